This design comes from an exercise in tuning for small area, a short achievable clock period and few clock cycles per item on the open sky130 flow, not from production work.
The RTL was checked by simulation tests, not by an equivalence proof against the original design.
The runs stand in the order in which they began. Some may have run side by side, so a run need not build on the results above it, and the first need not be the original design.
Not every run is shown, and edits may drop behaviour that the tests do not exercise.

`design/flow/run.sh`:
```
#!/bin/bash
# synth_recipe.tcl (not shown) runs the flow's synth.tcl, then flattens the netlist and writes it again
# the make line also repeats each setting of config.mk as NAME=value (left out here)
make -C /OpenROAD-flow-scripts/flow DESIGN_CONFIG=/design/flow/config.mk WORK_HOME=/design/flow/orfs CLKGATE_MAP_FILE= SYNTH_SCRIPT=/design/flow/synth_recipe.tcl finish
```
`design/flow/config.mk`:
```
export PLATFORM = sky130hd
export DESIGN_NAME = ray_convex_plane_clip
export DESIGN_NICKNAME = ray_convex_plane_clip
export VERILOG_FILES = /design/flow/design.v
export SDC_FILE = /design/flow/constraint.sdc
export NUM_CORES = 4
export LEC_CHECK = 0
export CAP_MARGIN = 20
export CORE_MARGIN = 2
export CORE_UTILIZATION = 40
export SLEW_MARGIN = 20
```
`design/flow/constraint.sdc`:
```
create_clock -name core_clock -period 12.0 [get_ports {clk_i}]
set_input_delay 2.4000 -clock core_clock [delete_from_list [all_inputs] [get_ports {clk_i}]]
set_output_delay 2.4000 -clock core_clock [all_outputs]
set_load 0.01 [all_outputs]
```
`design/flow/design.v`:
```
`default_nettype none
package rcpc_pkg;
  localparam int unsigned DataW = 32;
  localparam int unsigned DotW  = 66;
  typedef enum logic [2:0] {
    REG_START_X = 3'd0, REG_START_Y = 3'd1, REG_START_Z = 3'd2,
    REG_DIR_X   = 3'd3, REG_DIR_Y   = 3'd4, REG_DIR_Z   = 3'd5,
    REG_NEAR    = 3'd6, REG_FAR     = 3'd7
  } reg_idx_e;
  typedef enum logic [2:0] {
    FE_IDLE, FE_MUL, FE_SUM, FE_PUSH
  } fe_state_e;
  typedef enum logic [1:0] {
    BE_IDLE, BE_DIV, BE_UPD, BE_OUT
  } be_state_e;
  typedef struct packed {
    logic              first;
    logic              last;
    logic              parallel;
    logic              in_front;
    logic signed [DotW-1:0] num;
    logic signed [DotW-1:0] den;
  } plane_t;
endpackage
`default_nettype wire
`default_nettype none
module rcpc_front #(
  parameter int unsigned FracBits = 16
) (
  input  wire logic                 clk_i,
  input  wire logic                 rst_ni,
  input  wire logic [32*6-1:0]      cfg_i,
  input  wire logic                 in_valid_i,
  output logic                      in_ready_o,
  input  wire logic [129:0]         in_data_i,
  output logic                      push_o,
  output rcpc_pkg::plane_t          plane_o,
  input  wire logic                 full_i
);
  rcpc_pkg::fe_state_e state_q, state_d;
  logic [1:0] k_q, k_d;
  logic signed [31:0] n_q [3];
  logic signed [31:0] d_q;
  logic first_q, last_q;
  logic signed [63:0] pa_q, pp_q;
  logic signed [rcpc_pkg::DotW-1:0] sa_q, sp_q, la_q, lp_q;
  logic signed [rcpc_pkg::DotW-1:0] a_v, p_v, dd;
  logic signed [31:0] nsel, ssel, dsel;
  always_comb begin
    nsel = n_q[k_q];
    ssel = cfg_i[32*k_q +: 32];
    dsel = cfg_i[32*(32'(k_q)+3) +: 32];
  end
  always_comb begin
    a_v = sa_q + (la_q >>> FracBits);
    p_v = sp_q + (lp_q >>> FracBits);
    dd  = {{(rcpc_pkg::DotW-32){d_q[31]}}, d_q};
    plane_o.first    = first_q;
    plane_o.last     = last_q;
    plane_o.parallel = (a_v == '0);
    plane_o.in_front = (p_v > dd);
    plane_o.num      = dd - p_v;
    plane_o.den      = a_v;
  end
  always_comb begin
    state_d = state_q;
    k_d = k_q;
    in_ready_o = 1'b0;
    push_o = 1'b0;
    unique case (state_q)
      rcpc_pkg::FE_IDLE: begin
        in_ready_o = 1'b1;
        if (in_valid_i) begin
          state_d = rcpc_pkg::FE_MUL;
          k_d = 2'd0;
        end
      end
      rcpc_pkg::FE_MUL: state_d = rcpc_pkg::FE_SUM;
      rcpc_pkg::FE_SUM: begin
        if (k_q == 2'd2) state_d = rcpc_pkg::FE_PUSH;
        else begin
          k_d = k_q + 2'd1;
          state_d = rcpc_pkg::FE_MUL;
        end
      end
      rcpc_pkg::FE_PUSH: begin
        if (!full_i) begin
          push_o = 1'b1;
          state_d = rcpc_pkg::FE_IDLE;
        end
      end
      default: state_d = rcpc_pkg::FE_IDLE;
    endcase
  end
  always_ff @(posedge clk_i or negedge rst_ni) begin
    if (!rst_ni) begin
      state_q <= rcpc_pkg::FE_IDLE;
      k_q <= '0;
    end else begin
      state_q <= state_d;
      k_q <= k_d;
    end
  end
  localparam logic [63:0] LoMask = (64'd1 << FracBits) - 64'd1;
  always_ff @(posedge clk_i) begin
    if (state_q == rcpc_pkg::FE_IDLE && in_valid_i) begin
      n_q[0] <= in_data_i[31:0];
      n_q[1] <= in_data_i[63:32];
      n_q[2] <= in_data_i[95:64];
      d_q <= in_data_i[127:96];
      first_q <= in_data_i[128];
      last_q <= in_data_i[129];
      sa_q <= '0; sp_q <= '0; la_q <= '0; lp_q <= '0;
    end
    if (state_q == rcpc_pkg::FE_MUL) begin
      pa_q <= dsel * nsel;
      pp_q <= ssel * nsel;
    end
    if (state_q == rcpc_pkg::FE_SUM) begin
      sa_q <= sa_q + rcpc_pkg::DotW'(pa_q >>> FracBits);
      sp_q <= sp_q + rcpc_pkg::DotW'(pp_q >>> FracBits);
      la_q <= la_q + rcpc_pkg::DotW'(pa_q & LoMask);
      lp_q <= lp_q + rcpc_pkg::DotW'(pp_q & LoMask);
    end
  end
endmodule
`default_nettype wire
`default_nettype none
module rcpc_queue (
  input  wire logic         clk_i,
  input  wire logic         rst_ni,
  input  wire logic         push_i,
  input  rcpc_pkg::plane_t  data_i,
  output logic              full_o,
  input  wire logic         pop_i,
  output logic              empty_o,
  output rcpc_pkg::plane_t  data_o
);
  rcpc_pkg::plane_t mem0_q, mem1_q;
  logic wp_q, rp_q;
  logic [1:0] cnt_q;
  assign full_o  = (cnt_q == 2'd2);
  assign empty_o = (cnt_q == 2'd0);
  assign data_o  = rp_q ? mem1_q : mem0_q;
  always_ff @(posedge clk_i) begin
    if (push_i && !wp_q) mem0_q <= data_i;
    if (push_i && wp_q) mem1_q <= data_i;
  end
  always_ff @(posedge clk_i or negedge rst_ni) begin
    if (!rst_ni) begin
      wp_q <= 1'b0; rp_q <= 1'b0; cnt_q <= '0;
    end else begin
      if (push_i) wp_q <= ~wp_q;
      if (pop_i) rp_q <= ~rp_q;
      cnt_q <= cnt_q + {1'b0, push_i} - {1'b0, pop_i};
    end
  end
endmodule
`default_nettype wire
`default_nettype none
module rcpc_back #(
  parameter int unsigned FracBits = 16
) (
  input  wire logic               clk_i,
  input  wire logic               rst_ni,
  input  wire logic [31:0]        near_start_i,
  input  wire logic [31:0]        far_start_i,
  input  wire logic               empty_i,
  input  rcpc_pkg::plane_t        plane_i,
  output logic                    pop_o,
  output logic                    out_valid_o,
  input  wire logic               out_ready_i,
  output logic [66:0]             out_data_o
);
  localparam int unsigned QW = 66 + FracBits;
  localparam int unsigned CW = $clog2(QW + 1);
  rcpc_pkg::be_state_e state_q, state_d;
  logic [CW-1:0] cnt_q;
  logic [QW-1:0] n_q, q_q;
  logic [65:0] m_q, r_q;
  logic neg_q;
  rcpc_pkg::plane_t p_q;
  logic signed [31:0] near_q, far_q, t;
  logic ent_q, live_q, lst_q;
  logic [66:0] r_sh, r_sub;
  logic [QW-1:0] qsat;
  logic nl, ne;
  logic signed [31:0] nn, nf;
  always_comb begin
    r_sh  = {r_q, n_q[QW-1]};
    r_sub = r_sh - {1'b0, m_q};
  end
  always_comb begin
    qsat = q_q;
    if (neg_q) begin
      if (qsat > QW'(64'h80000000)) qsat = QW'(64'h80000000);
      t = 32'(-qsat);
    end else begin
      if (qsat > QW'(64'h7fffffff)) qsat = QW'(64'h7fffffff);
      t = 32'(qsat);
    end
  end
  always_comb begin
    state_d = state_q;
    pop_o = 1'b0;
    unique case (state_q)
      rcpc_pkg::BE_IDLE: if (!empty_i) begin
        pop_o = 1'b1;
        state_d = rcpc_pkg::BE_DIV;
      end
      rcpc_pkg::BE_DIV: if (cnt_q == '0) state_d = rcpc_pkg::BE_UPD;
      rcpc_pkg::BE_UPD: state_d = rcpc_pkg::BE_OUT;
      rcpc_pkg::BE_OUT: if (out_ready_i) state_d = rcpc_pkg::BE_IDLE;
      default: state_d = rcpc_pkg::BE_IDLE;
    endcase
  end
  assign out_valid_o = (state_q == rcpc_pkg::BE_OUT);
  assign out_data_o  = {lst_q, ent_q, far_q, near_q, live_q};
  always_comb begin
    nl = live_q; nn = near_q; nf = far_q; ne = ent_q;
    if (p_q.first) begin
      nl = 1'b1; nn = near_start_i; nf = far_start_i; ne = 1'b0;
    end
    if (nl) begin
      if (p_q.parallel) begin
        if (p_q.in_front) nl = 1'b0;
      end else if (p_q.in_front && t < 0) begin
        nl = 1'b0;
      end else if (p_q.in_front || t < 0) begin
        if (nn < t) begin nn = t; ne = 1'b1; end
      end else if (t < nf) begin
        nf = t;
      end
    end
  end
  always_ff @(posedge clk_i or negedge rst_ni) begin
    if (!rst_ni) begin
      state_q <= rcpc_pkg::BE_IDLE;
      near_q <= '0; far_q <= '0; ent_q <= 1'b0; live_q <= 1'b1;
    end else begin
      state_q <= state_d;
      if (state_q == rcpc_pkg::BE_UPD) begin
        live_q <= nl; near_q <= nn; far_q <= nf; ent_q <= ne;
      end
    end
  end
  always_ff @(posedge clk_i) begin
    if (pop_o) begin
      p_q <= plane_i;
      neg_q <= plane_i.num[65] ^ plane_i.den[65];
      n_q <= {(plane_i.num[65] ? 66'(-plane_i.num) : plane_i.num),
              {FracBits{1'b0}}};
      m_q <= plane_i.den[65] ? 66'(-plane_i.den) : plane_i.den;
      r_q <= '0; q_q <= '0;
      cnt_q <= CW'(QW);
    end else if (state_q == rcpc_pkg::BE_DIV && cnt_q != '0) begin
      n_q <= n_q << 1;
      if (!r_sub[66]) begin
        r_q <= r_sub[65:0]; q_q <= {q_q[QW-2:0], 1'b1};
      end else begin
        r_q <= r_sh[65:0]; q_q <= {q_q[QW-2:0], 1'b0};
      end
      cnt_q <= cnt_q - CW'(1);
    end
    if (state_q == rcpc_pkg::BE_UPD) lst_q <= p_q.last;
  end
endmodule
`default_nettype wire
`default_nettype none
module ray_convex_plane_clip #(
  parameter int unsigned FRAC_BITS = 16
) (
  input  wire logic          clk_i,
  input  wire logic          rst_ni,
  input  wire logic          psel,
  input  wire logic          penable,
  input  wire logic          pwrite,
  input  wire logic [4:0]    paddr,
  input  wire logic [31:0]   pwdata,
  output logic [31:0]        prdata,
  output logic               pready,
  input  wire logic          s_axis_tvalid,
  output logic               s_axis_tready,
  input  wire logic [127:0]  s_axis_tdata,
  input  wire logic          s_axis_tuser,
  input  wire logic          s_axis_tlast,
  output logic               m_axis_tvalid,
  input  wire logic          m_axis_tready,
  output logic [71:0]        m_axis_tdata,
  output logic               m_axis_tlast
);
  logic [31:0] cfg_q [8];
  logic [2:0] ridx;
  logic [32*6-1:0] cfg_flat;
  logic push, full, pop, empty;
  rcpc_pkg::plane_t qin, qout;
  logic [66:0] res;
  assign pready = 1'b1;
  assign ridx = paddr[4:2];
  assign prdata = cfg_q[ridx];
  always_ff @(posedge clk_i or negedge rst_ni) begin
    if (!rst_ni) begin
      for (int i = 0; i < 6; i++) cfg_q[i] <= '0;
      cfg_q[rcpc_pkg::REG_NEAR] <= 32'h80000000;
      cfg_q[rcpc_pkg::REG_FAR]  <= 32'h7fffffff;
    end else if (psel && penable && pwrite) begin
      cfg_q[ridx] <= pwdata;
    end
  end
  always_comb begin
    for (int i = 0; i < 6; i++) cfg_flat[32*i +: 32] = cfg_q[i];
  end
  rcpc_front #(.FracBits(FRAC_BITS)) u_front (
    .clk_i, .rst_ni, .cfg_i(cfg_flat),
    .in_valid_i(s_axis_tvalid), .in_ready_o(s_axis_tready),
    .in_data_i({s_axis_tlast, s_axis_tuser, s_axis_tdata}),
    .push_o(push), .plane_o(qin), .full_i(full)
  );
  rcpc_queue u_queue (
    .clk_i, .rst_ni, .push_i(push), .data_i(qin), .full_o(full),
    .pop_i(pop), .empty_o(empty), .data_o(qout)
  );
  rcpc_back #(.FracBits(FRAC_BITS)) u_back (
    .clk_i, .rst_ni,
    .near_start_i(cfg_q[rcpc_pkg::REG_NEAR]), .far_start_i(cfg_q[rcpc_pkg::REG_FAR]),
    .empty_i(empty), .plane_i(qout), .pop_o(pop),
    .out_valid_o(m_axis_tvalid), .out_ready_i(m_axis_tready), .out_data_o(res)
  );
  assign m_axis_tdata = {6'd0, res[65:0]};
  assign m_axis_tlast = res[66];
endmodule
`default_nettype wire
```
==> results of run 1 <==
## critical path: cells and delay by family, from the launching register on
kind,cells,cell delay [ns]
buffers and inverters,10,1.66
AND/OR/NAND/NOR,3,0.64
adder cells (fa/ha/maj),10,5.00
XOR/XNOR,1,0.18
flip-flops,1,0.49
AO/OA/AOI/OAI,11,2.88
## cell usage in the layout, fill, tap and decap left out, types with 235 or more instances in the layout
cell type / instances
sky130_fd_sc_hd__inv_1: 2270
sky130_fd_sc_hd__xnor2_1: 442
sky130_fd_sc_hd__nor2_1: 1750
sky130_fd_sc_hd__xor2_1: 281
sky130_fd_sc_hd__mux2i_1: 235
sky130_fd_sc_hd__fa_1: 2172
sky130_fd_sc_hd__o21ai_0: 610
sky130_fd_sc_hd__mux2_2: 361
sky130_fd_sc_hd__clkdlybuf4s50_1: 268
sky130_fd_sc_hd__dfrtp_1: 296
sky130_fd_sc_hd__a21o_1: 389
sky130_fd_sc_hd__buf_4: 440
sky130_fd_sc_hd__a21oi_1: 788
sky130_fd_sc_hd__nand2_1: 1911
sky130_fd_sc_hd__edfxtp_1: 932
sky130_fd_sc_hd__ha_1: 866
## logic make-up after synthesis
kind of cell | Yosys count | share of synthesized area (%)
AOI/OAI and AO/OA | 2759 | 11.1
DFF | 1419 | 25.3
and+or+nand+nor | 4706 | 12.9
adders and majority gates | 3040 | 34.9
xor gates and xnor gates | 725 | 4.08
buffers and inverters | 3045 | 7.39
muxes | 613 | 4.34
other | 2 | 0.00482
## state kept, by name (all words and copies together), names as in the netlist, 2 cells and up
register,count
u_queue.mem1_q,136
u_queue.cnt_q,2
u_back.q_q,82
u_back.near_q,32
u_front.la_q,66
u_front.n_q,96
u_back.n_q,66
u_back.r_q,66
u_front.sa_q,66
u_back.cnt_q,7
u_back.m_q,65
u_front.lp_q,66
u_queue.mem0_q,136
u_front.state_q,2
u_back.state_q,2
cfg_q,256
u_front.k_q,2
u_front.d_q,32
u_back.far_q,32
u_back.p_q,5
u_front.pp_q,64
u_front.pa_q,64
u_front.sp_q,66
## final timing paths
kind,start,slack [ns],cells after the start,end
max,u_front.k_q[0]$_DFFE_PN0P_,0.71,35,u_front.pa_q[63]$_DFFE_PP_
min,u_front.last_q$_DFFE_PP_,0.44,0,u_queue.mem1_q[134]$_DFFE_PP_
max reg2reg,u_front.k_q[0]$_DFFE_PN0P_,0.71,35,u_front.pa_q[63]$_DFFE_PP_
min reg2reg,u_front.last_q$_DFFE_PP_,0.44,0,u_queue.mem1_q[134]$_DFFE_PP_
max in group asynchronous,rst_ni,8.42,3,cfg_q[0][25]$_DFFE_PN0P_
min in group asynchronous,rst_ni,1.53,1,u_back.near_q[13]$_DFFE_PN0P_
## final cells by class
| class | count | area [um2] | share of cell area, % |
|---|---|---|---|
| Inverter | 2275 | 8550 | 4.97 |
| Antenna cell | 6 | 15.0 | 0.00873 |
| Clock buffer | 219 | 4640 | 2.70 |
| Clock inverter | 92 | 1090 | 0.631 |
| Sequential cell | 1419 | 39500 | 22.9 |
| Timing Repair Buffer | 729 | 6360 | 3.69 |
| Tap cell | 5197 | 6500 | 3.78 |
| Multi-Input combinational cell | 11850 | 105000 | 61.3 |
## metal layers
metal	wire, um	up-vias
met2	215000	4432
met1	208000	59321
met4	33300	24
met3	44000	1121
li1	-	53798
met5	176	-
## per-stage QoR
| stage | utilization [%] | setup WS (ns) | area, um2 | instances | hold WS, ns |
|---|---|---|---|---|---|
| after floorplan | - | 1.72 | 156000 | 16314 | 0.400 |
| after global placement | 42.8 | 1.01 | 166000 | 21469 | 0.423 |
| after detailed placement | 42.8 | 0.920 | 166000 | 21469 | 0.434 |
| after CTS | 44.3 | 0.869 | 172000 | 21780 | 0.442 |
| after global routing | 44.3 | 0.453 | 172000 | 21782 | 0.452 |
| final | 44.3 | 0.715 | 172000 | 21787 | 0.443 |
==> summary.txt, run 1 <==
======================================================================================
Global-route wire length before repair                                          751 mm
Library cell with the highest instance count after synthesis              sky130_fd_sc_hd__inv_1
Status                                                                    complete, no violations
Clock net sink count                                                              1419
Core region area                                                            388000 um2
# IOs                                                                              282
GPL Wtd Cong                                                                      1.04
Die Footprint                                                               394000 um2
Number of warning messages in the yosys log                                          7
Remaining Overflow, GRT                                                              0
Top cells by area in the synthesized netlist                              sky130_fd_sc_hd__fa_1 (28%), sky130_fd_sc_hd__edfxtp_1 (18%), sky130_fd_sc_hd__ha_1 (7.0%)
Setup repair after global routing missed its margin                                 no
Average instance area after synthesis                                         9.55 um2
Post-synthesis cell type with the largest combined area                   sky130_fd_sc_hd__fa_1
# H-tree levels                                                                      4
CTS-repair resized insts                                                             0
Cell area after synthesis                                                   156000 um2
Critical path launch point type                                              flip-flop
Slowest cell delay on critical path                                            0.73 ns
Ratio of cells with drive above 1 in the final layout                            7.81%
Post CTS Setup Buffer Count                                                          0
Die H                                                                           628 um
IO buf count                                                                       272
Insertion delay of the later-clocked pin in the worst-skew pair                0.92 ns
Post-route clock skew                                                        0.0867 ns
Final worst path period need                                                  11.29 ns
Hold Path Class                                                           flip-flop to flip-flop
Filler cell count in the final layout                                            37508
Number of buffers added by the clock tree synthesis step                           171
Critical Path RT                                                              12.65 ns
Std-Cell Rows                                                                      229
Post-synth top flop                                                       sky130_fd_sc_hd__edfxtp_1
Global route hottest layer                                                        met2
Post-detailed-route count of antenna-violating nets                                  0
Global-route met3 utilization                                                    5.94%
Final count of negative-setup-slack endpoints                                        0
Master cell of the clock root buffer                                      sky130_fd_sc_hd__clkbuf_16
Via/cell ratio                                                                    5.45
Global routing usage summed across all routing layers                            25.1%
Total number of vias                                                            118696
Final Hold Violating Endpoints                                                       0
Post-Synthesis Cells                                                             16309
Cell mode on critical path                                                sky130_fd_sc_hd__fa_1
Setup total negative slack                                                        0 ns
Die width                                                                       628 um
Wire length per cell                                                           23.0 um
Sequential cell area fraction in the yosys report                                25.3%
Library cells used by synthesis                                                     91
Initial antenna violation count                                                     26
Detailed-placement wirelength estimate                                          394 mm
Register bit total from synthesis                                                 1419
Worst path arrival time                                                       11.93 ns
Tcrit/Tclk final                                                                 94.0%
Met1 routing resource usage after global routing                                 33.3%
Detailed-routing iteration count for the pre-antenna-repair pass                     6
Routed wire length                                                              501 mm
Drt first-iter violations                                                         9451
Post-route DRC violation count                                                       0
Path type of the worst setup path                                         flip-flop to flip-flop
Clock slew seen by the registers of the worst setup and hold paths             0.06 ns
Maximum number of pins on one net before global-route repair                       137
Number of global-route vias before repair                                       119287
Most instantiated cells after synthesis                                   sky130_fd_sc_hd__inv_1 (2274), sky130_fd_sc_hd__fa_1 (2172), sky130_fd_sc_hd__nand2_1 (1911), sky130_fd_sc_hd__nor2_1 (1757), sky130_fd_sc_hd__edfxtp_1 (932)
Library cell contributing the largest single delay on the critical path   sky130_fd_sc_hd__ha_4
Count of max-cap constraint violations                                               0
Maximum clock frequency                                                     0.0886 GHz
Slew at the pin with the worst max-slew slack                                  1.27 ns
Critical path fanouts, max                                                          46
Final layout net count                                                           19660
Pins Over Slew Limit                                                                 0
Area share of the largest cell type after synthesis                              27.9%
Met2 usage                                                                       37.7%
Syn-to-layout area delta                                                         10.5%
Maximum root-to-sink buffer count                                                    4
Capturing element type of the critical path                                  flip-flop
Number of synthesized flops with an enable pin                                     932
Starting utilization of the core area                                            40.1%
Slew HR                                                                          14.1%
Post-cts hold buffer count                                                           0
CTS tree                                                                         built
Fraction of registers with async set or reset after synthesis                    23.4%
======================================================================================
Testbench counts, summed over its fixed seeds: cycles 209,300, items 2,398.
Power of run 1 is left out: the tool's default activity adds up to more than one toggle a clock period on the data nets, which glitch-free logic cannot reach.
==> inputs of run 2 (changes only) <==
==> design/flow/design.v (replaced) <==
`default_nettype none
package rcpc_pkg;
  localparam int unsigned DataW = 32;
  localparam int unsigned DotW  = 50;
endpackage
`default_nettype wire
`default_nettype none
module rcpc_csa_tree #(
  parameter int unsigned N = 9,
  parameter int unsigned W = 38
) (
  input  wire logic [N-1:0][W-1:0] rows_i,
  output logic [W-1:0]             s_o,
  output logic [W-1:0]             c_o
);
  function automatic integer rows_at(input integer lvl);
    integer n, i;
    n = N;
    for (i = 0; i < lvl; i = i + 1) n = (n / 3) * 2 + n % 3;
    rows_at = n;
  endfunction
  function automatic integer levels(input integer nn);
    integer n, l, i;
    n = nn; l = 0;
    for (i = 0; i < 16; i = i + 1)
      if (n > 2) begin n = (n / 3) * 2 + n % 3; l = l + 1; end
    levels = l;
  endfunction
  localparam int unsigned L = levels(N);
  logic [L:0][N-1:0][W-1:0] lv;
  assign lv[0] = rows_i;
  for (genvar l = 0; l < L; l++) begin : g_lvl
    localparam int unsigned NI = rows_at(l);
    localparam int unsigned NC = NI / 3;
    for (genvar k = 0; k < NC; k++) begin : g_csa
      assign lv[l+1][2*k] = lv[l][3*k] ^ lv[l][3*k+1] ^ lv[l][3*k+2];
      assign lv[l+1][2*k+1] = ((lv[l][3*k] & lv[l][3*k+1]) | (lv[l][3*k] & lv[l][3*k+2])
                              | (lv[l][3*k+1] & lv[l][3*k+2])) << 1;
    end
    for (genvar k = 0; k < NI - 3 * NC; k++) begin : g_pass
      assign lv[l+1][2*NC+k] = lv[l][3*NC+k];
    end
    for (genvar k = 2 * NC + NI - 3 * NC; k < N; k++) begin : g_zero
      assign lv[l+1][k] = '0;
    end
  end
  assign s_o = lv[L][0];
  assign c_o = lv[L][1];
endmodule
module rcpc_front #(
  parameter int unsigned K = 4                
) (
  input  wire logic                 clk_i,
  input  wire logic                 rst_ni,
  input  wire logic [32*6-1:0]      cfg_i,
  input  wire logic                 in_valid_i,
  output logic                      in_ready_o,
  input  wire logic [129:0]         in_data_i,
  output logic                      out_valid_o,
  input  wire logic                 out_ready_i,
  output logic [47:0]               out_a_o,      
  output logic [47:0]               out_num_o,    
  output logic                      out_neg_o,    
  output logic                      out_par_o,    
  output logic                      out_front_o,  
  output logic                      out_first_o,
  output logic                      out_last_o
);
  localparam int unsigned M  = 32 / K;        
  localparam int unsigned ND = K / 2;         
  localparam int unsigned W  = 34 + K;        
  localparam int unsigned LW = 16 - K;        
  localparam int unsigned CW = $clog2(M);
  localparam int unsigned NR = 3 + 3 * ND;    
  localparam logic [W-1:0] KA = W'((64'sd1 <<< (K + 4 - 8)) * 16 - (64'sd1 <<< (32 + K)));
  localparam logic [W-1:0] KP = W'(64'(KA) - (64'sd1 <<< (15 + K)));
  logic busy_q, done_q;
  logic [CW-1:0] cnt_q;
  logic [31:0] n_q [3];
  logic [2:0] nb_q;                           
  logic [31:0] d_q;
  logic first_q, last_q, rfirst_q, rlast_q;
  logic [W-1:0] as_q, ac_q, ps_q, pc_q;       
  logic [LW-1:0] loa_q, lop_q;
  logic start, step, take, lastd, z;
  logic [NR-1:0][W-1:0] ra;
  logic [NR:0][W-1:0] rp;
  logic [W-1:0] as_d, ac_d, ps_d, pc_d;
  logic [K:0] lowa, lowp;
  logic [K:0] bits;
  logic b0, b1, b2, one, two;
  logic [32:0] sela, selp;
  logic [2:0] nal, pnl;
  logic [1:0] nas, pns;
  logic [W-1:0] ha, hp;
  logic [49:0] av, nv;
  assign lastd = (cnt_q == CW'(M - 1));
  assign z     = (cnt_q == '0);
  assign take  = done_q && out_ready_i;
  assign step  = busy_q && (!done_q || take || !z);
  assign in_ready_o = !busy_q || lastd;
  assign start = in_valid_i && in_ready_o;
  always_comb begin
    lowa = {1'b0, as_q[K-1:0]} + {1'b0, ac_q[K-1:0]};
    lowp = {1'b0, ps_q[K-1:0]} + {1'b0, pc_q[K-1:0]};
    ra[0] = z ? '0 : (as_q >> K);
    ra[1] = z ? '0 : (ac_q >> K);
    rp[0] = z ? '0 : (ps_q >> K);
    rp[1] = z ? '0 : (pc_q >> K);
    rp[NR] = '0;
    if (int'(cnt_q) * K < 16) rp[NR] = W'((1 << K) - 1);
    else if (int'(cnt_q) * K == 16) rp[NR] = W'({~d_q[31], d_q[30:0]});
    for (int i = 0; i < 3; i++) begin
      bits = {n_q[i][K-1:0], nb_q[i]};
      for (int j = 0; j < ND; j++) begin
        b0 = bits[2*j]; b1 = bits[2*j+1]; b2 = bits[2*j+2];
        one = b1 ^ b0;
        two = (b2 & ~b1 & ~b0) | (~b2 & b1 & b0);
        sela = '0;
        if (one) sela = {cfg_i[32*(i+3)+31], cfg_i[32*(i+3) +: 32]};
        if (two) sela = {cfg_i[32*(i+3) +: 32], 1'b0};
        selp = '0;
        if (one) selp = {cfg_i[32*i+31], cfg_i[32*i +: 32]};
        if (two) selp = {cfg_i[32*i +: 32], 1'b0};
        sela = sela ^ {33{b2}};       
        selp = selp ^ {33{~b2}};      
        ra[2+3*j+i] = W'({~sela[32], sela[31:0]}) << (2*j);
        rp[2+3*j+i] = W'({~selp[32], selp[31:0]}) << (2*j);
        if (j > 0) begin
          ra[2+3*j+i][2*j-2] = bits[2*j];
          rp[2+3*j+i][2*j-2] = ~bits[2*j];
        end
        if (j == ND - 1) begin
          nal[i] = b2;
          pnl[i] = ~b2;
        end
      end
    end
    nas = {1'b0, nal[0]} + {1'b0, nal[1]} + {1'b0, nal[2]};
    pns = {1'b0, pnl[0]} + {1'b0, pnl[1]} + {1'b0, pnl[2]};
    ra[NR-1] = (W'(nas) << (K - 2)) | W'(z ? 1'b0 : lowa[K]);
    rp[NR-1] = (W'(pns) << (K - 2)) | W'(z ? 1'b0 : lowp[K]);
  end
  rcpc_csa_tree #(.N(NR), .W(W)) u_ta (.rows_i(ra), .s_o(as_d), .c_o(ac_d));
  rcpc_csa_tree #(.N(NR + 1), .W(W)) u_tp (.rows_i(rp), .s_o(ps_d), .c_o(pc_d));
  always_ff @(posedge clk_i or negedge rst_ni) begin
    if (!rst_ni) begin
      busy_q <= 1'b0; done_q <= 1'b0; cnt_q <= '0;
    end else begin
      if (start) busy_q <= 1'b1;
      else if (step && lastd) busy_q <= 1'b0;
      if (step && lastd) done_q <= 1'b1;
      else if (take) done_q <= 1'b0;
      if (step) cnt_q <= cnt_q + CW'(1);
    end
  end
  always_ff @(posedge clk_i) begin
    if (start) begin
      n_q[0] <= in_data_i[31:0];
      n_q[1] <= in_data_i[63:32];
      n_q[2] <= in_data_i[95:64];
      nb_q <= '0;
      d_q <= in_data_i[127:96];
      first_q <= in_data_i[128];
      last_q <= in_data_i[129];
    end else if (step) begin
      for (int i = 0; i < 3; i++) begin
        n_q[i] <= n_q[i] >> K;
        nb_q[i] <= n_q[i][K-1];
      end
    end
    if (step) begin
      as_q <= as_d; ac_q <= ac_d;
      ps_q <= ps_d; pc_q <= pc_d;
    end
    if (step && lastd) begin
      rfirst_q <= first_q;
      rlast_q <= last_q;
    end
  end
  if (LW > K) begin : g_lo_shift
    always_ff @(posedge clk_i) begin
      if (step) begin
        loa_q <= {lowa[K-1:0], loa_q[LW-1:K]};
        lop_q <= {lowp[K-1:0], lop_q[LW-1:K]};
      end
    end
  end else begin : g_lo_one
    always_ff @(posedge clk_i) begin
      if (step) begin
        loa_q <= lowa[K-1:0];
        lop_q <= lowp[K-1:0];
      end
    end
  end
  always_comb begin
    ha = as_q + ac_q + KA;
    hp = ps_q + pc_q + KP;
    av = {ha, loa_q};
    nv = {hp, lop_q};
    out_a_o     = 48'(av[49] ? -av : av);
    out_num_o   = 48'(nv[49] ? -nv : nv);
    out_neg_o   = av[49] ^ nv[49];
    out_par_o   = (av == '0);
    out_front_o = nv[49];
  end
  assign out_valid_o = done_q;
  assign out_first_o = rfirst_q;
  assign out_last_o  = rlast_q;
endmodule
`default_nettype wire
`default_nettype none
module rcpc_div (
  input  wire logic               clk_i,
  input  wire logic               rst_ni,
  input  wire logic               load_i,
  input  wire logic [47:0]        a_i,
  input  wire logic [47:0]        num_i,
  input  wire logic [4:0]         flags_i,
  output logic                    busy_o,
  output logic                    done_o,
  input  wire logic               take_i,
  output logic                    ovf_o,
  output logic [31:0]             q_o,
  output logic [4:0]              flags_o
);
  localparam int unsigned NC = 17;                  
  localparam int unsigned NS = 2 * NC;              
  logic busy_q, done_q;
  logic [4:0] cnt_q;
  logic [47:0] r_q, d_q;
  logic [NS-1:0] x_q;
  logic [NS+47:0] nsh;
  logic [49:0] r4;
  logic [50:0] c1, c2, c3;
  logic [50:0] e1, e2, t3, u3;
  logic [47:0] r_n;
  logic [1:0] qd;
  assign nsh = (NS+48)'({num_i, 16'd0});
  always_comb begin
    r4 = {r_q, x_q[NS-1:NS-2]};
    c1 = {1'b0, r4} - {3'b0, d_q};
    c2 = {1'b0, r4} - {2'b0, d_q, 1'b0};
    e1 = {3'b111, ~d_q};
    e2 = {2'b11, ~d_q, 1'b1};
    t3 = {1'b0, r4} ^ e1 ^ e2;
    u3 = (({1'b0, r4} & e1) | ({1'b0, r4} & e2) | (e1 & e2)) << 1;
    c3 = t3 + u3 + 51'd2;
    if (!c3[50]) begin
      r_n = c3[47:0]; qd = 2'd3;
    end else if (!c2[50]) begin
      r_n = c2[47:0]; qd = 2'd2;
    end else if (!c1[50]) begin
      r_n = c1[47:0]; qd = 2'd1;
    end else begin
      r_n = r4[47:0]; qd = 2'd0;
    end
  end
  always_ff @(posedge clk_i or negedge rst_ni) begin
    if (!rst_ni) begin
      busy_q <= 1'b0; done_q <= 1'b0; cnt_q <= '0;
    end else begin
      if (load_i) begin
        busy_q <= 1'b1; cnt_q <= 5'(NC);
      end else if (busy_q) begin
        cnt_q <= cnt_q - 5'd1;
        if (cnt_q == 5'd1) begin
          busy_q <= 1'b0; done_q <= 1'b1;
        end
      end else if (take_i) begin
        done_q <= 1'b0;
      end
    end
  end
  always_ff @(posedge clk_i) begin
    if (load_i) begin
      d_q <= a_i;
      r_q <= 48'(nsh >> NS);
      x_q <= nsh[NS-1:0];
      flags_o <= flags_i;
    end else if (busy_q) begin
      r_q <= r_n;
      x_q <= {x_q[NS-3:0], qd};
    end
  end
  assign ovf_o  = |x_q[NS-1:32];
  assign q_o    = x_q[31:0];
  assign busy_o = busy_q;
  assign done_o = done_q;
endmodule
`default_nettype wire
`default_nettype none
module rcpc_back #(
  parameter int unsigned ND = 5
) (
  input  wire logic               clk_i,
  input  wire logic               rst_ni,
  input  wire logic [31:0]        near_start_i,
  input  wire logic [31:0]        far_start_i,
  input  wire logic               in_valid_i,
  output logic                    in_ready_o,
  input  wire logic [47:0]        a_i,
  input  wire logic [47:0]        num_i,
  input  wire logic [4:0]         flags_i,    
  output logic                    out_valid_o,
  input  wire logic               out_ready_i,
  output logic [66:0]             out_data_o
);
  logic [ND-1:0] wp_q, rp_q;
  logic [ND-1:0] load, busy, done, take, ovf;
  logic [31:0] qv [ND];
  logic [4:0] fv [ND];
  logic [31:0] q;
  logic [4:0] f;
  logic o;
  logic signed [31:0] t;
  logic hv_q, hpar_q, hfront_q, hfirst_q, hlast_q;
  logic signed [31:0] ht_q;
  logic hd, ldh, upd;
  logic signed [31:0] near_q, far_q, nn, nf;
  logic ent_q, live_q, lst_q, valid_q, nl, ne;
  assign in_ready_o = |(wp_q & ~busy & ~done);
  assign hd  = |(rp_q & done);
  assign upd = hv_q && (!valid_q || out_ready_i);
  assign ldh = hd && (!hv_q || upd);
  for (genvar i = 0; i < ND; i++) begin : g_div
    assign load[i] = in_valid_i && in_ready_o && wp_q[i];
    assign take[i] = ldh && rp_q[i];
    rcpc_div u_div (
      .clk_i, .rst_ni, .load_i(load[i]), .a_i, .num_i, .flags_i,
      .busy_o(busy[i]), .done_o(done[i]), .take_i(take[i]),
      .ovf_o(ovf[i]), .q_o(qv[i]), .flags_o(fv[i])
    );
  end
  always_comb begin
    q = '0; f = '0; o = 1'b0;
    for (int i = 0; i < ND; i++) begin
      q = q | (qv[i] & {32{rp_q[i]}});
      f = f | (fv[i] & {5{rp_q[i]}});
      o = o | (ovf[i] & rp_q[i]);
    end
    if (f[0]) t = (o || (q[31] && |q[30:0])) ? 32'h80000000 : -q;
    else      t = (o || q[31]) ? 32'h7fffffff : q;
  end
  always_comb begin
    nl = live_q; nn = near_q; nf = far_q; ne = ent_q;
    if (hfirst_q) begin
      nl = 1'b1; nn = near_start_i; nf = far_start_i; ne = 1'b0;
    end
    if (nl) begin
      if (hpar_q) begin
        if (hfront_q) nl = 1'b0;
      end else if (hfront_q && ht_q < 0) begin
        nl = 1'b0;
      end else if (hfront_q || ht_q < 0) begin
        if (nn < ht_q) begin nn = ht_q; ne = 1'b1; end
      end else if (ht_q < nf) begin
        nf = ht_q;
      end
    end
  end
  always_ff @(posedge clk_i or negedge rst_ni) begin
    if (!rst_ni) begin
      wp_q <= ND'(1); rp_q <= ND'(1); hv_q <= 1'b0; valid_q <= 1'b0;
      near_q <= '0; far_q <= '0; ent_q <= 1'b0; live_q <= 1'b1;
    end else begin
      if (in_valid_i && in_ready_o) wp_q <= {wp_q[ND-2:0], wp_q[ND-1]};
      if (ldh) begin
        rp_q <= {rp_q[ND-2:0], rp_q[ND-1]};
        hv_q <= 1'b1;
      end else if (upd) begin
        hv_q <= 1'b0;
      end
      if (upd) begin
        valid_q <= 1'b1;
        live_q <= nl; near_q <= nn; far_q <= nf; ent_q <= ne;
      end else if (out_ready_i) begin
        valid_q <= 1'b0;
      end
    end
  end
  always_ff @(posedge clk_i) begin
    if (ldh) begin
      ht_q <= t;
      {hlast_q, hfirst_q, hfront_q, hpar_q} <= f[4:1];
    end
    if (upd) lst_q <= hlast_q;
  end
  assign out_valid_o = valid_q;
  assign out_data_o  = {lst_q, ent_q, far_q, near_q, live_q};
endmodule
`default_nettype wire
`default_nettype none
module ray_convex_plane_clip (
  input  wire logic          clk_i,
  input  wire logic          rst_ni,
  input  wire logic          psel,
  input  wire logic          penable,
  input  wire logic          pwrite,
  input  wire logic [4:0]    paddr,
  input  wire logic [31:0]   pwdata,
  output logic [31:0]        prdata,
  output logic               pready,
  input  wire logic          s_axis_tvalid,
  output logic               s_axis_tready,
  input  wire logic [127:0]  s_axis_tdata,
  input  wire logic          s_axis_tuser,
  input  wire logic          s_axis_tlast,
  output logic               m_axis_tvalid,
  input  wire logic          m_axis_tready,
  output logic [71:0]        m_axis_tdata,
  output logic               m_axis_tlast
);
  localparam int unsigned FrontK = 8;    
  localparam int unsigned NDiv   = 5;    
  logic [31:0] cfg_q [8], cfg [8];
  logic [7:0] wr_q;
  logic [2:0] ridx_q;
  logic [32*6-1:0] cfg_flat;
  logic fv, fr;
  logic [4:0] fflags;
  logic [47:0] fa, fnum;
  logic [66:0] res;
  assign pready = 1'b1;
  assign prdata = cfg[ridx_q];
  always_ff @(posedge clk_i) ridx_q <= paddr[4:2];
  always_ff @(posedge clk_i or negedge rst_ni) begin
    if (!rst_ni) wr_q <= '0;
    else if (psel && penable && pwrite) wr_q[ridx_q] <= 1'b1;
  end
  always_ff @(posedge clk_i) begin
    if (psel && penable && pwrite) cfg_q[ridx_q] <= pwdata;
  end
  always_comb begin
    for (int i = 0; i < 6; i++) cfg[i] = wr_q[i] ? cfg_q[i] : 32'h0;
    cfg[6] = wr_q[6] ? cfg_q[6] : 32'h80000000;
    cfg[7] = wr_q[7] ? cfg_q[7] : 32'h7fffffff;
    for (int i = 0; i < 6; i++) cfg_flat[32*i +: 32] = cfg[i];
  end
  rcpc_front #(.K(FrontK)) u_front (
    .clk_i, .rst_ni, .cfg_i(cfg_flat),
    .in_valid_i(s_axis_tvalid), .in_ready_o(s_axis_tready),
    .in_data_i({s_axis_tlast, s_axis_tuser, s_axis_tdata}),
    .out_valid_o(fv), .out_ready_i(fr), .out_a_o(fa), .out_num_o(fnum),
    .out_neg_o(fflags[0]), .out_par_o(fflags[1]), .out_front_o(fflags[2]),
    .out_first_o(fflags[3]), .out_last_o(fflags[4])
  );
  rcpc_back #(.ND(NDiv)) u_back (
    .clk_i, .rst_ni,
    .near_start_i(cfg[6]), .far_start_i(cfg[7]),
    .in_valid_i(fv), .in_ready_o(fr), .a_i(fa), .num_i(fnum), .flags_i(fflags),
    .out_valid_o(m_axis_tvalid), .out_ready_i(m_axis_tready), .out_data_o(res)
  );
  assign m_axis_tdata = {6'd0, res[65:0]};
  assign m_axis_tlast = res[66];
endmodule
`default_nettype wire
==> summary.txt, run 2 <==
======================================================================================
Post-Synthesis Cells                                                             21065
Register-to-register path setup slack                                          4.79 ns
Placed standard-cell area                                                   181000 um2
Family with the most delay on the worst path                              compound AO/OA/AOI/OAI gates
Worst hold slack                                                              0.438 ns
GPL Wtd Cong                                                                     0.992
Clock slew seen by the registers of the worst setup and hold paths             0.07 ns
Most frequent cells in the layout                                         sky130_fd_sc_hd__a21oi_1 (2453), sky130_fd_sc_hd__o21ai_0 (2172), sky130_fd_sc_hd__inv_1 (1627)
Sum of buffers and inverters on the critical path                                    2
Fin area                                                                    187000 um2
Library cell with the highest instance count after synthesis              sky130_fd_sc_hd__a21oi_1
Maximum clock frequency                                                      0.128 GHz
Critical path fanouts, max                                                         147
Clock net sink count                                                              1407
Syn-to-layout area delta                                                         8.10%
Library cell contributing the largest single delay on the critical path   sky130_fd_sc_hd__a31oi_1
Critical Path RT                                                               9.60 ns
Top cells by area in the synthesized netlist                              sky130_fd_sc_hd__edfxtp_1 (19%), sky130_fd_sc_hd__fa_1 (13%), sky130_fd_sc_hd__ha_1 (9.7%)
Cell mode on critical path                                                sky130_fd_sc_hd__nand2_1
Register area                                                                39900 um2
Register bit total from synthesis                                                 1407
Remaining Overflow, GRT                                                              0
Post-synthesis cell type with the largest combined area                   sky130_fd_sc_hd__edfxtp_1
Hold Path Sink                                                            u_back.lst_q$_DFFE_PP_
Slew at the pin with the worst max-slew slack                                  1.36 ns
Wire length per cell                                                           28.4 um
Cell area after synthesis                                                   173000 um2
Capturing element type of the critical path                                 output pin
Post CTS Setup Buffer Count                                                          0
Master cell of the clock root buffer                                      sky130_fd_sc_hd__clkbuf_16
Count of max-cap constraint violations                                               0
Library cells used by synthesis                                                    108
Maximum root-to-sink buffer count                                                    4
FF-to-FF Start                                                            wr_q[5]$_DFFE_PN0P_
# H-tree levels                                                                      4
# IOs                                                                              282
Maximum number of pins on one net before global-route repair                       148
Sequential cell area fraction in the yosys report                                23.0%
Number of global-route vias before repair                                       156652
Post-cts hold buffer count                                                           0
CTS-repair resized insts                                                             0
Final Hold Violating Endpoints                                                       0
Slack of the critical path                                                     4.20 ns
Core region area                                                            431000 um2
Global routing usage summed across all routing layers                            32.4%
Die H                                                                           662 um
Most instantiated cells after synthesis                                   sky130_fd_sc_hd__a21oi_1 (2455), sky130_fd_sc_hd__o21ai_0 (2174), sky130_fd_sc_hd__clkbuf_1 (1700), sky130_fd_sc_hd__inv_1 (1636), sky130_fd_sc_hd__nand2_1 (1519)
Hold depth                                                                           0
Detailed-placement wirelength estimate                                          540 mm
Worst setup path startpoint                                               wr_q[1]$_DFFE_PN0P_
Critical path launch point type                                              flip-flop
Slowest cell delay on critical path                                            1.10 ns
Fraction of registers with async set or reset after synthesis                    8.88%
Reg2Reg Depth                                                                       15
Post-detailed-route count of antenna-violating nets                                  0
Number of synthesized flops with an enable pin                                    1106
Starting utilization of the core area                                            40.2%
Final worst path period need                                                   7.80 ns
Number of buffers added by the clock tree synthesis step                           183
Area occupied by multi-input gates                                          122000 um2
CTS tree                                                                         built
Number of flip-flops under the largest register name                               256
Hold Path Class                                                           flip-flop to flip-flop
Average instance area after synthesis                                         8.22 um2
Post-route clock skew                                                        0.0971 ns
IO buf count                                                                       272
Status                                                                    complete, no violations
Final layout net count                                                           22681
Post-route DRC violation count                                                       0
Pins Over Slew Limit                                                                 0
Post-synth top flop                                                       sky130_fd_sc_hd__edfxtp_1
Worst path arrival time                                                        5.40 ns
Initial antenna violation count                                                     81
Slew HR                                                                          8.66%
Die Footprint                                                               438000 um2
Setup slack after placement                                                    5.05 ns
Filler cell count in the final layout                                            42713
Global-route wire length before repair                                         1060 mm
Min-Delay Startpoint                                                      u_back.hlast_q$_DFFE_PP_
Detailed-routing iteration count for the pre-antenna-repair pass                    12
Final count of negative-setup-slack endpoints                                        0
Ratio of cells with drive above 1 in the final layout                            5.21%
Number of warning messages in the yosys log                                          9
Commonest non-fill, non-tap cell in the layout                            sky130_fd_sc_hd__a21oi_1
Die width                                                                       662 um
Setup total negative slack                                                        0 ns
Setup repair after global routing missed its margin                                 no
Drt first-iter violations                                                        22236
Path type of the worst setup path                                         flip-flop to output pin
Routed wire length                                                              739 mm
Std-Cell Rows                                                                      241
Insertion delay of the later-clocked pin in the worst-skew pair                0.99 ns
Critical path cell sequence                                               buf_12, nand2_1, o21ai_0, nand2_1, a31oi_1, clkdlybuf4s50_1
Via/cell ratio                                                                    6.43
Capturing point of the worst reg2reg path                                 u_front.as_q[15]$_DFFE_PP_
Area share of the largest cell type after synthesis                              19.2%
Total number of vias                                                            167427
Tcrit/Tclk final                                                                 65.0%
======================================================================================
[run 2: changes by cell type after synthesis, moves of 350 or more]
cell,previous run,this run
sky130_fd_sc_hd__inv_1,2274,1636
sky130_fd_sc_hd__a21oi_1,808,2455
sky130_fd_sc_hd__nand2_1,1911,1519
sky130_fd_sc_hd__clkbuf_1,666,1700
sky130_fd_sc_hd__nor2_1,1757,1378
sky130_fd_sc_hd__a22oi_1,50,400
sky130_fd_sc_hd__ha_1,868,1345
sky130_fd_sc_hd__o21ai_0,634,2174
sky130_fd_sc_hd__fa_1,2172,1084
[run 2: final cells by class]
cell class                      instances  share of cell area (%)
Antenna cell                           88                   0.118
Clock buffer                          232                    2.63
Clock inverter                        103                   0.646
Sequential cell                      1407                    21.3
Tap cell                             5710                    3.82
Timing Repair Buffer                  652                    3.14
Multi-Input combinational cell      16182                    65.0
Inverter                             1652                    3.33
[run 2: how the worst max path moves through the flow]
stage	end	slack (ns)	cells after the start
floorplan	u_front.n_q[0][0]$_DFFE_PP_	3.27	5
global placement	u_front.as_q[20]$_DFFE_PP_	5.15	15
detailed placement	u_front.as_q[22]$_DFFE_PP_	5.05	14
CTS	prdata[8]	4.65	10
global route	prdata[0]	4.47	6
finish	prdata[0]	4.20	6
[run 2: per-stage QoR]
step	instances	util [%]
2_1_floorplan	21070	-
3_3_place_gp	25593	41.9
3_5_place_dp	25595	41.9
4_1_cts	25930	43.3
5_1_grt	25948	43.4
6_report	26026	43.4
[run 2: worst register-to-register path, stage by stage (launching register included)]
cell and delay (ns):
sky130_fd_sc_hd__dfrtp_4 0.73, sky130_fd_sc_hd__clkinv_1 0.75, sky130_fd_sc_hd__buf_4 0.53, sky130_fd_sc_hd__nor3_2 0.75
sky130_fd_sc_hd__buf_4 0.48, sky130_fd_sc_hd__nand2_1 0.11, sky130_fd_sc_hd__o21ai_0 0.10, sky130_fd_sc_hd__a221oi_1 0.23
sky130_fd_sc_hd__fa_1 0.62, sky130_fd_sc_hd__inv_1 0.06, sky130_fd_sc_hd__fa_1 0.57, sky130_fd_sc_hd__fa_1 0.45
sky130_fd_sc_hd__fa_1 0.54, sky130_fd_sc_hd__fa_1 0.47, sky130_fd_sc_hd__fa_1 0.50, sky130_fd_sc_hd__inv_1 0.04
[run 2: logic make-up (layout without fill, tap and decap cells)]
logic type                 Yosys count  count (layout)  synth area share [%]
AOI/OAI and AO/OA                 8200            8200                  29.7
and+or+nand+nor                   4468            4468                  11.7
buffers and inverters             3481            2639                  7.58
adders and majority gates         2429            2429                  22.2
DFF                               1407            1407                  23.0
xor gates and xnor gates           831             831                  4.22
muxes                              247             247                  1.49
other                                2              95               0.00434
[run 2: per-layer routing]
| metal | vias to the layer above | global-route usage, % | share of wire (%) |
|---|---|---|---|
| li1 | 74761 | - | - |
| met1 | 80563 | 39.9 | 37 |
| met2 | 9778 | 50.3 | 44 |
| met3 | 2293 | 8.34 | 11 |
| met4 | 32 | 21.2 | 7.7 |
| met5 | - | 0.144 | 0.042 |
Testbench counts for the RTL of run 2, summed over its fixed seeds: cycles 14,456, items 2,398.
Power of run 2 is left out for the same reason.
==> inputs of run 3 (changes only) <==
--- a/design/flow/design.v
+++ b/design/flow/design.v
@@ -6,12 +6,12 @@
 `default_nettype wire
 `default_nettype none
 module rcpc_csa_tree #(
-  parameter int unsigned N = 9,
-  parameter int unsigned W = 38
+  parameter int unsigned N  = 9,
+  parameter int unsigned W  = 38,
+  parameter int unsigned NO = 2               
 ) (
-  input  wire logic [N-1:0][W-1:0] rows_i,
-  output logic [W-1:0]             s_o,
-  output logic [W-1:0]             c_o
+  input  wire logic [N-1:0][W-1:0]  rows_i,
+  output logic [NO-1:0][W-1:0]      rows_o
 );
   function automatic integer rows_at(input integer lvl);
     integer n, i;
@@ -23,7 +23,7 @@
     integer n, l, i;
     n = nn; l = 0;
     for (i = 0; i < 16; i = i + 1)
-      if (n > 2) begin n = (n / 3) * 2 + n % 3; l = l + 1; end
+      if (n > NO) begin n = (n / 3) * 2 + n % 3; l = l + 1; end
     levels = l;
   endfunction
   localparam int unsigned L = levels(N);
@@ -44,8 +44,9 @@
       assign lv[l+1][k] = '0;
     end
   end
-  assign s_o = lv[L][0];
-  assign c_o = lv[L][1];
+  for (genvar k = 0; k < NO; k++) begin : g_out
+    assign rows_o[k] = lv[L][k];
+  end
 endmodule
 module rcpc_front #(
   parameter int unsigned K = 4                
@@ -58,11 +59,8 @@
   input  wire logic [129:0]         in_data_i,
   output logic                      out_valid_o,
   input  wire logic                 out_ready_i,
-  output logic [47:0]               out_a_o,      
-  output logic [47:0]               out_num_o,    
-  output logic                      out_neg_o,    
-  output logic                      out_par_o,    
-  output logic                      out_front_o,  
+  output logic [49:0]               out_a_o,      
+  output logic [49:0]               out_num_o,    
   output logic                      out_first_o,
   output logic                      out_last_o
 );
@@ -71,24 +69,30 @@
   localparam int unsigned W  = 34 + K;        
   localparam int unsigned LW = 16 - K;        
   localparam int unsigned CW = $clog2(M);
-  localparam int unsigned NR = 3 + 3 * ND;    
+  localparam int unsigned NV = 3;             
+  localparam int unsigned NR = NV + 1 + 3 * ND;   
   localparam logic [W-1:0] KA = W'((64'sd1 <<< (K + 4 - 8)) * 16 - (64'sd1 <<< (32 + K)));
   localparam logic [W-1:0] KP = W'(64'(KA) - (64'sd1 <<< (15 + K)));
-  logic busy_q, done_q;
+  logic busy_q, done_q, ov_q;
   logic [CW-1:0] cnt_q;
+  logic [49:0] oa_q, onum_q;
+  logic [1:0] ofl_q;
+  logic [3*ND-1:0] one_q, two_q, neg_q;       
+  logic [3*ND-1:0] one_d, two_d, neg_d;
   logic [31:0] n_q [3];
   logic [2:0] nb_q;                           
   logic [31:0] d_q;
   logic first_q, last_q, rfirst_q, rlast_q;
-  logic [W-1:0] as_q, ac_q, ps_q, pc_q;       
+  logic [NV-1:0][W-1:0] aa_q, pa_q;          
   logic [LW-1:0] loa_q, lop_q;
-  logic start, step, take, lastd, z;
+  logic start, step, xfer, lastd, z;
+  logic [1:0] fl;
   logic [NR-1:0][W-1:0] ra;
   logic [NR:0][W-1:0] rp;
-  logic [W-1:0] as_d, ac_d, ps_d, pc_d;
-  logic [K:0] lowa, lowp;
+  logic [NV-1:0][W-1:0] aa_d, pa_d;
+  logic [K+1:0] lowa, lowp;
   logic [K:0] bits;
-  logic b0, b1, b2, one, two;
+  logic b2, one, two, e0, e1, e2;
   logic [32:0] sela, selp;
   logic [2:0] nal, pnl;
   logic [1:0] nas, pns;
@@ -96,26 +100,27 @@
   logic [49:0] av, nv;
   assign lastd = (cnt_q == CW'(M - 1));
   assign z     = (cnt_q == '0);
-  assign take  = done_q && out_ready_i;
-  assign step  = busy_q && (!done_q || take || !z);
+  assign xfer  = done_q && (!ov_q || out_ready_i);
+  assign step  = busy_q && (!done_q || xfer || !z);
   assign in_ready_o = !busy_q || lastd;
   assign start = in_valid_i && in_ready_o;
   always_comb begin
-    lowa = {1'b0, as_q[K-1:0]} + {1'b0, ac_q[K-1:0]};
-    lowp = {1'b0, ps_q[K-1:0]} + {1'b0, pc_q[K-1:0]};
-    ra[0] = z ? '0 : (as_q >> K);
-    ra[1] = z ? '0 : (ac_q >> K);
-    rp[0] = z ? '0 : (ps_q >> K);
-    rp[1] = z ? '0 : (pc_q >> K);
+    lowa = '0;
+    lowp = '0;
+    for (int v = 0; v < NV; v++) begin
+      lowa = lowa + (K+2)'(aa_q[v][K-1:0]);
+      lowp = lowp + (K+2)'(pa_q[v][K-1:0]);
+      ra[v] = z ? '0 : (aa_q[v] >> K);
+      rp[v] = z ? '0 : (pa_q[v] >> K);
+    end
     rp[NR] = '0;
     if (int'(cnt_q) * K < 16) rp[NR] = W'((1 << K) - 1);
     else if (int'(cnt_q) * K == 16) rp[NR] = W'({~d_q[31], d_q[30:0]});
     for (int i = 0; i < 3; i++) begin
-      bits = {n_q[i][K-1:0], nb_q[i]};
       for (int j = 0; j < ND; j++) begin
-        b0 = bits[2*j]; b1 = bits[2*j+1]; b2 = bits[2*j+2];
-        one = b1 ^ b0;
-        two = (b2 & ~b1 & ~b0) | (~b2 & b1 & b0);
+        one = one_q[ND*i+j];
+        two = two_q[ND*i+j];
+        b2 = neg_q[ND*i+j];
         sela = '0;
         if (one) sela = {cfg_i[32*(i+3)+31], cfg_i[32*(i+3) +: 32]};
         if (two) sela = {cfg_i[32*(i+3) +: 32], 1'b0};
@@ -124,11 +129,11 @@
         if (two) selp = {cfg_i[32*i +: 32], 1'b0};
         sela = sela ^ {33{b2}};       
         selp = selp ^ {33{~b2}};      
-        ra[2+3*j+i] = W'({~sela[32], sela[31:0]}) << (2*j);
-        rp[2+3*j+i] = W'({~selp[32], selp[31:0]}) << (2*j);
+        ra[NV+3*j+i] = W'({~sela[32], sela[31:0]}) << (2*j);
+        rp[NV+3*j+i] = W'({~selp[32], selp[31:0]}) << (2*j);
         if (j > 0) begin
-          ra[2+3*j+i][2*j-2] = bits[2*j];
-          rp[2+3*j+i][2*j-2] = ~bits[2*j];
+          ra[NV+3*j+i][2*j-2] = neg_q[ND*i+j-1];
+          rp[NV+3*j+i][2*j-2] = ~neg_q[ND*i+j-1];
         end
         if (j == ND - 1) begin
           nal[i] = b2;
@@ -138,19 +143,33 @@
     end
     nas = {1'b0, nal[0]} + {1'b0, nal[1]} + {1'b0, nal[2]};
     pns = {1'b0, pnl[0]} + {1'b0, pnl[1]} + {1'b0, pnl[2]};
-    ra[NR-1] = (W'(nas) << (K - 2)) | W'(z ? 1'b0 : lowa[K]);
-    rp[NR-1] = (W'(pns) << (K - 2)) | W'(z ? 1'b0 : lowp[K]);
+    ra[NR-1] = (W'(nas) << (K - 2)) | W'(z ? 2'b0 : lowa[K+1:K]);
+    rp[NR-1] = (W'(pns) << (K - 2)) | W'(z ? 2'b0 : lowp[K+1:K]);
+  end
+  always_comb begin
+    for (int i = 0; i < 3; i++) begin
+      if (start) bits = {in_data_i[32*i +: K], 1'b0};
+      else       bits = {n_q[i][2*K-1:K], n_q[i][K-1]};
+      for (int j = 0; j < ND; j++) begin
+        e0 = bits[2*j]; e1 = bits[2*j+1]; e2 = bits[2*j+2];
+        one_d[ND*i+j] = e1 ^ e0;
+        two_d[ND*i+j] = (e2 & ~e1 & ~e0) | (~e2 & e1 & e0);
+        neg_d[ND*i+j] = e2;
+      end
+    end
   end
-  rcpc_csa_tree #(.N(NR), .W(W)) u_ta (.rows_i(ra), .s_o(as_d), .c_o(ac_d));
-  rcpc_csa_tree #(.N(NR + 1), .W(W)) u_tp (.rows_i(rp), .s_o(ps_d), .c_o(pc_d));
+  rcpc_csa_tree #(.N(NR), .W(W), .NO(NV)) u_ta (.rows_i(ra), .rows_o(aa_d));
+  rcpc_csa_tree #(.N(NR + 1), .W(W), .NO(NV)) u_tp (.rows_i(rp), .rows_o(pa_d));
   always_ff @(posedge clk_i or negedge rst_ni) begin
     if (!rst_ni) begin
-      busy_q <= 1'b0; done_q <= 1'b0; cnt_q <= '0;
+      busy_q <= 1'b0; done_q <= 1'b0; ov_q <= 1'b0; cnt_q <= '0;
     end else begin
       if (start) busy_q <= 1'b1;
       else if (step && lastd) busy_q <= 1'b0;
       if (step && lastd) done_q <= 1'b1;
-      else if (take) done_q <= 1'b0;
+      else if (xfer) done_q <= 1'b0;
+      if (xfer) ov_q <= 1'b1;
+      else if (out_ready_i) ov_q <= 1'b0;
       if (step) cnt_q <= cnt_q + CW'(1);
     end
   end
@@ -169,9 +188,15 @@
         nb_q[i] <= n_q[i][K-1];
       end
     end
+    if (start || step) begin
+      one_q <= one_d; two_q <= two_d; neg_q <= neg_d;
+    end
+    if (xfer) begin
+      oa_q <= av; onum_q <= nv; ofl_q <= fl;
+    end
     if (step) begin
-      as_q <= as_d; ac_q <= ac_d;
-      ps_q <= ps_d; pc_q <= pc_d;
+      aa_q <= aa_d;
+      pa_q <= pa_d;
     end
     if (step && lastd) begin
       rfirst_q <= first_q;
@@ -194,19 +219,16 @@
     end
   end
   always_comb begin
-    ha = as_q + ac_q + KA;
-    hp = ps_q + pc_q + KP;
+    ha = aa_q[0] + aa_q[1] + aa_q[2] + KA;
+    hp = pa_q[0] + pa_q[1] + pa_q[2] + KP;
     av = {ha, loa_q};
     nv = {hp, lop_q};
-    out_a_o     = 48'(av[49] ? -av : av);
-    out_num_o   = 48'(nv[49] ? -nv : nv);
-    out_neg_o   = av[49] ^ nv[49];
-    out_par_o   = (av == '0);
-    out_front_o = nv[49];
-  end
-  assign out_valid_o = done_q;
-  assign out_first_o = rfirst_q;
-  assign out_last_o  = rlast_q;
+    fl = {rlast_q, rfirst_q};
+  end
+  assign out_valid_o = ov_q;
+  assign out_a_o     = oa_q;
+  assign out_num_o   = onum_q;
+  assign {out_last_o, out_first_o} = ofl_q;
 endmodule
 `default_nettype wire
 `default_nettype none
@@ -233,7 +255,7 @@
   logic [NS+47:0] nsh;
   logic [49:0] r4;
   logic [50:0] c1, c2, c3;
-  logic [50:0] e1, e2, t3, u3;
+  logic [49:0] d3_q;
   logic [47:0] r_n;
   logic [1:0] qd;
   assign nsh = (NS+48)'({num_i, 16'd0});
@@ -241,12 +263,14 @@
     r4 = {r_q, x_q[NS-1:NS-2]};
     c1 = {1'b0, r4} - {3'b0, d_q};
     c2 = {1'b0, r4} - {2'b0, d_q, 1'b0};
-    e1 = {3'b111, ~d_q};
-    e2 = {2'b11, ~d_q, 1'b1};
-    t3 = {1'b0, r4} ^ e1 ^ e2;
-    u3 = (({1'b0, r4} & e1) | ({1'b0, r4} & e2) | (e1 & e2)) << 1;
-    c3 = t3 + u3 + 51'd2;
-    if (!c3[50]) begin
+    c3 = {1'b0, r4} - {1'b0, d3_q};
+    if (cnt_q == 5'(NC)) begin
+      if (!c1[50]) begin
+        r_n = c1[47:0]; qd = 2'd1;
+      end else begin
+        r_n = r4[47:0]; qd = 2'd0;
+      end
+    end else if (!c3[50]) begin
       r_n = c3[47:0]; qd = 2'd3;
     end else if (!c2[50]) begin
       r_n = c2[47:0]; qd = 2'd2;
@@ -279,6 +303,7 @@
       x_q <= nsh[NS-1:0];
       flags_o <= flags_i;
     end else if (busy_q) begin
+      if (cnt_q == 5'(NC)) d3_q <= {1'b0, d_q, 1'b0} + {2'b0, d_q};
       r_q <= r_n;
       x_q <= {x_q[NS-3:0], qd};
     end
@@ -299,9 +324,9 @@
   input  wire logic [31:0]        far_start_i,
   input  wire logic               in_valid_i,
   output logic                    in_ready_o,
-  input  wire logic [47:0]        a_i,
-  input  wire logic [47:0]        num_i,
-  input  wire logic [4:0]         flags_i,    
+  input  wire logic [49:0]        a_i,
+  input  wire logic [49:0]        num_i,
+  input  wire logic [1:0]         flags_i,    
   output logic                    out_valid_o,
   input  wire logic               out_ready_i,
   output logic [66:0]             out_data_o
@@ -319,6 +344,11 @@
   logic hd, ldh, upd;
   logic signed [31:0] near_q, far_q, nn, nf;
   logic ent_q, live_q, lst_q, valid_q, nl, ne;
+  logic [47:0] abs_a, abs_num;
+  logic [4:0] dfl;
+  assign abs_a   = 48'(a_i[49] ? -a_i : a_i);
+  assign abs_num = 48'(num_i[49] ? -num_i : num_i);
+  assign dfl = {flags_i, num_i[49], a_i == '0, a_i[49] ^ num_i[49]};
   assign in_ready_o = |(wp_q & ~busy & ~done);
   assign hd  = |(rp_q & done);
   assign upd = hv_q && (!valid_q || out_ready_i);
@@ -327,7 +357,7 @@
     assign load[i] = in_valid_i && in_ready_o && wp_q[i];
     assign take[i] = ldh && rp_q[i];
     rcpc_div u_div (
-      .clk_i, .rst_ni, .load_i(load[i]), .a_i, .num_i, .flags_i,
+      .clk_i, .rst_ni, .load_i(load[i]), .a_i(abs_a), .num_i(abs_num), .flags_i(dfl),
       .busy_o(busy[i]), .done_o(done[i]), .take_i(take[i]),
       .ovf_o(ovf[i]), .q_o(qv[i]), .flags_o(fv[i])
     );
@@ -415,21 +445,21 @@
   localparam int unsigned NDiv   = 5;    
   logic [31:0] cfg_q [8], cfg [8];
   logic [7:0] wr_q;
-  logic [2:0] ridx_q;
+  logic [31:0] prdata_q;
   logic [32*6-1:0] cfg_flat;
   logic fv, fr;
-  logic [4:0] fflags;
-  logic [47:0] fa, fnum;
+  logic [1:0] fflags;
+  logic [49:0] fa, fnum;
   logic [66:0] res;
   assign pready = 1'b1;
-  assign prdata = cfg[ridx_q];
-  always_ff @(posedge clk_i) ridx_q <= paddr[4:2];
+  assign prdata = prdata_q;
+  always_ff @(posedge clk_i) prdata_q <= cfg[paddr[4:2]];
   always_ff @(posedge clk_i or negedge rst_ni) begin
     if (!rst_ni) wr_q <= '0;
-    else if (psel && penable && pwrite) wr_q[ridx_q] <= 1'b1;
+    else if (psel && penable && pwrite) wr_q[paddr[4:2]] <= 1'b1;
   end
   always_ff @(posedge clk_i) begin
-    if (psel && penable && pwrite) cfg_q[ridx_q] <= pwdata;
+    if (psel && penable && pwrite) cfg_q[paddr[4:2]] <= pwdata;
   end
   always_comb begin
     for (int i = 0; i < 6; i++) cfg[i] = wr_q[i] ? cfg_q[i] : 32'h0;
@@ -442,8 +472,7 @@
     .in_valid_i(s_axis_tvalid), .in_ready_o(s_axis_tready),
     .in_data_i({s_axis_tlast, s_axis_tuser, s_axis_tdata}),
     .out_valid_o(fv), .out_ready_i(fr), .out_a_o(fa), .out_num_o(fnum),
-    .out_neg_o(fflags[0]), .out_par_o(fflags[1]), .out_front_o(fflags[2]),
-    .out_first_o(fflags[3]), .out_last_o(fflags[4])
+    .out_first_o(fflags[0]), .out_last_o(fflags[1])
   );
   rcpc_back #(.ND(NDiv)) u_back (
     .clk_i, .rst_ni,
==> design/flow/flow/run.sh (new file) <==
#!/bin/bash
set -euo pipefail
bash standard.sh SETUP_SLACK_MARGIN=7.5 finish > standard_flow.log 2>&1
==> design/flow/standard.sh (new file) <==
#!/bin/bash
# synth_recipe.tcl (not shown) runs the flow's synth.tcl, then flattens the netlist and writes it again
# the make line also repeats each setting of config.mk as NAME=value (left out here)
make -C /OpenROAD-flow-scripts/flow DESIGN_CONFIG=/design/flow/config.mk WORK_HOME=/design/flow/orfs CLKGATE_MAP_FILE= SYNTH_SCRIPT=/design/flow/synth_recipe.tcl "${@:-finish}"
removed: design/flow/run.sh
==> summary.txt, run 3 <==
==========================================================================================
Share of synthesized cell area in full adder, half adder and majority cells          19.8%
Number of synthesized flops with an enable pin                                        1541
Final Hold Violating Endpoints                                                           0
Count of placed standard cells in the final layout, fillers left out                 26702
Die width                                                                           670 um
Final cell utilization of the core                                                   46.2%
Fraction of the mapped netlist area in compound gates                                19.1%
Most instantiated cells after synthesis                                       sky130_fd_sc_hd__nand2_1 (3558), sky130_fd_sc_hd__o21ai_0 (1815), sky130_fd_sc_hd__inv_1 (1645), sky130_fd_sc_hd__edfxtp_1 (1541), sky130_fd_sc_hd__xnor2_1 (1403)
Pins Over Slew Limit                                                                     0
Global routing usage summed across all routing layers                                29.6%
Area occupied by multi-input gates                                              117000 um2
Library cell contributing the largest single delay on the critical path       sky130_fd_sc_hd__or4_4
Detailed-placement wirelength estimate                                              496 mm
Register-to-register path setup slack                                              7.04 ns
# H-tree levels                                                                          4
Post-route DRC violation count                                                           0
Critical path cell sequence                                                   or4_4, or4_4, or4b_4, or2_4, or3_4, or3_4, or4_4, or4_4, buf_12, o31ai_4, xnor2_2, buf_12, a21o_1
Fraction of registers with async set or reset after synthesis                        6.74%
Starting utilization of the core area                                                40.2%
Average instance area after synthesis                                             8.69 um2
Final worst path period need                                                       4.96 ns
Register bit total from synthesis                                                     1869
Die H                                                                               670 um
Post-Synthesis Cells                                                                 20425
Global-route wire length before repair                                              991 mm
Initial antenna violation count                                                        115
Wire length per cell                                                               27.6 um
Maximum number of pins on one net before global-route repair                            98
Sequential cell area fraction in the yosys report                                    30.1%
Final layout net count                                                               22841
Final count of negative-setup-slack endpoints                                            0
Cell mode on critical path                                                    sky130_fd_sc_hd__or4_4
Number of placed instances with taps included                                        25685
Tcrit/Tclk final                                                                     41.3%
Routed wire length                                                                  736 mm
Clock net sink count                                                                  1869
Number of flip-flops under the largest register name                                   256
Remaining Overflow, GRT                                                                  0
Via/cell ratio                                                                        5.98
Commonest non-fill, non-tap cell in the layout                                sky130_fd_sc_hd__nand2_1
Capturing element type of the critical path                                      flip-flop
Simple-gate share of the synthesized area                                            14.7%
Master cell of the clock root buffer                                          sky130_fd_sc_hd__clkbuf_16
Hold Path Class                                                               flip-flop to flip-flop
Path type of the worst setup path                                             flip-flop to flip-flop
CTS tree                                                                             built
Setup total negative slack                                                            0 ns
Slew at the pin with the worst max-slew slack                                      1.27 ns
Status                                                                        complete, no violations
Cell area after synthesis                                                       178000 um2
Post-synthesis cell type with the largest combined area                       sky130_fd_sc_hd__edfxtp_1
Library cell with the highest instance count after synthesis                  sky130_fd_sc_hd__nand2_1
Library cells used by synthesis                                                         93
Filler cell count in the final layout                                                42226
Post-cts hold buffer count                                                               0
Maximum root-to-sink buffer count                                                        4
Setup repair after global routing missed its margin                                    yes
Slew HR                                                                              15.6%
Post-synthesis mux area share                                                        1.26%
Critical Path RT                                                                  12.72 ns
Total number of vias                                                                159811
Std-Cell Rows                                                                          244
Detailed-routing iteration count for the pre-antenna-repair pass                        10
Worst hold slack                                                                  0.396 ns
# IOs                                                                                  282
IO buf count                                                                           272
Drt first-iter violations                                                            20159
Met2 routed WL                                                                      311 mm
Combinational family with the most area after synthesis                        adder cells
Post-route clock skew                                                            0.0997 ns
Critical path launch point type                                                  flip-flop
GPL Wtd Cong                                                                         0.964
Insertion delay of the later-clocked pin in the worst-skew pair                    1.06 ns
Uppermost layer routed                                                                met5
Number of warning messages in the yosys log                                              9
Top cells by area in the synthesized netlist                                  sky130_fd_sc_hd__edfxtp_1 (26%), sky130_fd_sc_hd__fa_1 (10%), sky130_fd_sc_hd__ha_1 (9.5%)
Post-synth top flop                                                           sky130_fd_sc_hd__edfxtp_1
Clock slew seen by the registers of the worst setup and hold paths                 0.06 ns
Area share of the largest cell type after synthesis                                  26.1%
Detailed route wirelength on metal3                                                85.3 mm
Register area                                                                    53500 um2
Critical path fanouts, max                                                               7
Maximum clock frequency                                                          0.202 GHz
Xor/xnor share of the synthesized area                                               9.00%
Die Footprint                                                                   449000 um2
Slowest cell delay on critical path                                                0.53 ns
Worst path arrival time                                                            5.68 ns
Post-Route M1 WL                                                                    274 mm
Number of buffers added by the clock tree synthesis step                               229
Syn-to-layout area delta                                                             15.0%
Post-detailed-route count of antenna-violating nets                                      0
Core region area                                                                442000 um2
Count of max-cap constraint violations                                                   0
Most frequent cells in the layout                                             sky130_fd_sc_hd__nand2_1 (3525), sky130_fd_sc_hd__o21ai_0 (1649), sky130_fd_sc_hd__inv_1 (1615)
Ratio of cells with drive above 1 in the final layout                                8.72%
Number of global-route vias before repair                                           146438
==========================================================================================
run 3: cell types whose count changed in the layout (fill, tap and decap cells not counted), moves of 141 or more:
cell	before	now
sky130_fd_sc_hd__o22a_1	160	19
sky130_fd_sc_hd__a21oi_1	2453	1145
sky130_fd_sc_hd__o221ai_1	300	49
sky130_fd_sc_hd__edfxtp_1	1106	1541
sky130_fd_sc_hd__nor2_1	1355	766
sky130_fd_sc_hd__fa_1	1084	880
sky130_fd_sc_hd__a211oi_1	356	121
sky130_fd_sc_hd__a21o_1	428	637
sky130_fd_sc_hd__o21ai_0	2172	1649
sky130_fd_sc_hd__nand2_1	1498	3525
sky130_fd_sc_hd__a221o_1	231	67
sky130_fd_sc_hd__o22ai_1	351	132
sky130_fd_sc_hd__a22oi_1	400	96
sky130_fd_sc_hd__xnor2_1	465	1294
run 3: final timing paths:
check | from | endpoint | cells after the start
max | u_front.onum_q[14]$_DFFE_PP_ | u_back.g_div[3].u_div.r_q[27]$_DFFE_PP_ | 13
min | u_front.loa_q[2]$_DFFE_PP_ | u_front.oa_q[2]$_DFFE_PP_ | 0
max reg2reg | u_front.onum_q[14]$_DFFE_PP_ | u_back.g_div[3].u_div.r_q[27]$_DFFE_PP_ | 13
min reg2reg | u_front.loa_q[2]$_DFFE_PP_ | u_front.oa_q[2]$_DFFE_PP_ | 0
max in group asynchronous | rst_ni | u_back.near_q[21]$_DFFE_PN0P_ | 2
min in group asynchronous | rst_ni | u_back.rp_q[2]$_DFFE_PN0P_ | 1
run 3: through the flow:
| stage | area [um2] | worst slack, ns |
|---|---|---|
| 6_report | 204000 | 7.04 |
| 5_1_grt | 204000 | 7.01 |
| 4_1_cts | 198000 | 7.11 |
| 3_5_place_dp | 186000 | 5.99 |
| 3_3_place_gp | 186000 | 6.02 |
| 2_1_floorplan | 178000 | 6.49 |
run 3: timing repair:
item / in CTS / in global routing
pin swaps: 73 / 258
gates resized for setup: 595 / 682
setup buffers: 124 / 162
gates cloned: 26 / 77
setup endpoints to repair: 1211 / 998
run 3: kinds of logic (layout without fill, tap and decap cells):
| family | count (synthesis) | after routing |
|---|---|---|
| simple gates | 5997 | 6003 |
| compound gates | 5402 | 5403 |
| buf+inv | 2851 | 3016 |
| fa+ha+maj | 2263 | 2263 |
| flops | 1869 | 1869 |
| xor+xnor | 1822 | 1822 |
| mux | 219 | 219 |
| other cells | 2 | 203 |
run 3: cell type report:
type | instances | area share (%)
inverter | 1663 | 3.11
clock inverter | 160 | 0.829
multi-input combinational | 15717 | 57.5
antenna | 196 | 0.240
clock buffer | 269 | 2.99
sequential | 1869 | 26.2
timing repair inverter | 2 | 0.00858
tap | 5904 | 3.62
timing repair buffer | 922 | 5.52
run 3: metal layers:
layer,GRT usage [%],vias up
met5,0,-
met4,20.2,40
met3,6.80,2474
met2,45.2,9601
met1,37.2,76198
li1,-,71498
run 3: critical path: cells and delay by family, from the launching register on:
family                 cells  cell delay (ns)
buffers and inverters      2             0.35
AO/OA/AOI/OAI              2             0.40
XOR/XNOR                   1             0.11
AND/OR/NAND/NOR            8             3.34
flip-flops                 1             0.40
Testbench counts for the RTL of run 3, summed over its fixed seeds: cycles 14,584, items 2,398.
Power of run 3 is not shown: the default activity estimate is doubtful for this run.

==> re-timing with driven ports <==
How much do the figures lean on ideal ports? The routed layouts below were timed once more, with nothing changed but the port constraints.
Step 1: set_driving_cell puts a clkbuf_16 on clk_i and a buf_2 on each other input, an assumption about the parent block.
Step 2, shift: input delay + t, output delay - t, t = (earliest + latest rising clock arrival at the registers) / 2. This alone moves slack from input paths to output paths.
Three values: no drivers, after step 1, after step 2; two values: the first two.
| run | t (ns) | setup slack, ns | worst slew at a driven data input, ns |
|---|---|---|---|
| run 1 | 0.987 | 0.715 / 0.715 / 0.715 | 0.15 |
| run 2 | 1.060 | 4.199 / 4.075 / 4.794 | 0.23 |
| run 3 | 1.135 | 7.038 / 7.038 / 6.401 | 0.22 |
After both steps setup and hold are still met in every run listed. The setup slack of run 3, which loses most, moves by 0.000 ns with the drivers and by -0.637 ns with both steps.
